Background: an optimization exercise with open tools, aiming at small area, a short achievable clock period and few clock cycles. Do not read the settings as production practice. Only simulation tests tie the RTL to the original design; equivalence was not proved. The runs stand in the order in which they began. Some may have run side by side, so a run need not build on the results above it, and the first need not be the original design. Not every run is shown, and edits may drop behaviour that the tests do not exercise. Power and IR drop assume default switching activity.

<file path="run.sh">
#!/bin/bash
# synth_recipe.tcl (not shown) runs the flow's synth.tcl, then flattens the netlist and writes it again
# the make line also repeats each setting of config.mk as NAME=value (left out here)
make -C /OpenROAD-flow-scripts/flow DESIGN_CONFIG=/design/flow/config.mk WORK_HOME=/design/flow/orfs CLKGATE_MAP_FILE= SYNTH_SCRIPT=/design/flow/synth_recipe.tcl finish
</file>
<file path="config.mk">
export PLATFORM = sky130hd
export DESIGN_NAME = path_dot_segment_normalizer
export DESIGN_NICKNAME = path_dot_segment_normalizer
export VERILOG_FILES = /design/flow/design.v
export SDC_FILE = /design/flow/constraint.sdc
export NUM_CORES = 4
export LEC_CHECK = 0
export CAP_MARGIN = 20
export CORE_MARGIN = 2
export CORE_UTILIZATION = 40
export SLEW_MARGIN = 20
export SYNTH_MEMORY_MAX_BITS = 16384
</file>
<file path="constraint.sdc">
create_clock -name core_clock -period 9.0 [get_ports {i_clk}]
set_input_delay 1.8000 -clock core_clock [delete_from_list [all_inputs] [get_ports {i_clk}]]
set_output_delay 1.8000 -clock core_clock [all_outputs]
set_load 0.01 [all_outputs]
</file>
<file path="design.v">
package pdsn_pkg;
    localparam int unsigned PDSN_PATH_BYTES = 256;
    localparam int unsigned LEN_W  = 11;
    localparam int unsigned BYTE_W = 8;
    localparam logic [BYTE_W-1:0] SLASH_CHAR = 8'h2F;
    localparam logic [BYTE_W-1:0] DOT_CHAR   = 8'h2E;
    localparam logic [1:0] KIND_BYTE = 2'd0;
    localparam logic [1:0] KIND_END  = 2'd1;
    localparam logic [1:0] KIND_READ = 2'd2;
    localparam logic [2:0] STAT_ACCEPT = 3'd0;
    localparam logic [2:0] STAT_DONE   = 3'd1;
    localparam logic [2:0] STAT_ROOT   = 3'd2;
    localparam logic [2:0] STAT_LEAD   = 3'd3;
    localparam logic [2:0] STAT_OVER   = 3'd4;
    localparam logic [2:0] STAT_READ   = 3'd5;
    localparam logic [1:0] MODE_PLAIN  = 2'd0;
    localparam logic [1:0] MODE_SLASH  = 2'd1;
    localparam logic [1:0] MODE_DOT    = 2'd2;
    localparam logic [1:0] MODE_DOTDOT = 2'd3;
    typedef enum logic [1:0] {
        ERR_NONE,
        ERR_ROOT,
        ERR_LEAD,
        ERR_OVER
    } t_err;
endpackage
module pdsn_ram #(
    parameter int unsigned WIDTH = 8,
    parameter int unsigned DEPTH = 1024,
    localparam int unsigned AW = $clog2(DEPTH)
) (
    input  logic             i_clk,
    input  logic             i_we,
    input  logic [AW-1:0]    i_addr,
    input  logic [WIDTH-1:0] i_wdata,
    output logic [WIDTH-1:0] o_rdata
);
    logic [WIDTH-1:0] r_mem [DEPTH];
    logic [WIDTH-1:0] r_rdata;
    always_ff @(posedge i_clk) begin
        if (i_we) begin
            r_mem[i_addr] <= i_wdata;
        end
        r_rdata <= r_mem[i_addr];
    end
    assign o_rdata = r_rdata;
endmodule
import pdsn_pkg::*;
module path_dot_segment_normalizer #(
    parameter int unsigned PATH_BYTES = pdsn_pkg::PDSN_PATH_BYTES
) (
    input  logic             i_clk,
    input  logic             i_rst_n,
    input  logic             start,
    output logic             busy,
    input  logic [1:0]       i_kind,
    input  logic [7:0]       i_char_byte,
    input  logic [9:0]       i_read_index,
    output logic             o_strobe,
    output logic [2:0]       o_status,
    output logic [pdsn_pkg::LEN_W-1:0] o_path_length,
    output logic [7:0]       o_data_byte
);
    localparam int unsigned AW = $clog2(PATH_BYTES);
    localparam int unsigned CW = $clog2(PATH_BYTES + 1);
    typedef enum logic [1:0] {
        ST_IDLE,
        ST_READ,
        ST_SCAN
    } t_state;
    t_state             r_state, n_state;
    logic [CW-1:0]      r_wcount, n_wcount;
    logic [1:0]         r_mode, n_mode;
    logic               r_first, n_first;
    pdsn_pkg::t_err               r_err, n_err;
    logic [CW-1:0]      r_final, n_final;
    logic [AW-1:0]      r_scan, n_scan;
    logic               r_fin, n_fin;
    logic               r_rd_hit, n_rd_hit;
    logic               r_strobe, n_strobe;
    logic [2:0]         r_status, n_status;
    logic [LEN_W-1:0]   r_len, n_len;
    logic [7:0]         r_data, n_data;
    logic               mem_we;
    logic [AW-1:0]      mem_addr;
    logic [7:0]         mem_rdata;
    logic               is_slash;
    logic               is_dot;
    logic [1:0]         next_mode;
    logic [CW-1:0]      w_less5;
    logic [CW-1:0]      w_less4;
    logic [CW-1:0]      found_len;
    pdsn_pkg::t_err               fin_err;
    pdsn_pkg::t_err               end_err;
    logic [CW-1:0]      end_len;
    logic [2:0]         end_status;
    pdsn_ram #(
        .WIDTH (8),
        .DEPTH (PATH_BYTES)
    ) u_buf (
        .i_clk   (i_clk),
        .i_we    (mem_we),
        .i_addr  (mem_addr),
        .i_wdata (i_char_byte),
        .o_rdata (mem_rdata)
    );
    assign busy = (r_state != ST_IDLE);
    assign is_slash = (i_char_byte == SLASH_CHAR);
    assign is_dot   = (i_char_byte == DOT_CHAR);
    always_comb begin
        unique case (r_mode)
            MODE_PLAIN: next_mode = is_slash ? MODE_SLASH : MODE_PLAIN;
            MODE_SLASH: next_mode = is_dot ? MODE_DOT : MODE_PLAIN;
            MODE_DOT:   next_mode = is_dot ? MODE_DOTDOT : MODE_PLAIN;
            default:    next_mode = MODE_PLAIN;
        endcase
    end
    assign w_less5 = (r_wcount >= CW'(5)) ? r_wcount - CW'(5) : '0;
    assign w_less4 = (r_wcount >= CW'(4)) ? r_wcount - CW'(4) : '0;
    assign found_len = CW'(r_scan) + CW'(1);
    assign fin_err = (r_first && r_err == ERR_NONE) ? ERR_LEAD : r_err;
    always_comb begin
        end_err = fin_err;
        end_len = r_wcount;
        if (fin_err == ERR_NONE && r_mode == MODE_DOTDOT) begin
            end_err = ERR_ROOT;
        end
        if (end_err != ERR_NONE) begin
            end_len = '0;
        end else if (r_mode == MODE_DOT) begin
            end_len = r_wcount - CW'(1);
        end
    end
    always_comb begin
        unique case (end_err)
            ERR_ROOT: end_status = STAT_ROOT;
            ERR_LEAD: end_status = STAT_LEAD;
            ERR_OVER: end_status = STAT_OVER;
            default:  end_status = STAT_DONE;
        endcase
    end
    always_comb begin
        n_state  = r_state;
        n_wcount = r_wcount;
        n_mode   = r_mode;
        n_first  = r_first;
        n_err    = r_err;
        n_final  = r_final;
        n_scan   = r_scan;
        n_fin    = r_fin;
        n_rd_hit = r_rd_hit;
        n_strobe = 1'b0;
        n_status = r_status;
        n_len    = r_len;
        n_data   = r_data;
        mem_we   = 1'b0;
        mem_addr = AW'(r_wcount);
        unique case (r_state)
            ST_IDLE: begin
                if (start) begin
                    unique case (i_kind)
                        KIND_BYTE: begin
                            n_strobe = 1'b1;
                            n_status = STAT_ACCEPT;
                            n_data   = '0;
                            n_first  = 1'b0;
                            if (r_first && !is_slash) begin
                                n_err = ERR_LEAD;
                            end else if (r_err != ERR_NONE) begin
                                n_err = r_err;
                            end else if (is_slash && r_mode == MODE_SLASH) begin
                                n_mode = MODE_SLASH;
                            end else if (is_slash && r_mode == MODE_DOT) begin
                                n_wcount = r_wcount - CW'(1);
                                n_mode   = MODE_SLASH;
                            end else if (is_slash && r_mode == MODE_DOTDOT) begin
                                if (r_wcount == CW'(3)) begin
                                    n_err = ERR_ROOT;
                                end else begin
                                    n_strobe = 1'b0;
                                    n_state  = ST_SCAN;
                                    n_fin    = 1'b0;
                                    n_scan   = AW'(w_less5);
                                    mem_addr = AW'(w_less5);
                                end
                            end else if (r_wcount >= CW'(PATH_BYTES)) begin
                                n_err = ERR_OVER;
                            end else begin
                                mem_we   = 1'b1;
                                mem_addr = AW'(r_wcount);
                                n_wcount = r_wcount + CW'(1);
                                n_mode   = next_mode;
                            end
                            n_len = LEN_W'(n_wcount);
                        end
                        KIND_END: begin
                            if (fin_err == ERR_NONE && r_mode == MODE_DOTDOT
                                    && r_wcount != CW'(3)) begin
                                n_state  = ST_SCAN;
                                n_fin    = 1'b1;
                                n_scan   = AW'(w_less4);
                                mem_addr = AW'(w_less4);
                            end else begin
                                n_strobe = 1'b1;
                                n_status = end_status;
                                n_final  = end_len;
                                n_len    = LEN_W'(end_len);
                                n_data   = '0;
                                n_wcount = '0;
                                n_mode   = MODE_PLAIN;
                                n_first  = 1'b1;
                                n_err    = ERR_NONE;
                            end
                        end
                        KIND_READ: begin
                            n_state  = ST_READ;
                            mem_addr = AW'(i_read_index);
                            n_rd_hit = ({{CW{1'b0}}, i_read_index} < {10'd0, r_final});
                        end
                        default: begin
                            n_strobe = 1'b1;
                            n_status = STAT_ACCEPT;
                            n_len    = LEN_W'(r_wcount);
                            n_data   = '0;
                        end
                    endcase
                end
            end
            ST_READ: begin
                n_state  = ST_IDLE;
                n_strobe = 1'b1;
                n_status = STAT_READ;
                n_len    = LEN_W'(r_final);
                n_data   = r_rd_hit ? mem_rdata : '0;
            end
            ST_SCAN: begin
                if (r_scan == '0 || mem_rdata == SLASH_CHAR) begin
                    n_state  = ST_IDLE;
                    n_strobe = 1'b1;
                    n_len    = LEN_W'(found_len);
                    n_data   = '0;
                    if (r_fin) begin
                        n_status = STAT_DONE;
                        n_final  = found_len;
                        n_wcount = '0;
                        n_mode   = MODE_PLAIN;
                        n_first  = 1'b1;
                        n_err    = ERR_NONE;
                    end else begin
                        n_status = STAT_ACCEPT;
                        n_wcount = found_len;
                        n_mode   = MODE_SLASH;
                    end
                end else begin
                    n_scan   = r_scan - AW'(1);
                    mem_addr = r_scan - AW'(1);
                end
            end
            default: begin
                n_state = ST_IDLE;
            end
        endcase
    end
    always_ff @(posedge i_clk) begin
        if (!i_rst_n) begin
            r_state  <= ST_IDLE;
            r_wcount <= '0;
            r_mode   <= MODE_PLAIN;
            r_first  <= 1'b1;
            r_err    <= ERR_NONE;
            r_final  <= '0;
            r_fin    <= 1'b0;
            r_strobe <= 1'b0;
        end else begin
            r_state  <= n_state;
            r_wcount <= n_wcount;
            r_mode   <= n_mode;
            r_first  <= n_first;
            r_err    <= n_err;
            r_final  <= n_final;
            r_fin    <= n_fin;
            r_strobe <= n_strobe;
        end
        r_scan   <= n_scan;
        r_rd_hit <= n_rd_hit;
        r_status <= n_status;
        r_len    <= n_len;
        r_data   <= n_data;
    end
    assign o_strobe      = r_strobe;
    assign o_status      = r_status;
    assign o_path_length = r_len;
    assign o_data_byte   = r_data;
endmodule
</file>
==> flow_metrics.py, run 1 <==
metrics = {
    "critical_path": {
        "end_kind": "flip-flop",
        "cp.required_ns": 9.43,
        "arrival_ns": 7.77,
        "worstPathMaxFanout": 57,
        "r2r_cells": 13,
        "cp-start-kind": "input pin",
        "crit_type": "in -> reg",
    },
    "die": {
        "core_area_um2": 213000,
        "initial_core_util_pct": 40.3,
        "num_rows": 169,
        "die_area_um2": 218000,
        "num_io_pins": 47,
        "die_height_um": 467,
        "die_w_um": 467,
    },
    "placement": {
        "place_congestion": 0.893,
        "pre_cts_slack_ns": 1.01,
        "portBuffers": 44,
        "hpwl_um": 150000,
        "dp.cells": 8141,
    },
    "synth": {
        "yosysSeqAreaShare_pct": 73.6,
        "ys_ff_latch": 2112,
        "synth-main-ff-cell": "edfxtp_1",
        "ys_async_sr_fraction_pct": 0,
        "syn_area_um2": 85700,
        "synth-edff-count": 2077,
        "yosysUniqueCellTypes": 94,
        "yosysWarnings": 2,
        "syn_area_per_cell_um2": 15.6,
        "syn-instance-count": 5488,
    },
    "cells_and_area": {
        "drive_gt1_share_pct": 12.9,
        "final_cells": 8534,
        "final_nets": 5583,
        "fin_util_pct": 45.4,
        "area_delta_synth_final_pct": 12.5,
    },
    "min_path": {
        "hp-class": "reg -> reg",
        "whs_path_depth": 2,
    },
    "cts": {
        "root_buffer": "clkbuf_16",
        "cts_buffers": 214,
        "clkTransAtPathRegs_ns": 0.06,
        "clock-sinks": 2112,
        "clockBufferDepth": 3,
        "ctsHtreeMaxLevel": 4,
        "cts.repair.resized": 0,
        "cts_tree": "done",
        "insertion_delay_ns": 0.87,
        "postCtsSetupBuffers": 0,
        "cts_hold_buffers": 0,
    },
    "routing": {
        "wl_per_cell_um": 28.9,
        "route.met2.wl_um": 116000,
        "detail_route.iter0.violations": 6953,
        "drc": 0,
        "wirelength_um": 247000,
        "dr.max_layer_used": "met5",
        "ant_nets": 0,
        "wl_met1_um": 101000,
        "dr.pass1.iters": 6,
        "wl_met3_um": 21200,
        "vias": 50825,
        "viasPerCell": 5.96,
    },
    "sta": {
        "fin_crit_ns": 7.35,
        "finClkSkew_ns": 0.0670,
        "worst_pin_slew_ns": 1.12,
        "setup_slack_ns": 1.65,
        "fmax_mhz": 136,
        "fin_crit_sh_pct": 81.6,
        "hold_viol_final": 0,
        "maxSlewViolCount": 0,
        "finalSetupTns_ns": 0,
        "final-setup-viol-count": 0,
        "rsz0062_at_grt": "false",
        "relSlewSlack_pct": 24.8,
    },
    "grt": {
        "grt_pass1_wl_um": 356000,
        "grtUsageTotal_pct": 22.3,
        "antenna_found_initial": 5,
        "gr-total-overflow": 0,
        "grt_max_degree": 186,
        "grt_pass1_vias": 49142,
    },
    "power_and_ir_drop": {
        "power_uw": 24100,
        "max-vdd-ir-drop_mv": 0.191,
        "power_leakage_uw": 0.0311,
        "p_per_area_nw_per_um2": 250,
    },
    "flow_run": {
        "drv_cap": 0,
    },
    "run_status": {
        "outcome": "finished clean",
    },
}
[worst max-delay path: stages]
cell	delay (ns)
clkdlybuf4s50_1	0.81
nor2_1	0.63
nand3_1	0.28
a2111oi_4	0.67
a211oi_4	0.19
nand2_4	0.64
buf_12	0.34
buf_4	0.39
nand3_2	0.70
buf_4	0.46
nor2_1	0.76
[metrics by stage]
stage | hold slack [ns] | area, µm²
after floorplan | 0.454 | 85700
after global placement | 0.508 | 89700
after detailed placement | 0.507 | 89700
after CTS | 0.514 | 96500
after global routing | 0.554 | 96500
final | 0.505 | 96500
[registers in the layout, indices dropped and copies added, names as in the netlist, 2 cells and up]
signal and flops:
u_buf.r_mem 2048, r_final 9, r_len 9, r_wcount 9
r_data 8, r_scan 8, u_buf.r_rdata 8, r_status 3
r_err 2, r_mode 2, r_state 2
[Yosys cell counts, types with 54 or more instances]
library cell / count / share of area, %
a31oi_1: 95 / 0.69
a211oi_1: 162 / 1.4
edfxtp_1: 2077 / 73
mux2i_1: 176 / 2.1
a311oi_1: 94 / 0.96
o21ai_0: 54 / 0.32
nand3_1: 232 / 1.4
nand2_1: 763 / 3.3
nor2_1: 324 / 1.4
mux4_2: 203 / 5.3
clkbuf_1: 214 / 0.94
a21oi_1: 112 / 0.65
o22ai_1: 93 / 0.68
and3_1: 159 / 1.2
buf_2: 96 / 0.56
[cell families (layout without fill, tap and decap cells)]
group	Yosys count	count (layout)	share of synthesized area, %
muxes	387	387	7.49
adders and majority gates	24	24	0.350
buffers and inverters	413	634	2.21
other	1	5	0.00437
DFF	2112	2112	73.6
and+or+nand+nor	1645	1645	8.55
AOI/OAI and AO/OA	875	875	7.52
xor gates and xnor gates	31	31	0.317
[routing by layer]
| layer | vias to the layer above | GRT usage [%] |
|---|---|---|
| li1 | 21732 | - |
| met4 | 4 | 7.68 |
| met2 | 2427 | 35.1 |
| met1 | 26240 | 31.1 |
| met5 | - | 0 |
| met3 | 422 | 4.27 |
[final timing paths]
check,slack (ns),endpoint,startpoint
hold / removal,0.50,r_final[2],r_final[2]
hold reg to reg,0.50,r_final[2],r_final[2]
setup reg to reg,2.33,u_buf.r_rdata[6],r_wcount[0]
setup / recovery,1.65,u_buf.r_mem[157][3],i_kind[0]
[cell usage in the layout, fill, tap and decap left out, types with 29 or more instances in the layout]
| cell | count |
|---|---|
| clkbuf_1 | 55 |
| nand2_1 | 761 |
| a31oi_1 | 95 |
| nand4_1 | 33 |
| o21ai_0 | 54 |
| buf_4 | 149 |
| clkbuf_16 | 217 |
| mux2i_1 | 176 |
| and3_1 | 159 |
| mux4_2 | 203 |
| dfxtp_1 | 35 |
| o22ai_1 | 93 |
| nand3_1 | 214 |
| clkinv_2 | 29 |
| inv_1 | 29 |
| a211oi_1 | 161 |
| nor3_1 | 33 |
| nor2_1 | 319 |
| a22o_1 | 39 |
| a22oi_1 | 32 |
| a311oi_1 | 92 |
| clkdlybuf4s50_1 | 35 |
| a21oi_1 | 112 |
| clkinv_1 | 52 |
| edfxtp_1 | 2077 |
[cell type report]
| cell class | instances | area (µm²) |
|---|---|---|
| fillers | 18266 | 116000 |
| multi-input cells | 2964 | 21000 |
| well taps | 2821 | 3530 |
| inverters | 31 | 116 |
| clock buffers | 277 | 5710 |
| clock inverters | 113 | 1020 |
| diodes | 3 | 7.51 |
| flip-flops and latches | 2112 | 63100 |
| repair buffers | 213 | 1990 |
[where the power goes]
part           internal (µW)  switching, µW
Sequential             10900           94.1
Clock                   4710           3830
Combinational           1510           3100
Testbench counts, summed over its fixed seeds: cycles 32,539.
==> run 2: changes to the inputs <==
==> design.v (replaced) <==
package pdsn_pkg;
    localparam int unsigned PDSN_PATH_BYTES = 256;
    localparam int unsigned LEN_W  = 11;
    localparam int unsigned BYTE_W = 8;
    localparam logic [BYTE_W-1:0] SLASH_CHAR = 8'h2F;
    localparam logic [BYTE_W-1:0] DOT_CHAR   = 8'h2E;
    localparam logic [1:0] KIND_BYTE = 2'd0;
    localparam logic [1:0] KIND_END  = 2'd1;
    localparam logic [1:0] KIND_READ = 2'd2;
    localparam logic [2:0] STAT_ACCEPT = 3'd0;
    localparam logic [2:0] STAT_DONE   = 3'd1;
    localparam logic [2:0] STAT_ROOT   = 3'd2;
    localparam logic [2:0] STAT_LEAD   = 3'd3;
    localparam logic [2:0] STAT_OVER   = 3'd4;
    localparam logic [2:0] STAT_READ   = 3'd5;
    localparam logic [1:0] MODE_PLAIN  = 2'd0;
    localparam logic [1:0] MODE_SLASH  = 2'd1;
    localparam logic [1:0] MODE_DOT    = 2'd2;
    localparam logic [1:0] MODE_DOTDOT = 2'd3;
    typedef enum logic [1:0] {
        ERR_NONE,
        ERR_ROOT,
        ERR_LEAD,
        ERR_OVER
    } t_err;
endpackage
module pdsn_ram (
    input  logic         i_clk,
    input  logic         i_we,
    input  logic [7:0]   i_waddr,
    input  logic [7:0]   i_wdata,
    input  logic [3:0]   i_rgroup,
    input  logic [3:0]   i_rbyte,
    output logic [7:0]   o_rdata,
    output logic [15:0]  o_slash
);
    logic [7:0] r_mem [256];
    logic [15:0] wg_sel, wb_sel;
    logic [15:0] rg_sel, rb_sel;
    logic [7:0]  word [16];
    always_comb begin
        for (int k = 0; k < 16; k++) begin
            wg_sel[k] = i_we && (i_waddr[7:4] == 4'(k));
            wb_sel[k] = (i_waddr[3:0] == 4'(k));
            rg_sel[k] = (i_rgroup == 4'(k));
            rb_sel[k] = (i_rbyte == 4'(k));
        end
    end
    for (genvar i = 0; i < 256; i++) begin : g_byte
        always_ff @(posedge i_clk) begin
            if (wg_sel[i / 16] && wb_sel[i % 16]) begin
                r_mem[i] <= i_wdata;
            end
        end
    end
    always_comb begin
        for (int j = 0; j < 16; j++) begin
            word[j] = '0;
            for (int g = 0; g < 16; g++) begin
                word[j] = word[j] | ({8{rg_sel[g]}} & r_mem[g * 16 + j]);
            end
            o_slash[j] = (word[j] == 8'h2F);
        end
        o_rdata = '0;
        for (int j = 0; j < 16; j++) begin
            o_rdata = o_rdata | ({8{rb_sel[j]}} & word[j]);
        end
    end
endmodule
import pdsn_pkg::*;
module path_dot_segment_normalizer #(
    parameter int unsigned PATH_BYTES = pdsn_pkg::PDSN_PATH_BYTES
) (
    input  logic             i_clk,
    input  logic             i_rst_n,
    input  logic             start,
    output logic             busy,
    input  logic [1:0]       i_kind,
    input  logic [7:0]       i_char_byte,
    input  logic [9:0]       i_read_index,
    output logic             o_strobe,
    output logic [2:0]       o_status,
    output logic [pdsn_pkg::LEN_W-1:0] o_path_length,
    output logic [7:0]       o_data_byte
);
    logic               a_valid;
    logic [1:0]         a_kind;
    logic [7:0]         a_char;
    logic [9:0]         a_index;
    logic [8:0]         r_wcount, n_wcount;
    logic [1:0]         r_mode, n_mode;
    logic               r_first, n_first;
    pdsn_pkg::t_err     r_err, n_err;
    logic [8:0]         r_final, n_final;
    logic               r_scan;          
    logic               n_scan;
    logic               r_scan_fin, n_scan_fin;
    logic [3:0]         r_scan_grp, n_scan_grp;
    logic [15:0]        r_scan_hits;
    logic               r_strobe, n_strobe;
    logic [2:0]         r_status, n_status;
    logic [8:0]         r_len, n_len;
    logic [7:0]         r_data, n_data;
    logic               mem_we;
    logic [3:0]         mem_rgroup;
    logic [7:0]         mem_rdata;
    logic [15:0]        mem_slash;
    logic               is_slash;
    logic               is_dot;
    logic [1:0]         next_mode;
    logic [7:0]         w_less5;
    logic [7:0]         w_less4;
    logic [7:0]         scan_from;
    logic [15:0]        scan_mask;
    logic               collapse;
    logic               found;
    logic [3:0]         hit_pos;
    logic [8:0]         found_len;
    logic               fin_lead;
    logic               read_hit;
    pdsn_ram u_buf (
        .i_clk    (i_clk),
        .i_we     (mem_we),
        .i_waddr  (r_wcount[7:0]),
        .i_wdata  (a_char),
        .i_rgroup (mem_rgroup),
        .i_rbyte  (a_index[3:0]),
        .o_rdata  (mem_rdata),
        .o_slash  (mem_slash)
    );
    assign busy = r_scan;
    always_ff @(posedge i_clk) begin
        if (!i_rst_n) begin
            a_valid <= 1'b0;
        end else if (!r_scan) begin
            a_valid <= start;
        end
        if (!r_scan) begin
            a_kind  <= i_kind;
            a_char  <= i_char_byte;
            a_index <= i_read_index;
        end
    end
    assign is_slash = (a_char == SLASH_CHAR);
    assign is_dot   = (a_char == DOT_CHAR);
    always_comb begin
        unique case (r_mode)
            MODE_PLAIN: next_mode = is_slash ? MODE_SLASH : MODE_PLAIN;
            MODE_SLASH: next_mode = is_dot ? MODE_DOT : MODE_PLAIN;
            MODE_DOT:   next_mode = is_dot ? MODE_DOTDOT : MODE_PLAIN;
            default:    next_mode = MODE_PLAIN;
        endcase
    end
    assign w_less5   = (r_wcount >= 9'd5) ? 8'(r_wcount - 9'd5) : 8'd0;
    assign w_less4   = (r_wcount >= 9'd4) ? 8'(r_wcount - 9'd4) : 8'd0;
    assign scan_from = (a_kind == KIND_END) ? w_less4 : w_less5;
    assign collapse = a_valid && r_err == ERR_NONE && r_mode == MODE_DOTDOT
                      && r_wcount != 9'd3
                      && ((a_kind == KIND_BYTE && is_slash) || a_kind == KIND_END);
    always_comb begin
        if (r_scan) begin
            mem_rgroup = r_scan_grp - 4'd1;
        end else if (a_kind == KIND_READ) begin
            mem_rgroup = a_index[7:4];
        end else begin
            mem_rgroup = scan_from[7:4];
        end
        for (int j = 0; j < 16; j++) begin
            scan_mask[j] = r_scan || (4'(j) <= scan_from[3:0]);
        end
    end
    always_ff @(posedge i_clk) begin
        r_scan_hits <= mem_slash & scan_mask;
    end
    always_comb begin
        hit_pos = 4'd0;
        for (int j = 0; j < 16; j++) begin
            if (r_scan_hits[j]) hit_pos = 4'(j);
        end
    end
    assign found     = (r_scan_hits != 16'd0) || (r_scan_grp == 4'd0);
    assign found_len = {1'b0, r_scan_grp, hit_pos} + 9'd1;
    assign fin_lead = r_first && r_err == ERR_NONE;
    assign read_hit = ({1'b0, a_index} < {2'b00, r_final});
    always_comb begin
        n_wcount   = r_wcount;
        n_mode     = r_mode;
        n_first    = r_first;
        n_err      = r_err;
        n_final    = r_final;
        n_scan     = 1'b0;
        n_scan_fin = r_scan_fin;
        n_scan_grp = r_scan_grp;
        n_strobe   = 1'b0;
        n_status   = STAT_ACCEPT;
        n_len      = r_wcount;
        n_data     = '0;
        mem_we     = 1'b0;
        if (r_scan) begin
            if (found) begin
                n_strobe = 1'b1;
                n_len    = found_len;
                if (r_scan_fin) begin
                    n_status = STAT_DONE;
                    n_final  = found_len;
                    n_wcount = '0;
                    n_mode   = MODE_PLAIN;
                    n_first  = 1'b1;
                    n_err    = ERR_NONE;
                end else begin
                    n_wcount = found_len;
                    n_mode   = MODE_SLASH;
                end
            end else begin
                n_scan     = 1'b1;
                n_scan_grp = r_scan_grp - 4'd1;
            end
        end else if (collapse) begin
            n_scan     = 1'b1;
            n_scan_fin = (a_kind == KIND_END);
            n_scan_grp = scan_from[7:4];
        end else if (a_valid) begin
            n_strobe = 1'b1;
            unique case (a_kind)
                KIND_BYTE: begin
                    n_first = 1'b0;
                    if (r_first && !is_slash) begin
                        n_err = ERR_LEAD;
                    end else if (r_err != ERR_NONE) begin
                        n_err = r_err;
                    end else if (is_slash && r_mode == MODE_SLASH) begin
                        n_mode = MODE_SLASH;
                    end else if (is_slash && r_mode == MODE_DOT) begin
                        n_wcount = r_wcount - 9'd1;
                        n_mode   = MODE_SLASH;
                    end else if (is_slash && r_mode == MODE_DOTDOT) begin
                        n_err = ERR_ROOT;
                    end else if (r_wcount[8]) begin
                        n_err = ERR_OVER;
                    end else begin
                        mem_we   = 1'b1;
                        n_wcount = r_wcount + 9'd1;
                        n_mode   = next_mode;
                    end
                    n_len = n_wcount;
                end
                KIND_END: begin
                    if (fin_lead) begin
                        n_status = STAT_LEAD;
                        n_final  = '0;
                    end else begin
                        unique case (r_err)
                            ERR_ROOT: n_status = STAT_ROOT;
                            ERR_LEAD: n_status = STAT_LEAD;
                            ERR_OVER: n_status = STAT_OVER;
                            default:  n_status = STAT_DONE;
                        endcase
                        if (r_err != ERR_NONE) begin
                            n_final = '0;
                        end else if (r_mode == MODE_DOTDOT) begin
                            n_status = STAT_ROOT;
                            n_final  = '0;
                        end else if (r_mode == MODE_DOT) begin
                            n_final = r_wcount - 9'd1;
                        end else begin
                            n_final = r_wcount;
                        end
                    end
                    n_len    = n_final;
                    n_wcount = '0;
                    n_mode   = MODE_PLAIN;
                    n_first  = 1'b1;
                    n_err    = ERR_NONE;
                end
                KIND_READ: begin
                    n_status = STAT_READ;
                    n_len    = r_final;
                    n_data   = read_hit ? mem_rdata : '0;
                end
                default: begin
                end
            endcase
        end
    end
    always_ff @(posedge i_clk) begin
        if (!i_rst_n) begin
            r_wcount <= '0;
            r_mode   <= MODE_PLAIN;
            r_first  <= 1'b1;
            r_err    <= ERR_NONE;
            r_final  <= '0;
            r_scan   <= 1'b0;
            r_strobe <= 1'b0;
        end else begin
            r_wcount <= n_wcount;
            r_mode   <= n_mode;
            r_first  <= n_first;
            r_err    <= n_err;
            r_final  <= n_final;
            r_scan   <= n_scan;
            r_strobe <= n_strobe;
        end
        r_scan_fin <= n_scan_fin;
        r_scan_grp <= n_scan_grp;
        r_status   <= n_status;
        r_len      <= n_len;
        r_data     <= n_data;
    end
    assign o_strobe      = r_strobe;
    assign o_status      = r_status;
    assign o_path_length = {{(pdsn_pkg::LEN_W - 9){1'b0}}, r_len};
    assign o_data_byte   = r_data;
endmodule
==> run 2 against run 1 <==
Compared with the run above: highest routed layer unchanged; critical endpoint is now r_data[6]; routed wire length is 46% higher; area after synthesis is 0.98% lower; clock power increased by 5.4%; via count up 17%; sequential power about the same; worst hold slack improved by 0.030 ns.
==> flow_metrics.py, run 2 <==
metrics = {
    "cts": {
        "cts.repair.resized": 0,
        "cts_tree": "done",
        "cts_hold_buffers": 0,
        "root_buffer": "clkbuf_16",
        "insertion_delay_ns": 0.93,
        "ctsHtreeMaxLevel": 4,
        "clkTransAtPathRegs_ns": 0.07,
        "clock-sinks": 2135,
        "clockBufferDepth": 3,
        "postCtsSetupBuffers": 0,
        "cts_buffers": 214,
    },
    "synth": {
        "yosysUniqueCellTypes": 92,
        "ys_ff_latch": 2135,
        "ys_async_sr_fraction_pct": 0,
        "syn_area_per_cell_um2": 15.1,
        "synth-main-ff-cell": "edfxtp_1",
        "yosysSeqAreaShare_pct": 74.8,
        "yosys.area.top_type": "edfxtp_1",
        "synthTopCellsByCount": "edfxtp_1, nand2_1, nor2_1",
        "post-synth-top-area-fraction_pct": 73.3,
        "synth-edff-count": 2073,
        "syn-instance-count": 5629,
        "synthTopCellsByArea": "edfxtp_1, a22oi_1, nand2_1",
        "yosysWarnings": 4,
        "syn_area_um2": 84900,
        "synth.most_common_cell": "edfxtp_1",
    },
    "critical_path": {
        "slowest_stage": "a2111oi_0",
        "worstPathMaxFanout": 49,
        "cp_slowest_stage_delay_ns": 1.03,
        "cp.required_ns": 9.75,
        "path_cells": "clkinv_1, ha_1, a2111o_1, o21ai_2, o41a_1, nand2_8, nand2_2, buf_4, o22ai_1, a2111oi_0, o31a_1, o22a_1, a41oi_1",
        "crit_type": "reg -> reg",
        "cp-start-kind": "flip-flop",
        "arrival_ns": 7.78,
        "end_kind": "flip-flop",
    },
    "cells_and_area": {
        "mostFrequentLayoutCell": "edfxtp_1",
        "final_cells": 8789,
        "area_delta_synth_final_pct": 14.0,
        "fin_util_pct": 45.8,
        "largestRegisters": "u_buf.r_mem (2048), r_scan_hits (16), a_index (10)",
        "final_nets": 5816,
        "regMostFlops": "u_buf.r_mem",
        "drive_gt1_share_pct": 12.3,
        "layout_common_cells": "edfxtp_1, nand2_1, nor2_1",
        "largest_reg_flops": 2048,
    },
    "sta": {
        "rsz0062_at_grt": "false",
        "hold_viol_final": 0,
        "holdWs_ns": 0.535,
        "worst_pin_slew_ns": 1.29,
        "fin_crit_sh_pct": 78.1,
        "relSlewSlack_pct": 13.6,
        "finClkSkew_ns": 0.0629,
        "finalSetupTns_ns": 0,
        "setup_slack_ns": 1.98,
        "final-setup-viol-count": 0,
        "maxSlewViolCount": 0,
        "fin_crit_ns": 7.02,
        "fmax_mhz": 142,
    },
    "power_and_ir_drop": {
        "intPower_uw": 16700,
        "clkPwrFrac_pct": 38.2,
        "pwr-share-comb_pct": 15.5,
        "p_switching_uw": 6840,
        "max-vdd-ir-drop_mv": 0.203,
        "power_leakage_uw": 0.0303,
        "p_per_area_nw_per_um2": 244,
        "seqPwrFrac_pct": 46.3,
        "power.share.switching_pct": 29.0,
    },
    "routing": {
        "viasPerCell": 6.77,
        "drc": 0,
        "vias": 59526,
        "dr.pass1.iters": 9,
        "wirelength_um": 361000,
        "detail_route.iter0.violations": 11530,
        "wl_per_cell_um": 41.1,
        "ant_nets": 0,
    },
    "placement": {
        "dp.cells": 8368,
        "place_congestion": 1.02,
        "portBuffers": 44,
        "hpwl_um": 229000,
        "pre_cts_slack_ns": 2.27,
    },
    "grt": {
        "grt_pass1_vias": 54925,
        "grtUsageTotal_pct": 32.5,
        "gr-total-overflow": 0,
        "grt_pass1_wl_um": 482000,
        "antenna_found_initial": 31,
        "grt_max_degree": 180,
    },
    "min_path": {
        "hp-class": "reg -> reg",
    },
    "die": {
        "initial_core_util_pct": 40.1,
        "die_height_um": 465,
        "core_area_um2": 211000,
        "num_rows": 169,
        "die_w_um": 465,
        "num_io_pins": 47,
        "die_area_um2": 216000,
    },
    "run_status": {
        "outcome": "finished clean",
    },
    "flow_run": {
        "drv_cap": 0,
    },
}
==> run 2: changes by cell type after synthesis, moves of 92 or more <==
cell	before	now
a21oi_1	112	222
mux4_2	203	1
and3_1	159	49
nor2_1	324	447
a211oi_1	162	56
a22oi_1	32	357
a311oi_1	94	2
nand3_1	232	127
nand2_1	763	459
==> run 2: per-stage QoR <==
stage          total power (µW)  area (µm²)
2_1_floorplan             12700       84900
3_3_place_gp              14600       89600
3_5_place_dp              14600       89700
4_1_cts                   23400       96600
5_1_grt                   23900       96800
6_report                  23600       96800
==> run 2: power groups by stage <==
stage | clock, µW | combinational (µW) | sequential, µW
floorplan | 0 | 1480 | 11200
CTS | 8990 | 3440 | 10900
global route | 9380 | 3590 | 10900
global placement | 0 | 3420 | 11100
detailed placement | 0 | 3430 | 11100
finish | 9000 | 3660 | 10900
==> run 2: area by class of cell <==
cell class | count | area (µm²)
Multi-Input combinational cell | 3090 | 20100
Timing Repair Buffer | 281 | 2470
Antenna cell | 16 | 40.0
Inverter | 44 | 165
Clock inverter | 138 | 1370
Sequential cell | 2135 | 63500
Fill cell | 18312 | 115000
Tap cell | 2821 | 3530
Clock buffer | 264 | 5590
==> run 2: worst max-delay path, delay by kind of cell (launching register included) <==
kind                     cells  cell delay (ns)
AND/OR/NAND/NOR              2             1.36
buffers and inverters        2             0.74
flip-flops                   1             0.55
AO/OA/AOI/OAI                8             3.64
adder cells (fa/ha/maj)      1             0.43
==> run 2: worst paths after layout <==
| check | start | to | slack (ns) | depth (start not counted) |
|---|---|---|---|---|
| setup / recovery | r_wcount[3] | r_data[6] | 1.98 | 13 |
| setup reg to reg | r_wcount[3] | r_data[6] | 1.98 | 13 |
| hold reg to reg | r_final[6] | r_final[6] | 0.53 | 2 |
| hold / removal | r_final[6] | r_final[6] | 0.53 | 2 |
==> run 2: cell families (layout without fill, tap and decap cells) <==
group	Yosys count	count (layout)	share of synthesized area (%)
flip-flops	2135	2135	74.8
AO/OA/AOI/OAI	1477	1477	12.7
AND/OR/NAND/NOR	1360	1360	7.23
buffers and inverters	405	727	2.11
multiplexers	210	210	2.59
adder cells (fa/ha/maj)	27	27	0.398
XOR/XNOR	14	14	0.144
other	1	18	0.00442
==> run 2: per-layer routing <==
layer	track usage (%)	part of all wire, %	vias up
li1	-	-	22874
met1	42.6	36	30068
met2	46.8	43	5433
met3	11.0	15	1121
met4	19.3	7.0	30
met5	0	0.057	-
Testbench counts for the RTL of run 2, summed over its fixed seeds: cycles 22,632.
==> run 3: changes to the inputs <==
--- a/design.v
+++ b/design.v
@@ -29,21 +29,21 @@
     input  logic         i_we,
     input  logic [7:0]   i_waddr,
     input  logic [7:0]   i_wdata,
-    input  logic [3:0]   i_rgroup,
-    input  logic [3:0]   i_rbyte,
+    input  logic [15:0]  i_rgroup,
+    input  logic [15:0]  i_rbyte,
     output logic [7:0]   o_rdata,
     output logic [15:0]  o_slash
 );
     logic [7:0] r_mem [256];
     logic [15:0] wg_sel, wb_sel;
     logic [15:0] rg_sel, rb_sel;
+    assign rg_sel = i_rgroup;
+    assign rb_sel = i_rbyte;
     logic [7:0]  word [16];
     always_comb begin
         for (int k = 0; k < 16; k++) begin
             wg_sel[k] = i_we && (i_waddr[7:4] == 4'(k));
             wb_sel[k] = (i_waddr[3:0] == 4'(k));
-            rg_sel[k] = (i_rgroup == 4'(k));
-            rb_sel[k] = (i_rbyte == 4'(k));
         end
     end
     for (genvar i = 0; i < 256; i++) begin : g_byte
@@ -53,20 +53,66 @@
             end
         end
     end
-    always_comb begin
-        for (int j = 0; j < 16; j++) begin
-            word[j] = '0;
-            for (int g = 0; g < 16; g++) begin
-                word[j] = word[j] | ({8{rg_sel[g]}} & r_mem[g * 16 + j]);
+    for (genvar j = 0; j < 16; j++) begin : g_word
+        for (genvar b = 0; b < 8; b++) begin : g_bit
+            logic [15:0] col;
+            for (genvar g = 0; g < 16; g++) begin : g_col
+                assign col[g] = r_mem[g * 16 + j][b];
             end
-            o_slash[j] = (word[j] == 8'h2F);
+            pdsn_sel16 u_sel (
+                .i_data (col),
+                .i_sel  (rg_sel),
+                .o_y    (word[j][b])
+            );
         end
+        assign o_slash[j] = (word[j] == 8'h2F);
+    end
+    always_comb begin
         o_rdata = '0;
         for (int j = 0; j < 16; j++) begin
             o_rdata = o_rdata | ({8{rb_sel[j]}} & word[j]);
         end
     end
 endmodule
+module pdsn_sel16 (
+    input  logic [15:0] i_data,
+    input  logic [15:0] i_sel,
+    output logic        o_y
+);
+    logic [5:0] n;
+    logic [1:0] p;
+    for (genvar k = 0; k < 5; k++) begin : g_aoi
+        pdsn_aoi222 u_aoi (
+            .i_a (i_data[3 * k +: 3]),
+            .i_b (i_sel[3 * k +: 3]),
+            .o_n (n[k])
+        );
+    end
+    pdsn_nand2 u_last (.i_a (i_data[15]), .i_b (i_sel[15]), .o_n (n[5]));
+    pdsn_nand3 u_p0 (.i_a (n[2:0]), .o_n (p[0]));
+    pdsn_nand3 u_p1 (.i_a (n[5:3]), .o_n (p[1]));
+    assign o_y = p[0] | p[1];
+endmodule
+module pdsn_aoi222 (
+    input  logic [2:0] i_a,
+    input  logic [2:0] i_b,
+    output logic       o_n
+);
+    assign o_n = ~|(i_a & i_b);
+endmodule
+module pdsn_nand2 (
+    input  logic i_a,
+    input  logic i_b,
+    output logic o_n
+);
+    assign o_n = ~(i_a & i_b);
+endmodule
+module pdsn_nand3 (
+    input  logic [2:0] i_a,
+    output logic       o_n
+);
+    assign o_n = ~&i_a;
+endmodule
 import pdsn_pkg::*;
 module path_dot_segment_normalizer #(
     parameter int unsigned PATH_BYTES = pdsn_pkg::PDSN_PATH_BYTES
@@ -86,49 +132,70 @@
     logic               a_valid;
     logic [1:0]         a_kind;
     logic [7:0]         a_char;
+    logic               a_slash;         
+    logic               a_dot;           
     logic [9:0]         a_index;
     logic [8:0]         r_wcount, n_wcount;
     logic [1:0]         r_mode, n_mode;
     logic               r_first, n_first;
     pdsn_pkg::t_err     r_err, n_err;
     logic [8:0]         r_final, n_final;
+    logic [7:0]         r_last_slash, n_last_slash;
+    logic [7:0]         r_prev_slash, n_prev_slash;    
+    logic               r_prev_ok, n_prev_ok;          
     logic               r_scan;          
     logic               n_scan;
     logic               r_scan_fin, n_scan_fin;
     logic [3:0]         r_scan_grp, n_scan_grp;
+    logic [3:0]         r_fetch_grp, n_fetch_grp;
     logic [15:0]        r_scan_hits;
     logic               r_strobe, n_strobe;
     logic [2:0]         r_status, n_status;
     logic [8:0]         r_len, n_len;
     logic [7:0]         r_data, n_data;
     logic               mem_we;
-    logic [3:0]         mem_rgroup;
+    logic               r_we;            
+    logic [7:0]         r_waddr;
+    logic [7:0]         r_wdata;
+    logic               r_busy;          
+    logic [3:0]         n_rgroup;
+    logic [15:0]        r_rgroup_sel;    
+    logic [15:0]        r_rbyte_sel;     
+    logic [1:0]         next_kind;
+    logic [9:0]         next_index;
     logic [7:0]         mem_rdata;
     logic [15:0]        mem_slash;
     logic               is_slash;
     logic               is_dot;
     logic [1:0]         next_mode;
-    logic [7:0]         w_less5;
-    logic [7:0]         w_less4;
-    logic [7:0]         scan_from;
     logic [15:0]        scan_mask;
     logic               collapse;
     logic               found;
+    logic [8:0]         prev_len;
     logic [3:0]         hit_pos;
     logic [8:0]         found_len;
     logic               fin_lead;
     logic               read_hit;
     pdsn_ram u_buf (
         .i_clk    (i_clk),
-        .i_we     (mem_we),
-        .i_waddr  (r_wcount[7:0]),
-        .i_wdata  (a_char),
-        .i_rgroup (mem_rgroup),
-        .i_rbyte  (a_index[3:0]),
+        .i_we     (r_we),
+        .i_waddr  (r_waddr),
+        .i_wdata  (r_wdata),
+        .i_rgroup (r_rgroup_sel),
+        .i_rbyte  (r_rbyte_sel),
         .o_rdata  (mem_rdata),
         .o_slash  (mem_slash)
     );
-    assign busy = r_scan;
+    always_ff @(posedge i_clk) begin
+        if (!i_rst_n) begin
+            r_we <= 1'b0;
+        end else begin
+            r_we <= mem_we;
+        end
+        r_waddr <= r_wcount[7:0];
+        r_wdata <= a_char;
+    end
+    assign busy = r_busy;
     always_ff @(posedge i_clk) begin
         if (!i_rst_n) begin
             a_valid <= 1'b0;
@@ -138,11 +205,13 @@
         if (!r_scan) begin
             a_kind  <= i_kind;
             a_char  <= i_char_byte;
+            a_slash <= (i_char_byte == SLASH_CHAR);
+            a_dot   <= (i_char_byte == DOT_CHAR);
             a_index <= i_read_index;
         end
     end
-    assign is_slash = (a_char == SLASH_CHAR);
-    assign is_dot   = (a_char == DOT_CHAR);
+    assign is_slash = a_slash;
+    assign is_dot   = a_dot;
     always_comb begin
         unique case (r_mode)
             MODE_PLAIN: next_mode = is_slash ? MODE_SLASH : MODE_PLAIN;
@@ -151,22 +220,29 @@
             default:    next_mode = MODE_PLAIN;
         endcase
     end
-    assign w_less5   = (r_wcount >= 9'd5) ? 8'(r_wcount - 9'd5) : 8'd0;
-    assign w_less4   = (r_wcount >= 9'd4) ? 8'(r_wcount - 9'd4) : 8'd0;
-    assign scan_from = (a_kind == KIND_END) ? w_less4 : w_less5;
     assign collapse = a_valid && r_err == ERR_NONE && r_mode == MODE_DOTDOT
                       && r_wcount != 9'd3
                       && ((a_kind == KIND_BYTE && is_slash) || a_kind == KIND_END);
+    assign next_kind  = r_scan ? a_kind : i_kind;
+    assign next_index = r_scan ? a_index : i_read_index;
     always_comb begin
-        if (r_scan) begin
-            mem_rgroup = r_scan_grp - 4'd1;
-        end else if (a_kind == KIND_READ) begin
-            mem_rgroup = a_index[7:4];
+        if (n_scan) begin
+            n_rgroup = n_fetch_grp;
+        end else if (next_kind == KIND_READ) begin
+            n_rgroup = next_index[7:4];
         end else begin
-            mem_rgroup = scan_from[7:4];
+            n_rgroup = n_last_slash[7:4];
+        end
+    end
+    always_ff @(posedge i_clk) begin
+        for (int k = 0; k < 16; k++) begin
+            r_rgroup_sel[k] <= (n_rgroup == 4'(k));
+            r_rbyte_sel[k]  <= (next_index[3:0] == 4'(k));
         end
+    end
+    always_comb begin
         for (int j = 0; j < 16; j++) begin
-            scan_mask[j] = r_scan || (4'(j) <= scan_from[3:0]);
+            scan_mask[j] = r_scan || (4'(j) < r_last_slash[3:0]);
         end
     end
     always_ff @(posedge i_clk) begin
@@ -180,6 +256,7 @@
     end
     assign found     = (r_scan_hits != 16'd0) || (r_scan_grp == 4'd0);
     assign found_len = {1'b0, r_scan_grp, hit_pos} + 9'd1;
+    assign prev_len = {1'b0, r_prev_slash} + 9'd1;
     assign fin_lead = r_first && r_err == ERR_NONE;
     assign read_hit = ({1'b0, a_index} < {2'b00, r_final});
     always_comb begin
@@ -191,6 +268,10 @@
         n_scan     = 1'b0;
         n_scan_fin = r_scan_fin;
         n_scan_grp = r_scan_grp;
+        n_fetch_grp = r_fetch_grp;
+        n_last_slash = r_last_slash;
+        n_prev_slash = r_prev_slash;
+        n_prev_ok    = r_prev_ok;
         n_strobe   = 1'b0;
         n_status   = STAT_ACCEPT;
         n_len      = r_wcount;
@@ -208,17 +289,37 @@
                     n_first  = 1'b1;
                     n_err    = ERR_NONE;
                 end else begin
-                    n_wcount = found_len;
-                    n_mode   = MODE_SLASH;
+                    n_wcount     = found_len;
+                    n_mode       = MODE_SLASH;
+                    n_last_slash = {r_scan_grp, hit_pos};
+                    n_prev_ok    = 1'b0;
                 end
             end else begin
-                n_scan     = 1'b1;
-                n_scan_grp = r_scan_grp - 4'd1;
+                n_scan      = 1'b1;
+                n_scan_grp  = r_fetch_grp;
+                n_fetch_grp = r_fetch_grp - 4'd1;
+            end
+        end else if (collapse && r_prev_ok) begin
+            n_strobe  = 1'b1;
+            n_len     = prev_len;
+            n_prev_ok = 1'b0;
+            if (a_kind == KIND_END) begin
+                n_status = STAT_DONE;
+                n_final  = prev_len;
+                n_wcount = '0;
+                n_mode   = MODE_PLAIN;
+                n_first  = 1'b1;
+                n_err    = ERR_NONE;
+            end else begin
+                n_wcount     = prev_len;
+                n_mode       = MODE_SLASH;
+                n_last_slash = r_prev_slash;
             end
         end else if (collapse) begin
-            n_scan     = 1'b1;
-            n_scan_fin = (a_kind == KIND_END);
-            n_scan_grp = scan_from[7:4];
+            n_scan      = 1'b1;
+            n_scan_fin  = (a_kind == KIND_END);
+            n_scan_grp  = r_last_slash[7:4];
+            n_fetch_grp = r_last_slash[7:4] - 4'd1;
         end else if (a_valid) begin
             n_strobe = 1'b1;
             unique case (a_kind)
@@ -241,6 +342,11 @@
                         mem_we   = 1'b1;
                         n_wcount = r_wcount + 9'd1;
                         n_mode   = next_mode;
+                        if (is_slash) begin
+                            n_last_slash = r_wcount[7:0];
+                            n_prev_slash = r_last_slash;
+                            n_prev_ok    = !r_first;
+                        end
                     end
                     n_len = n_wcount;
                 end
@@ -290,6 +396,7 @@
             r_err    <= ERR_NONE;
             r_final  <= '0;
             r_scan   <= 1'b0;
+            r_busy   <= 1'b0;
             r_strobe <= 1'b0;
         end else begin
             r_wcount <= n_wcount;
@@ -298,10 +405,15 @@
             r_err    <= n_err;
             r_final  <= n_final;
             r_scan   <= n_scan;
+            r_busy   <= n_scan;
             r_strobe <= n_strobe;
         end
         r_scan_fin <= n_scan_fin;
         r_scan_grp <= n_scan_grp;
+        r_fetch_grp <= n_fetch_grp;
+        r_last_slash <= n_last_slash;
+        r_prev_slash <= n_prev_slash;
+        r_prev_ok    <= n_prev_ok;
         r_status   <= n_status;
         r_len      <= n_len;
         r_data     <= n_data;
==> flow/run.sh (new file) <==
#!/bin/bash
set -euo pipefail
sed 's|"\${@:-finish}"|SETUP_SLACK_MARGIN=6 "BUFFER_PORTS_ARGS=-buffer_cell sky130_fd_sc_hd__buf_4" "${@:-finish}"|' \
    standard.sh > flow_standard.sh
grep -q 'SETUP_SLACK_MARGIN=6' flow_standard.sh
bash flow_standard.sh finish > flow_make.log 2>&1
==> standard.sh (new file) <==
#!/bin/bash
# synth_recipe.tcl (not shown) runs the flow's synth.tcl, then flattens the netlist and writes it again
# the make line also repeats each setting of config.mk as NAME=value (left out here)
make -C /OpenROAD-flow-scripts/flow DESIGN_CONFIG=/design/flow/config.mk WORK_HOME=/design/flow/orfs CLKGATE_MAP_FILE= SYNTH_SCRIPT=/design/flow/synth_recipe.tcl "${@:-finish}"
--- a/config.mk
+++ b/config.mk
@@ -5,8 +5,13 @@
 export SDC_FILE = /design/flow/constraint.sdc
 export NUM_CORES = 4
 export LEC_CHECK = 0
+export ABC_CLOCK_PERIOD_IN_PS = 3000
 export CAP_MARGIN = 20
 export CORE_MARGIN = 2
-export CORE_UTILIZATION = 40
+export CORE_UTILIZATION = 60
+export CTS_CLUSTER_DIAMETER = 60
+export CTS_CLUSTER_SIZE = 30
+export PLACE_DENSITY = 0.7
 export SLEW_MARGIN = 20
+export SYNTH_HIERARCHICAL = 1
 export SYNTH_MEMORY_MAX_BITS = 16384
removed: run.sh
==> run 3 against run 2 <==
Compared with the run above: utilization increased by 21 points; final cell count decreased by 25%; global-route usage decreased by 0.38 points; critical endpoint is now busy; final area decreased by 7.4%; sequential share of layout area increased by 7.1 points; fmax increased by 120%; non-clock buffer count decreased by 143; routed wire length decreased by 36%; clock-buffer cell count decreased by 119; largest cell class unchanged; worst hold slack got worse by 0.19 ns; clock skew decreased by 0.019 ns; via count decreased by 19%.
==> flow_metrics.py, run 3 <==
metrics = {
    "placement": {
        "portBuffers": 44,
        "place_congestion": 0.994,
        "dp.cells": 6304,
        "dpl_cell_area_um2": 83300,
        "hpwl_um": 127000,
    },
    "cells_and_area": {
        "mostFrequentLayoutCell": "edfxtp_1",
        "layout_common_cells": "edfxtp_1, a222oi_1, nor2_1",
        "area_delta_synth_final_pct": 11.1,
        "final_cell_area_um2": 89600,
        "final_nets": 4760,
        "regMostFlops": "u_buf.r_mem",
        "final_cells": 6604,
        "fin_util_pct": 67.2,
        "drive_gt1_share_pct": 11.1,
        "largest_reg_flops": 2048,
    },
    "min_path": {
        "whs_path_depth": 0,
        "min_from": "a_char[1]",
        "min_to": "r_wdata[1]",
        "hp-class": "reg -> reg",
    },
    "routing": {
        "viasPerCell": 7.34,
        "dr.max_layer_used": "met5",
        "wl_met1_um": 83700,
        "wl_per_cell_um": 34.8,
        "route.met2.wl_um": 103000,
        "vias": 48496,
        "wirelength_um": 230000,
        "wl_met3_um": 31900,
        "drc": 0,
        "detail_route.iter0.violations": 10507,
        "ant_nets": 0,
        "dr.pass1.iters": 13,
    },
    "die": {
        "num_rows": 134,
        "die_area_um2": 137000,
        "die_height_um": 371,
        "initial_core_util_pct": 60.5,
        "die_w_um": 371,
        "core_area_um2": 133000,
        "num_io_pins": 47,
    },
    "synth": {
        "yosys.area.top_type": "edfxtp_1",
        "yosysUniqueCellTypes": 89,
        "syn-instance-count": 4540,
        "ys_async_sr_fraction_pct": 0,
        "syn_area_per_cell_um2": 17.8,
        "synthTopCellsByArea": "edfxtp_1, a222oi_1, dfxtp_1",
        "ys_ff_latch": 2207,
        "synth-edff-count": 2078,
        "synthTopCellsByCount": "edfxtp_1, a222oi_1, nor2_1",
        "yosysWarnings": 11,
        "post-synth-top-area-fraction_pct": 77.3,
        "synth.most_common_cell": "edfxtp_1",
        "syn_area_um2": 80700,
        "synth-main-ff-cell": "edfxtp_1",
        "yosysSeqAreaShare_pct": 80.5,
    },
    "run_status": {
        "outcome": "finished clean",
    },
    "sta": {
        "fin_crit_ns": 3.19,
        "final-setup-viol-count": 0,
        "hold_viol_final": 0,
        "fmax_mhz": 313,
        "fin_crit_sh_pct": 35.4,
        "worst_pin_slew_ns": 1.25,
        "relSlewSlack_pct": 16.5,
        "maxSlewViolCount": 0,
        "finalSetupTns_ns": 0,
        "rsz0062_at_grt": "true",
        "finClkSkew_ns": 0.0439,
    },
    "critical_path": {
        "r2r_cells": 3,
        "end_kind": "primary output",
        "cp-start-kind": "flip-flop",
        "r2r_slack_ns": 5.83,
        "worstPathMaxFanout": 2,
        "timing.rr.start": "r_waddr[7]",
        "crit_type": "reg -> out",
        "cp.required_ns": 7.20,
        "r2r-end": "u_buf.r_mem[190][3]",
        "arrival_ns": 1.39,
    },
    "power_and_ir_drop": {
        "p_per_area_nw_per_um2": 211,
        "power_uw": 18900,
        "power_leakage_uw": 0.0280,
        "max-vdd-ir-drop_mv": 0.152,
    },
    "cts": {
        "root_buffer": "clkbuf_16",
        "cts_tree": "done",
        "ctsHtreeMaxLevel": 4,
        "clockBufferDepth": 3,
        "clkTransAtPathRegs_ns": 0.08,
        "clock-sinks": 2207,
        "insertion_delay_ns": 0.82,
        "cts_buffers": 133,
    },
    "grt": {
        "gr-total-overflow": 0,
        "antenna_found_initial": 11,
        "grtUsageTotal_pct": 32.1,
        "grt_max_degree": 219,
        "grt_pass1_vias": 44776,
        "grt_pass1_wl_um": 317000,
    },
    "flow_run": {
        "drv_cap": 0,
    },
}
==> run 3: changes by cell type after synthesis, sizes merged, moves of 85 or more <==
| cell | before | now |
|---|---|---|
| clkbuf | 166 | 44 |
| mux2i | 143 | 19 |
| a222oi | 14 | 641 |
| or2 | 7 | 134 |
| nand2 | 461 | 233 |
| nor2 | 452 | 367 |
| o21ai | 139 | 41 |
| a21oi | 222 | 57 |
| buf | 195 | 54 |
| a22oi | 357 | 8 |
| o22ai | 105 | 8 |
| nand3 | 127 | 292 |
==> run 3: how the worst max path moves through the flow <==
stage	depth (start not counted)	slack, ns	from	to
after CTS	2	5.77	r_busy	busy
after global routing	2	5.77	r_busy	busy
after global placement	9	5.15	r_rgroup_sel[14]	r_data[2]
after floorplan	7	6.01	i_kind[0]	r_rgroup_sel[2]
after detailed placement	9	5.17	r_rgroup_sel[14]	r_data[2]
final	2	5.81	r_busy	busy
==> run 3: logic make-up (layout without fill, tap and decap cells) <==
| group | count (synthesis) | in the layout | synth area share (%) |
|---|---|---|---|
| AOI/OAI and AO/OA | 926 | 926 | 10.5 |
| xor gates and xnor gates | 24 | 24 | 0.261 |
| adders and majority gates | 21 | 21 | 0.326 |
| buffers and inverters | 132 | 419 | 0.733 |
| DFF | 2207 | 2207 | 80.5 |
| muxes | 31 | 31 | 0.417 |
| other | 1 | 10 | 0.00465 |
| and+or+nand+nor | 1198 | 1198 | 7.20 |
==> run 3: metrics by stage <==
step / worst slack [ns] / hold WS, ns
2_1_floorplan: 6.01 / 0.323
3_3_place_gp: 5.15 / 0.330
3_5_place_dp: 5.17 / 0.329
4_1_cts: 5.77 / 0.349
5_1_grt: 5.77 / 0.355
6_report: 5.81 / 0.344
==> run 3: cell type report <==
class | instances | area, µm²
clock inverter | 102 | 1220
clock buffer | 145 | 3500
multi-input combinational | 2202 | 15600
antenna | 8 | 20.0
inverter | 34 | 128
tap | 1768 | 2210
sequential | 2207 | 65100
fill | 8734 | 43800
timing repair buffer | 138 | 1790
==> run 3: timing repair <==
item,in CTS,in global routing
endpoints found under the setup margin,102,123
setup buffers,10,28
pin swaps,7,16
gates resized for setup,120,58
hold buffers,0,0
gates cloned,2,2
==> run 3: worst max-delay path, cell delays in order (launching register included) <==
cell     delay (ns)
dfxtp_4        0.37
buf_16         0.13
buf_6          0.11
==> run 3: layer usage <==
metal | vias up | track usage [%]
li1 | 19816 | -
met1 | 24466 | 46.2
met2 | 3713 | 48.2
met3 | 491 | 7.48
met4 | 10 | 12.8
met5 | - | 0
==> run 3: where the power goes <==
part | internal, µW | switching [µW]
sequential | 11200 | 81.9
combinational | 228 | 553
clock | 3240 | 3610
total | 14700 | 4250
==> run 3: Yosys stat by module, one instance, submodules excluded <==
module | flops+latches | cells inside | copies in the design | area (µm²)
pdsn_ram | 2048 | 2517 | 1 | 63900
path_dot_segment_normalizer | 159 | 871 | 1 | 7800
pdsn_aoi222 | 0 | 1 | 640 | 10.0
pdsn_sel16 | 0 | 1 | 128 | 6.26
pdsn_nand3 | 0 | 1 | 256 | 5.00
pdsn_nand2 | 0 | 1 | 128 | 3.75
Testbench counts for the RTL of run 3, summed over its fixed seeds: cycles 22,325.
==> run 4: changes to the inputs <==
==> run.sh (new file) <==
#!/bin/bash
# synth_recipe.tcl (not shown) runs the flow's synth.tcl, then flattens the netlist and writes it again
# the make line also repeats each setting of config.mk as NAME=value (left out here)
make -C /OpenROAD-flow-scripts/flow DESIGN_CONFIG=/design/flow/config.mk WORK_HOME=/design/flow/orfs CLKGATE_MAP_FILE= SYNTH_SCRIPT=/design/flow/synth_recipe.tcl finish
--- a/config.mk
+++ b/config.mk
@@ -12,6 +12,7 @@
 export CTS_CLUSTER_DIAMETER = 60
 export CTS_CLUSTER_SIZE = 30
 export PLACE_DENSITY = 0.7
+export SETUP_SLACK_MARGIN = 5
 export SLEW_MARGIN = 20
 export SYNTH_HIERARCHICAL = 1
 export SYNTH_MEMORY_MAX_BITS = 16384
removed: flow/run.sh
removed: standard.sh
==> run 4 against run 3 <==
Compared with the run above: still clean; flip-flop and latch count is the same; synthesized cell count unchanged; worst hold slack better by 0.0030 ns; utilization shrank 1.1 points; sequential share of layout area is 1.2 points higher; worst setup slack worse by 0.87 ns; critical path depth up 7; fmax down 21%; clock power shrank 3%; critical path type is now reg -> reg; largest cell class unchanged.
==> flow_metrics.py, run 4 <==
metrics = {
    "cts": {
        "cts_buffers": 134,
        "insertion_delay_ns": 0.80,
        "root_buffer": "clkbuf_16",
        "cts_hold_buffers": 0,
        "cts_tree": "done",
        "clock-sinks": 2207,
        "ctsHtreeMaxLevel": 4,
        "clkTransAtPathRegs_ns": 0.08,
        "postCtsSetupBuffers": 0,
        "clockBufferDepth": 3,
        "cts.repair.resized": 0,
    },
    "grt": {
        "grt_max_degree": 211,
        "antenna_found_initial": 10,
        "grt_pass1_wl_um": 308000,
        "gr-total-overflow": 0,
        "grt_pass1_vias": 43986,
        "grtUsageTotal_pct": 31.1,
    },
    "sta": {
        "relSlewSlack_pct": 18.0,
        "finClkSkew_ns": 0.0385,
        "maxSlewViolCount": 0,
        "fin_crit_sh_pct": 45.1,
        "worst_pin_slew_ns": 1.23,
        "fin_crit_ns": 4.06,
        "finalSetupTns_ns": 0,
        "fmax_mhz": 247,
        "final-setup-viol-count": 0,
        "hold_viol_final": 0,
        "holdWs_ns": 0.347,
        "rsz0062_at_grt": "false",
    },
    "routing": {
        "viasPerCell": 7.23,
        "drc": 0,
        "wirelength_um": 215000,
        "vias": 47418,
        "wl_per_cell_um": 32.8,
        "dr.pass1.iters": 14,
        "detail_route.iter0.violations": 9675,
        "ant_nets": 0,
    },
    "critical_path": {
        "cp_top_family": "compound AO/OA/AOI/OAI gates",
        "critical_path_buf_inv_count": 2,
        "end_kind": "flip-flop",
        "cp.required_ns": 9.66,
        "arrival_ns": 4.72,
        "worstPathMaxFanout": 43,
        "cp-start-kind": "flip-flop",
        "crit_type": "reg -> reg",
        "slowest_stage": "a221oi_1",
        "crit_top_cell": "buf_4",
        "cp_slowest_stage_delay_ns": 0.88,
        "path_cells": "buf_4, buf_4, a222oi_1, nand3_1, or2_1, a22o_1, a221oi_1, nand4_1, o2111a_1",
        "r2r_slack_ns": 4.94,
    },
    "synth": {
        "ys_ff_latch": 2207,
        "synth-edff-count": 2078,
        "post-synth-top-area-fraction_pct": 77.3,
        "yosysUniqueCellTypes": 89,
        "yosys.area_share.simple_pct": 7.20,
        "synth_compound_area_share_pct": 10.5,
        "syn_area_um2": 80700,
        "ys_async_sr_fraction_pct": 0,
        "synth_comb_area_leader": "compound AO/OA/AOI/OAI gates",
        "synthMuxAreaShare_pct": 0.417,
        "syn-instance-count": 4540,
        "syn_area_per_cell_um2": 17.8,
        "synth_fa_ha_area_share_pct": 0.326,
        "synth.most_common_cell": "edfxtp_1",
        "yosys.area.top_type": "edfxtp_1",
        "synth-main-ff-cell": "edfxtp_1",
        "yosysSeqAreaShare_pct": 80.5,
        "yosysWarnings": 11,
        "synthTopCellsByArea": "edfxtp_1, a222oi_1, dfxtp_1",
        "synth_xor_area_share_pct": 0.261,
        "synthTopCellsByCount": "edfxtp_1, a222oi_1, nor2_1",
    },
    "placement": {
        "hpwl_um": 127000,
        "place_congestion": 0.961,
        "dpl_cell_area_um2": 83600,
        "dp.cells": 6319,
        "portBuffers": 44,
    },
    "cells_and_area": {
        "fillCellCount": 8982,
        "fin_util_pct": 66.0,
        "largest_reg_flops": 2048,
        "drive_gt1_share_pct": 7.87,
        "layout_common_cells": "edfxtp_1, a222oi_1, nor2_1",
        "mostFrequentLayoutCell": "edfxtp_1",
        "regMostFlops": "u_buf.r_mem",
        "final_cell_area_um2": 88100,
        "multi_input_area_um2": 15200,
        "final_nets": 4731,
        "ff_latch_area_um2": 65100,
        "area_delta_synth_final_pct": 9.22,
        "final_cells": 6562,
    },
    "die": {
        "num_rows": 134,
        "die_w_um": 371,
        "core_area_um2": 133000,
        "initial_core_util_pct": 60.5,
        "die_area_um2": 137000,
        "num_io_pins": 47,
        "die_height_um": 371,
    },
    "power_and_ir_drop": {
        "p_per_area_nw_per_um2": 212,
        "max-vdd-ir-drop_mv": 0.191,
        "power_leakage_uw": 0.0274,
    },
    "min_path": {
        "hp-class": "reg -> reg",
    },
    "flow_run": {
        "drv_cap": 0,
    },
    "run_status": {
        "outcome": "finished clean",
    },
}
[run 4: cell counts after synthesis]
No cell type changed its count.
[run 4: cells by family after synthesis]
family,after synthesis
mux,31
fa+ha+maj,21
simple gates,1198
compound gates,926
flops,2207
other cells,1
buf+inv,132
xor+xnor,24
[run 4: where the power goes]
group	total, µW	switching [µW]	leakage [µW]	internal [µW]
Clock	6670	3500	0.00218	3170
Sequential	11300	77.0	0.0198	11200
Combinational	699	502	0.00547	197
[run 4: path summary, 6_finish.rpt]
path / startpoint / to / cells after the start
worst max register to register: r_rgroup_sel[0] / r_data[1] / 9
worst max-delay path: r_rgroup_sel[0] / r_data[1] / 9
worst min-delay path: a_char[6] / r_wdata[6] / 0
worst min register to register: a_char[6] / r_wdata[6] / 0
[run 4: per-stage QoR]
stage | total power (µW) | setup WS [ns]
CTS | 18700 | 5.23
floorplan | 11900 | 5.68
global route | 19100 | 5.02
global placement | 12200 | 5.25
detailed placement | 12200 | 5.29
finish | 18700 | 4.94
[run 4: area by class of cell]
class                           instances  area share [%]
Sequential cell                      2207            73.8
Multi-Input combinational cell       2202            17.2
Clock buffer                          148            3.98
Tap cell                             1768            2.51
Clock inverter                         91            1.16
Timing Repair Buffer                  108            1.13
Inverter                               34           0.145
Antenna cell                            4          0.0114
[run 4: routing by layer]
metal	track usage, %	share of wire (%)	vias to the layer above	wire length [µm]
met5	0	0.034	-	73
met4	11.2	3.8	12	8180
met3	6.85	13	412	27100
met2	46.5	46	3362	98200
met1	45.6	38	23907	81400
li1	-	-	19725	-
[run 4: per-module statistics from Yosys (local to each module, per instance)]
| module | times used | cells | flip-flops and latches | cell area (µm²) |
|---|---|---|---|---|
| path_dot_segment_normalizer | 1 | 871 | 159 | 7800 |
| pdsn_aoi222 | 640 | 1 | 0 | 10.0 |
| pdsn_nand2 | 128 | 1 | 0 | 3.75 |
| pdsn_nand3 | 256 | 1 | 0 | 5.00 |
| pdsn_ram | 1 | 2517 | 2048 | 63900 |
| pdsn_sel16 | 128 | 1 | 0 | 6.26 |
[run 4: worst register-to-register path: cells and delay by family, from the launching register on]
family,cells,cell delay [ns]
flip-flops,1,0.47
AND/OR/NAND/NOR,3,0.88
AO/OA/AOI/OAI,4,1.90
buffers and inverters,2,0.70
==> run 5: changes to the inputs <==
--- a/design.v
+++ b/design.v
@@ -80,7 +80,7 @@
     output logic        o_y
 );
     logic [5:0] n;
-    logic [1:0] p;
+    logic       a;
     for (genvar k = 0; k < 5; k++) begin : g_aoi
         pdsn_aoi222 u_aoi (
             .i_a (i_data[3 * k +: 3]),
@@ -89,9 +89,8 @@
         );
     end
     pdsn_nand2 u_last (.i_a (i_data[15]), .i_b (i_sel[15]), .o_n (n[5]));
-    pdsn_nand3 u_p0 (.i_a (n[2:0]), .o_n (p[0]));
-    pdsn_nand3 u_p1 (.i_a (n[5:3]), .o_n (p[1]));
-    assign o_y = p[0] | p[1];
+    pdsn_and3 u_a (.i_a (n[2:0]), .o_y (a));
+    pdsn_nand4 u_y (.i_a ({a, n[5:3]}), .o_n (o_y));
 endmodule
 module pdsn_aoi222 (
     input  logic [2:0] i_a,
@@ -107,8 +106,14 @@
 );
     assign o_n = ~(i_a & i_b);
 endmodule
-module pdsn_nand3 (
+module pdsn_and3 (
     input  logic [2:0] i_a,
+    output logic       o_y
+);
+    assign o_y = &i_a;
+endmodule
+module pdsn_nand4 (
+    input  logic [3:0] i_a,
     output logic       o_n
 );
     assign o_n = ~&i_a;
==> flow/run.sh (new file) <==
#!/bin/bash
set -euo pipefail
sed 's|"\${@:-finish}"|SETUP_SLACK_MARGIN=6 "BUFFER_PORTS_ARGS=-buffer_cell sky130_fd_sc_hd__buf_4" "${@:-finish}"|' \
    standard.sh > flow_standard.sh
grep -q 'SETUP_SLACK_MARGIN=6' flow_standard.sh
bash flow_standard.sh finish > flow_make.log 2>&1
==> standard.sh (new file) <==
#!/bin/bash
# synth_recipe.tcl (not shown) runs the flow's synth.tcl, then flattens the netlist and writes it again
# the make line also repeats each setting of config.mk as NAME=value (left out here)
make -C /OpenROAD-flow-scripts/flow DESIGN_CONFIG=/design/flow/config.mk WORK_HOME=/design/flow/orfs CLKGATE_MAP_FILE= SYNTH_SCRIPT=/design/flow/synth_recipe.tcl "${@:-finish}"
--- a/config.mk
+++ b/config.mk
@@ -8,11 +8,10 @@
 export ABC_CLOCK_PERIOD_IN_PS = 3000
 export CAP_MARGIN = 20
 export CORE_MARGIN = 2
-export CORE_UTILIZATION = 60
+export CORE_UTILIZATION = 70
 export CTS_CLUSTER_DIAMETER = 60
 export CTS_CLUSTER_SIZE = 30
-export PLACE_DENSITY = 0.7
-export SETUP_SLACK_MARGIN = 5
+export PLACE_DENSITY = 0.78
 export SLEW_MARGIN = 20
 export SYNTH_HIERARCHICAL = 1
 export SYNTH_MEMORY_MAX_BITS = 16384
removed: run.sh
==> run 5 against run 4 <==
Compared with the run above: global-route usage is 7.8 points higher; worst hold slack worse by 0.0017 ns; non-clock buffer count grew 62; critical endpoint is now r_data[5]; largest power group unchanged; fmax grew 30%.
==> flow_metrics.py, run 5 <==
metrics = {
    "cts": {
        "root_buffer": "clkbuf_16",
        "ctsHtreeMaxLevel": 4,
        "insertion_delay_ns": 0.80,
        "clockBufferDepth": 3,
        "clkTransAtPathRegs_ns": 0.08,
        "clock-sinks": 2207,
        "cts_tree": "done",
        "cts_hold_buffers": 0,
        "cts_buffers": 134,
    },
    "run_status": {
        "outcome": "finished clean",
    },
    "routing": {
        "drc": 0,
        "wirelength_um": 233000,
        "dr.pass1.iters": 14,
        "ant_nets": 0,
        "viasPerCell": 7.94,
        "wl_per_cell_um": 37.4,
        "vias": 49473,
        "detail_route.iter0.violations": 12150,
    },
    "die": {
        "num_rows": 124,
        "core_area_um2": 114000,
        "die_height_um": 343,
        "num_io_pins": 47,
        "die_w_um": 343,
        "die_area_um2": 117000,
        "initial_core_util_pct": 70.4,
    },
    "synth": {
        "post-synth-top-area-fraction_pct": 77.7,
        "syn_area_per_cell_um2": 18.2,
        "yosysSeqAreaShare_pct": 80.9,
        "synthTopCellsByArea": "edfxtp_1, a222oi_1, dfxtp_1",
        "ys_async_sr_fraction_pct": 0,
        "synth-edff-count": 2078,
        "synthTopCellsByCount": "edfxtp_1, a222oi_1, nor2_1",
        "synth-main-ff-cell": "edfxtp_1",
        "syn_area_um2": 80300,
        "yosysWarnings": 11,
        "ys_ff_latch": 2207,
        "yosys.area.top_type": "edfxtp_1",
        "syn-instance-count": 4402,
        "synth.most_common_cell": "edfxtp_1",
        "yosysUniqueCellTypes": 93,
    },
    "critical_path": {
        "cp_top_family": "simple AND/OR/NAND/NOR gates",
        "cp_slowest_stage_delay_ns": 0.69,
        "path_cells": "buf_12, a222oi_1, and3_1, nand4_1, a221oi_2, nand4_1, and3_1",
        "cp.required_ns": 9.66,
        "end_kind": "flip-flop",
        "cp-start-kind": "flip-flop",
        "crit_type": "reg -> reg",
        "worstPathMaxFanout": 12,
        "arrival_ns": 3.78,
        "r2r_slack_ns": 5.87,
        "critical_path_buf_inv_count": 1,
        "slowest_stage": "a221oi_2",
    },
    "cells_and_area": {
        "largest_reg_flops": 2048,
        "area_delta_synth_final_pct": 11.0,
        "ff_latch_area_um2": 65100,
        "drive_gt1_share_pct": 11.9,
        "layout_common_cells": "edfxtp_1, a222oi_1, nor2_1",
        "multi_input_area_um2": 15200,
        "fillCellCount": 5957,
        "fin_util_pct": 78.2,
        "final_cell_area_um2": 89100,
        "regMostFlops": "u_buf.r_mem",
        "mostFrequentLayoutCell": "edfxtp_1",
        "final_nets": 4654,
    },
    "power_and_ir_drop": {
        "max-vdd-ir-drop_mv": 0.222,
        "power_uw": 18900,
        "power_leakage_uw": 0.0271,
        "p_per_area_nw_per_um2": 212,
    },
    "sta": {
        "relSlewSlack_pct": 16.5,
        "finalSetupTns_ns": 0,
        "final-setup-viol-count": 0,
        "fin_crit_sh_pct": 34.8,
        "finClkSkew_ns": 0.0452,
        "hold_viol_final": 0,
        "maxSlewViolCount": 0,
        "worst_pin_slew_ns": 1.25,
        "fin_crit_ns": 3.13,
        "fmax_mhz": 320,
        "rsz0062_at_grt": "true",
    },
    "min_path": {
        "hp-class": "reg -> reg",
    },
    "placement": {
        "portBuffers": 44,
        "hpwl_um": 129000,
        "place_congestion": 0.953,
        "dpl_cell_area_um2": 82700,
    },
    "grt": {
        "gr-total-overflow": 0,
        "antenna_found_initial": 10,
        "grt_max_degree": 229,
        "grt_pass1_wl_um": 323000,
        "grt_pass1_vias": 45811,
        "grtUsageTotal_pct": 38.9,
    },
    "flow_run": {
        "drv_cap": 0,
    },
}
run 5: routing by layer:
metal  part of all wire (%)  track usage, %  up-vias
met2                     45            58.7     4873
li1                       -               -    19634
met1                     32            52.8    24157
met3                     16            10.9      791
met4                    6.2            20.1       18
met5                  0.058               0        -
run 5: final cells by class:
| class | count | share of cell area, % |
|---|---|---|
| antenna | 1 | 0.00281 |
| sequential | 2207 | 73.1 |
| inverter | 37 | 0.156 |
| timing repair buffer | 170 | 2.39 |
| clock inverter | 90 | 1.15 |
| clock buffer | 152 | 4.01 |
| multi-input combinational | 2060 | 17.1 |
| tap | 1512 | 2.12 |
run 5: path summary, 6_finish.rpt:
path                endpoint       startpoint  cells past startpoint
setup / recovery   r_data[5]  r_rgroup_sel[0]                      7
hold / removal    r_wdata[1]        a_char[1]                      0
setup reg to reg   r_data[5]  r_rgroup_sel[0]                      7
hold reg to reg   r_wdata[1]        a_char[1]                      0
run 5: cell families (layout without fill, tap and decap cells):
group | Yosys count | in the layout | synth area share (%)
muxes | 27 | 27 | 0.352
DFF | 2207 | 2207 | 80.9
other | 1 | 3 | 0.00467
xor gates and xnor gates | 23 | 23 | 0.251
and+or+nand+nor | 1047 | 1047 | 6.58
adders and majority gates | 21 | 21 | 0.327
buffers and inverters | 136 | 449 | 0.760
AOI/OAI and AO/OA | 940 | 940 | 10.8
run 5: repair_timing:
action	4_1_cts	5_1_grt
endpoints found under the setup margin	467	375
setup buffers	31	34
cloned	2	4
pin swaps	16	23
endpoints found under the hold margin	0	0
resized for setup	134	60
run 5: modules after synthesis, one instance, submodules excluded, a selection:
module	cells	flops+latches
path_dot_segment_normalizer	861	159
pdsn_nand2	1	0
pdsn_and3	1	0
pdsn_aoi222	1	0
pdsn_ram	2517	2048
pdsn_nand4	1	0
run 5: per-stage QoR:
step | setup WS, ns | hold WS (ns) | instances
2_1_floorplan | 6.02 | 0.323 | 4403
3_3_place_gp | 4.81 | 0.328 | 5912
3_5_place_dp | 4.79 | 0.331 | 5913
4_1_cts | 5.90 | 0.348 | 6188
5_1_grt | 5.89 | 0.359 | 6228
6_report | 5.87 | 0.345 | 6229
run 5: power breakdown:
part           switching (µW)  leakage [µW]  internal [µW]
Clock                    3500       0.00223           3220
Sequential               93.4        0.0198          11200
Combinational             604       0.00512            264
Total                    4200        0.0271          14700
Testbench counts for the RTL of run 5, summed over its fixed seeds: cycles 22,325.
==> run 6: changes to the inputs <==
--- a/design.v
+++ b/design.v
@@ -401,7 +401,7 @@
             r_err    <= ERR_NONE;
             r_final  <= '0;
             r_scan   <= 1'b0;
-            r_busy   <= 1'b0;
+            r_busy   <= 1'b1;
             r_strobe <= 1'b0;
         end else begin
             r_wcount <= n_wcount;
--- a/config.mk
+++ b/config.mk
@@ -8,10 +8,10 @@
 export ABC_CLOCK_PERIOD_IN_PS = 3000
 export CAP_MARGIN = 20
 export CORE_MARGIN = 2
-export CORE_UTILIZATION = 70
+export CORE_UTILIZATION = 60
 export CTS_CLUSTER_DIAMETER = 60
 export CTS_CLUSTER_SIZE = 30
-export PLACE_DENSITY = 0.78
+export PLACE_DENSITY = 0.7
 export SLEW_MARGIN = 20
 export SYNTH_HIERARCHICAL = 1
 export SYNTH_MEMORY_MAX_BITS = 16384
==> run 6 against run 5 <==
Compared with the run above: non-clock buffer count decreased by 30; power increased by 1.4%; final cell count increased by 4.0%; sequential power about the same; clock power increased by 2%; global-route usage decreased by 7.1 points; largest cell class unchanged; highest routed layer unchanged.
==> flow_metrics.py, run 6 <==
metrics = {
    "cells_and_area": {
        "regMostFlops": "u_buf.r_mem",
        "layout_common_cells": "edfxtp_1, a222oi_1, nor2_1",
        "drive_gt1_share_pct": 11.7,
        "final_nets": 4650,
        "fillCellCount": 8770,
        "area_delta_synth_final_pct": 10.9,
        "final_cells": 6480,
        "mostFrequentLayoutCell": "edfxtp_1",
        "largest_reg_flops": 2048,
    },
    "synth": {
        "syn_area_um2": 80300,
        "ys_async_sr_fraction_pct": 0,
        "yosysSeqAreaShare_pct": 81.0,
        "synth-main-ff-cell": "edfxtp_1",
        "yosysWarnings": 11,
        "synthTopCellsByCount": "edfxtp_1, a222oi_1, nor2_1",
        "yosys.area.top_type": "edfxtp_1",
        "synthTopCellsByArea": "edfxtp_1, a222oi_1, dfxtp_1",
        "synth-edff-count": 2078,
        "syn-instance-count": 4434,
        "synth.most_common_cell": "edfxtp_1",
        "post-synth-top-area-fraction_pct": 77.7,
        "syn_area_per_cell_um2": 18.1,
        "yosysUniqueCellTypes": 81,
        "ys_ff_latch": 2208,
    },
    "critical_path": {
        "cp.required_ns": 7.20,
        "cp_slowest_stage_delay_ns": 0.43,
        "crit_type": "reg -> out",
        "end_kind": "primary output",
        "arrival_ns": 1.35,
        "worstPathMaxFanout": 1,
        "critical_path_buf_inv_count": 1,
        "slowest_stage": "dfxtp_4",
        "path_cells": "buf_6",
        "cp_top_family": "flip-flops",
        "cp-start-kind": "flip-flop",
    },
    "placement": {
        "hpwl_um": 130000,
        "dp.cells": 6208,
        "portBuffers": 44,
        "place_congestion": 0.949,
    },
    "die": {
        "num_io_pins": 47,
        "die_height_um": 370,
        "die_w_um": 370,
        "die_area_um2": 137000,
        "num_rows": 134,
        "initial_core_util_pct": 60.3,
        "core_area_um2": 133000,
    },
    "power_and_ir_drop": {
        "power_leakage_uw": 0.0269,
        "pwr-share-comb_pct": 5.3,
        "p_per_area_nw_per_um2": 215,
        "clkPwrFrac_pct": 35.7,
        "max-vdd-ir-drop_mv": 0.206,
        "intPower_uw": 14800,
        "seqPwrFrac_pct": 59.1,
        "p_switching_uw": 4400,
        "power.share.switching_pct": 23.0,
    },
    "sta": {
        "relSlewSlack_pct": 7.30,
        "final-setup-viol-count": 0,
        "holdWs_ns": 0.348,
        "finalSetupTns_ns": 0,
        "fin_crit_ns": 3.15,
        "hold_viol_final": 0,
        "worst_pin_slew_ns": 1.39,
        "finClkSkew_ns": 0.0382,
        "rsz0062_at_grt": "true",
        "fin_crit_sh_pct": 35.0,
        "fmax_mhz": 317,
        "maxSlewViolCount": 0,
    },
    "cts": {
        "ctsHtreeMaxLevel": 4,
        "root_buffer": "clkbuf_16",
        "cts_buffers": 135,
        "insertion_delay_ns": 0.81,
        "clkTransAtPathRegs_ns": 0.09,
        "clock-sinks": 2208,
        "cts_hold_buffers": 0,
        "clockBufferDepth": 3,
        "cts_tree": "done",
    },
    "routing": {
        "drc": 0,
        "wl_per_cell_um": 34.1,
        "detail_route.iter0.violations": 9640,
        "ant_nets": 0,
        "viasPerCell": 7.40,
        "dr.pass1.iters": 13,
        "wirelength_um": 221000,
        "vias": 47954,
    },
    "grt": {
        "antenna_found_initial": 7,
        "gr-total-overflow": 0,
        "grt_pass1_wl_um": 314000,
        "grt_max_degree": 212,
        "grt_pass1_vias": 44669,
        "met1_usage_pct": 44.8,
        "top_usage_layer": "met2",
        "met3_usage_pct": 6.56,
        "grtUsageTotal_pct": 31.8,
        "grtUsageMet2_pct": 49.3,
    },
    "flow_run": {
        "drv_cap": 0,
    },
    "run_status": {
        "outcome": "finished clean",
    },
    "min_path": {
        "hp-class": "reg -> reg",
    },
}
run 6: modules after synthesis, one instance, submodules excluded, a selection:
| module | times used | area (µm²) | cells |
|---|---|---|---|
| pdsn_ram | 1 | 63900 | 2517 |
| path_dot_segment_normalizer | 1 | 7880 | 893 |
| pdsn_aoi222 | 640 | 10.0 | 1 |
| pdsn_and3 | 128 | 6.26 | 1 |
| pdsn_nand4 | 128 | 6.26 | 1 |
| pdsn_nand2 | 128 | 3.75 | 1 |
run 6: cell families after synthesis:
kind of cell | share of synthesized area (%)
other | 0.00467
AND/OR/NAND/NOR | 6.65
multiplexers | 0.284
XOR/XNOR | 0.218
buffers and inverters | 0.821
flip-flops | 81.0
adder cells (fa/ha/maj) | 0.327
AO/OA/AOI/OAI | 10.7
run 6: per-layer routing:
layer | vias up | wire [µm]
li1 | 19682 | -
met4 | 6 | 9810
met5 | - | 39
met2 | 3384 | 103000
met1 | 24394 | 81900
met3 | 488 | 26400
run 6: layout make-up:
class / instances / area [µm²] / area share [%]
diodes: 2 / 5.00 / 0.00562
well taps: 1768 / 2210 / 2.49
multi-input cells: 2079 / 15300 / 17.2
repair buffers: 140 / 1480 / 1.66
inverters: 42 / 160 / 0.180
clock inverters: 92 / 1120 / 1.26
flip-flops and latches: 2208 / 65200 / 73.2
clock buffers: 149 / 3580 / 4.02
run 6: repair_timing:
action | CTS | global route
pin swaps | 8 | 29
setup endpoints to repair | 204 | 387
setup buffers | 6 | 22
gates resized for setup | 136 | 92
hold endpoints to repair | 0 | 0
run 6: stage by stage:
step           utilization [%]  worst slack [ns]  total power [µW]  cell area [µm²]
3_3_place_gp              62.4              5.09             12400            83100
5_1_grt                   66.9              5.81             19600            89000
2_1_floorplan                -              5.96             12000            80400
4_1_cts                   66.4              5.82             19200            88500
6_report                  66.9              5.85             19200            89000
3_5_place_dp              62.4              5.15             12500            83100
run 6: final timing paths:
path                                  from                   to  slack [ns]  cells after the start
worst max-delay path             r_data[6]       o_data_byte[6]        5.85                      1
worst min-delay path             a_char[6]           r_wdata[6]        0.35                      0
worst max register to register  r_waddr[0]  u_buf.r_mem[188][1]        5.88                      3
worst min register to register   a_char[6]           r_wdata[6]        0.35                      0
run 6: power groups by stage:
stage | clock, µW | sequential (µW) | combinational, µW
after CTS | 6890 | 11300 | 947
after global routing | 7230 | 11300 | 1030
final | 6840 | 11300 | 1010
after detailed placement | 0 | 11600 | 894
after floorplan | 0 | 11600 | 389
after global placement | 0 | 11600 | 883
Testbench counts for the RTL of run 6, summed over its fixed seeds: cycles 22,325.
==> run 7: changes to the inputs <==
==> flow/run.sh (replaced) <==
#!/bin/bash
set -euo pipefail
sed 's|"\${@:-finish}"|SETUP_SLACK_MARGIN=6 "BUFFER_PORTS_ARGS=-buffer_cell sky130_fd_sc_hd__buf_4" "CTS_ARGS=-sink_clustering_enable -repair_clock_nets -sink_clustering_size 30 -sink_clustering_max_diameter 60 -dont_use_dummy_load" "${@:-finish}"|' \
    standard.sh > flow_standard.sh
grep -q 'dont_use_dummy_load' flow_standard.sh
bash flow_standard.sh finish > flow_make.log 2>&1
==> run 7 against run 6 <==
Compared with the run above: via count fell by 0.80%; register-to-register slack gained 0.06 ns; non-clock buffer count rose by 5; worst hold slack got worse by 0.0042 ns; flip-flop and latch count stayed put; synthesized cell count unchanged; clock-buffer cell count down 14; routed wire length fell by 0.49%; fmax about the same; still clean; critical path depth stayed put; power is 5.9% lower.
==> flow_metrics.py, run 7 <==
metrics = {
    "run_status": {
        "outcome": "finished clean",
    },
    "power_and_ir_drop": {
        "power_uw": 18000,
        "intPower_uw": 14200,
        "pwr-share-comb_pct": 5.6,
        "p_per_area_nw_per_um2": 206,
        "power_leakage_uw": 0.0263,
        "clkPwrFrac_pct": 31.6,
        "seqPwrFrac_pct": 62.8,
        "p_switching_uw": 3850,
        "power.share.switching_pct": 21.3,
        "max-vdd-ir-drop_mv": 0.209,
    },
    "die": {
        "die_w_um": 370,
        "initial_core_util_pct": 60.3,
        "num_rows": 134,
        "die_area_um2": 137000,
        "core_area_um2": 133000,
        "die_height_um": 370,
        "num_io_pins": 47,
    },
    "cts": {
        "ctsHtreeMaxLevel": 4,
        "insertion_delay_ns": 0.81,
        "cts_tree": "done",
        "cts_buffers": 135,
        "clockBufferDepth": 3,
        "root_buffer": "clkbuf_16",
        "cts_hold_buffers": 0,
        "clock-sinks": 2208,
        "clkTransAtPathRegs_ns": 0.09,
    },
    "sta": {
        "final-setup-viol-count": 0,
        "relSlewSlack_pct": 9.67,
        "rsz0062_at_grt": "true",
        "setup_slack_ns": 5.85,
        "fin_crit_sh_pct": 35.0,
        "maxSlewViolCount": 0,
        "fin_crit_ns": 3.15,
        "finalSetupTns_ns": 0,
        "holdWs_ns": 0.344,
        "hold_viol_final": 0,
        "worst_pin_slew_ns": 1.35,
        "fmax_mhz": 317,
        "finClkSkew_ns": 0.0743,
    },
    "placement": {
        "place_congestion": 0.949,
        "pre_cts_slack_ns": 5.15,
        "hpwl_um": 130000,
        "portBuffers": 44,
    },
    "routing": {
        "route.met2.wl_um": 102000,
        "drc": 0,
        "wl_per_cell_um": 34.5,
        "detail_route.iter0.violations": 9627,
        "viasPerCell": 7.46,
        "ant_nets": 0,
        "vias": 47568,
        "wl_met1_um": 81200,
        "dr.pass1.iters": 13,
        "dr.max_layer_used": "met5",
        "wirelength_um": 220000,
        "wl_met3_um": 26600,
    },
    "synth": {
        "yosysWarnings": 11,
        "yosys.area.top_type": "edfxtp_1",
        "post-synth-top-area-fraction_pct": 77.7,
        "synth-main-ff-cell": "edfxtp_1",
        "synthTopCellsByCount": "edfxtp_1, a222oi_1, nor2_1",
        "synthTopCellsByArea": "edfxtp_1, a222oi_1, dfxtp_1",
        "ys_ff_latch": 2208,
        "syn_area_um2": 80300,
        "synth.most_common_cell": "edfxtp_1",
        "yosysUniqueCellTypes": 81,
        "synth-edff-count": 2078,
        "yosysSeqAreaShare_pct": 81.0,
        "syn_area_per_cell_um2": 18.1,
        "ys_async_sr_fraction_pct": 0,
        "syn-instance-count": 4434,
    },
    "flow_run": {
        "drv_cap": 0,
    },
    "cells_and_area": {
        "drive_gt1_share_pct": 9.74,
        "fillCellCount": 8900,
        "largest_reg_flops": 2048,
        "final_nets": 4655,
        "layout_common_cells": "edfxtp_1, a222oi_1, nor2_1",
        "mostFrequentLayoutCell": "edfxtp_1",
        "multi_input_area_um2": 15300,
        "regMostFlops": "u_buf.r_mem",
        "ff_latch_area_um2": 65200,
        "area_delta_synth_final_pct": 9.23,
        "fin_util_pct": 65.9,
    },
    "critical_path": {
        "crit_type": "reg -> out",
        "cp-start-kind": "flip-flop",
        "critical_path_buf_inv_count": 1,
        "cp_top_family": "flip-flops",
        "worstPathMaxFanout": 1,
        "arrival_ns": 1.35,
        "cp.required_ns": 7.20,
        "end_kind": "primary output",
        "slowest_stage": "dfxtp_4",
        "path_cells": "buf_6",
        "cp_slowest_stage_delay_ns": 0.42,
    },
    "grt": {
        "grt_max_degree": 212,
        "grt_pass1_vias": 44493,
        "gr-total-overflow": 0,
        "antenna_found_initial": 10,
        "grt_pass1_wl_um": 312000,
        "grtUsageTotal_pct": 31.6,
    },
    "min_path": {
        "hp-class": "reg -> reg",
    },
}
[run 7: cell counts after synthesis]
No cell type changed its count.
[run 7: final timing paths]
kind,endpoint,depth (start not counted),slack [ns],from
worst max register to register,u_buf.r_mem[163][0],3,5.94,r_waddr[3]
worst max-delay path,o_data_byte[6],1,5.85,r_data[6]
worst min register to register,r_wdata[6],0,0.34,a_char[6]
worst min-delay path,r_wdata[6],0,0.34,a_char[6]
[run 7: modules after synthesis, one instance, submodules excluded, a selection]
module / cell area, µm² / cells / flip-flops and latches / times used
pdsn_nand2: 3.75 / 1 / 0 / 128
pdsn_ram: 63900 / 2517 / 2048 / 1
path_dot_segment_normalizer: 7880 / 893 / 160 / 1
pdsn_and3: 6.26 / 1 / 0 / 128
pdsn_aoi222: 10.0 / 1 / 0 / 640
pdsn_nand4: 6.26 / 1 / 0 / 128
[run 7: per-stage QoR]
| step | instances | cell area [µm²] |
|---|---|---|
| after floorplan | 4435 | 80400 |
| after global placement | 6208 | 83100 |
| after detailed placement | 6208 | 83100 |
| after CTS | 6349 | 87100 |
| after global routing | 6377 | 87700 |
| final | 6378 | 87700 |
[run 7: final cells by class]
| cell class | instances | area share [%] |
|---|---|---|
| diodes | 1 | 0.00285 |
| clock buffers | 135 | 3.85 |
| inverters | 42 | 0.183 |
| multi-input cells | 2079 | 17.4 |
| flip-flops and latches | 2208 | 74.3 |
| well taps | 1768 | 2.52 |
| repair buffers | 145 | 1.72 |
[run 7: power groups by stage]
stage / registers (µW) / logic, µW / clock network [µW]
finish: 11300 / 1000 / 5700
global route: 11300 / 1030 / 6070
CTS: 11300 / 943 / 5740
detailed placement: 11600 / 894 / 0
global placement: 11600 / 883 / 0
floorplan: 11600 / 389 / 0
[run 7: repair_timing]
action / in CTS / in global routing
pin swaps: 11 / 21
setup buffers: 6 / 26
gates resized for setup: 136 / 81
endpoints found under the setup margin: 204 / 218
gates cloned: 0 / 1
[run 7: cell families after synthesis]
logic type	synth area share, %
AOI/OAI and AO/OA	10.7
xor gates and xnor gates	0.218
adders and majority gates	0.327
buffers and inverters	0.821
DFF	81.0
muxes	0.284
other	0.00467
and+or+nand+nor	6.65
[run 7: layer usage]
metal	GRT usage (%)	vias to the layer above
li1	-	19571
met1	44.9	24196
met2	49.1	3331
met3	6.38	458
met4	12.3	12
met5	0	-

==> separate check: timing with driven ports <==
The results above use ideal ports. As a check the final layouts listed here were re-extracted and re-timed, cells and wires unchanged.
Step 1 sets driving cells, clkbuf_16 on the clock port and buf_2 on the other inputs (assumed; they add their load-dependent delay and slew).
Step 2 adds t to the input delays and takes it off the output delays; t is the mean of the earliest and latest rising clock arrival at the registers after step 1. Input paths then give back, and output paths get back, about the clock's delay inside the block.
Slacks: ideal / step 1 / step 2; pairs: ideal / step 1.
run | shift t [ns] | slack for setup (ns) | worst setup path after step 2 | latest minus earliest clock arrival (ns)
run 1 | 0.920 | 1.655 / 1.709 / 0.789 | input to register | 0.076 / 0.076
run 2 | 0.990 | 1.975 / 1.975 / 1.975 | register to register | 0.063 / 0.064
run 3 | 0.883 | 5.810 / 5.727 / 5.523 | input to register | 0.045 / 0.045
run 4 | 0.857 | 4.944 / 4.944 / 4.944 | register to register | 0.050 / 0.049
run 5 | 0.851 | 5.872 / 5.817 / 5.519 | input to register | 0.049 / 0.049
run 6 | 0.872 | 5.850 / 5.767 / 5.457 | input to register | 0.044 / 0.044
run 7 | 0.856 | 5.849 / 5.765 / 5.409 | input to register | 0.078 / 0.078
After both steps every run listed still meets setup and hold. For run 1, which loses most, drivers alone change the setup slack by +0.054 ns; drivers and shift together by -0.866 ns.
